Context: an optimization exercise on an open-source flow, tuned for small area and a short achievable clock period. The choices shown serve that exercise and are no tape-out recipe. Where RTL was checked, it was by simulation tests only, not by an equivalence proof against the original. Runs are listed by start time; runs that overlapped did not see each other's results, and the first one shown may already differ from the original design. The series may have gaps, and a smaller design here may also do less where the tests do not look. The RTL of run 2 was laid out without a check of its function.

## flow/constraint.sdc

```tcl
create_clock -name core_clock -period 6.0 [get_ports {clk}]
set_input_delay 1.2000 -clock core_clock [delete_from_list [all_inputs] [get_ports {clk}]]
set_output_delay 1.2000 -clock core_clock [all_outputs]
set_load 0.01 [all_outputs]
```

## flow/config.mk

```make
export PLATFORM = sky130hd
export DESIGN_NAME = ca_gen_scheduler
export DESIGN_NICKNAME = ca_gen_scheduler
export VERILOG_FILES = /design/flow/design.v
export SDC_FILE = /design/flow/constraint.sdc
export NUM_CORES = 4
export LEC_CHECK = 0
export CAP_MARGIN = 20
export CORE_MARGIN = 2
export CORE_UTILIZATION = 22
export PLACE_DENSITY = 0.35
export SETUP_SLACK_MARGIN = 0.2
export SLEW_MARGIN = 20
export SYNTH_MEMORY_MAX_BITS = 8192
```

## flow/design.v

```verilog
package ca_pkg;
  typedef enum logic [1:0] {
    IDLE,
    CALC,
    WRITE
  } ca_state_e;
  localparam int CA_ROWS = 60;
  localparam int PTR_W   = $clog2(CA_ROWS);
  function automatic int mod_add(int a, int b, int rows);
    int s;
    s = a + b;
    if (s >= rows) s = s - rows;
    mod_add = s;
  endfunction
  function automatic int mod_inc(int a, int rows);
    mod_inc = (a == rows - 1) ? 0 : a + 1;
  endfunction
  function automatic logic rule_bit(logic [7:0] rule,
                                    logic [2:0] win);
    rule_bit = rule[win];
  endfunction
endpackage
module ca_rule_row
#(
  parameter int         WIDTH = 80,
  parameter logic [7:0] RULE  = 8'd30
) (
  input  logic [WIDTH-1:0] row,
  output logic [WIDTH-1:0] next_row
);
  logic [WIDTH+1:0] ext;
  always_comb begin
    ext = {1'b0, row, 1'b0};
    next_row = '0;
    for (int i = 0; i < WIDTH; i++) begin
      next_row[i] = ca_pkg::rule_bit(RULE, ext[i +: 3]);
    end
  end
endmodule
module ca_gen_scheduler
#(
  parameter int               WIDTH          = 80,
  parameter int               ROWS           = ca_pkg::CA_ROWS,
  parameter logic [7:0]       RULE           = 8'd30,
  parameter logic [WIDTH-1:0] SEED           = WIDTH'(1) << 40,
  parameter int               FRAMES_PER_GEN = 4
) (
  input  logic                     clk,
  input  logic                     rstn,
  input  logic                     frame_tick,
  input  logic                     run,
  input  logic                     step,
  input  logic [$clog2(ROWS)-1:0]  rd_row,
  output logic [WIDTH-1:0]         rd_data,
  output logic                     busy,
  output logic                     overrun,
  output logic [15:0]              gen_count
);
  localparam int AW = $clog2(ROWS);
  localparam int CW = $clog2(ROWS + 1);
  localparam int FW = (FRAMES_PER_GEN > 1) ?
                      $clog2(FRAMES_PER_GEN) : 1;
  ca_pkg::ca_state_e state;
  logic [AW-1:0]    head;
  logic [AW-1:0]    wr_ptr;
  logic [AW-1:0]    phys;
  logic [AW-1:0]    wa;
  logic [CW-1:0]    filled;
  logic [FW-1:0]    frame_cnt;
  logic [WIDTH-1:0] cur_row;
  logic [WIDTH-1:0] next_row;
  logic [WIDTH-1:0] calc_row;
  logic [WIDTH-1:0] wd;
  logic [WIDTH-1:0] mem [ROWS];
  logic             seed_pend;
  logic             full;
  logic             frame_last;
  logic             start;
  logic             rd_ok;
  logic             we;
  int               ofs;
  assign full       = (filled == CW'(ROWS));
  assign frame_last = (frame_cnt == FW'(FRAMES_PER_GEN - 1));
  assign start      = step | (run & frame_tick & frame_last);
  always_comb begin
    wr_ptr = full ? head :
             AW'(ca_pkg::mod_add(int'(head), int'(filled), ROWS));
    ofs    = int'(rd_row) + int'(filled) - ROWS;
    rd_ok  = (int'(rd_row) < ROWS) && (ofs >= 0);
    phys   = '0;
    if (rd_ok) begin
      phys = AW'(ca_pkg::mod_add(int'(head), ofs, ROWS));
    end
    we = seed_pend | (state == ca_pkg::WRITE);
    wa = seed_pend ? '0 : wr_ptr;
    wd = seed_pend ? SEED : next_row;
  end
  ca_rule_row #(
    .WIDTH (WIDTH),
    .RULE  (RULE)
  ) u_rule (
    .row      (cur_row),
    .next_row (calc_row)
  );
  always_ff @(posedge clk) begin
    if (we) begin
      mem[wa] <= wd;
    end
  end
  always_ff @(posedge clk or negedge rstn) begin
    if (!rstn) begin
      rd_data <= '0;
    end else if (!rd_ok) begin
      rd_data <= '0;
    end else if (seed_pend) begin
      rd_data <= SEED;
    end else begin
      rd_data <= mem[phys];
    end
  end
  always_ff @(posedge clk or negedge rstn) begin
    if (!rstn) begin
      state     <= ca_pkg::IDLE;
      busy      <= 1'b0;
      overrun   <= 1'b0;
      gen_count <= '0;
      head      <= '0;
      filled    <= CW'(1);
      cur_row   <= SEED;
      next_row  <= '0;
      frame_cnt <= '0;
      seed_pend <= 1'b1;
    end else begin
      seed_pend <= 1'b0;
      if (run & frame_tick) begin
        frame_cnt <= frame_last ? '0 : frame_cnt + 1'b1;
      end
      if (start & busy) begin
        overrun <= 1'b1;
      end
      unique case (state)
        ca_pkg::IDLE: begin
          if (start) begin
            state <= ca_pkg::CALC;
            busy  <= 1'b1;
          end
        end
        ca_pkg::CALC: begin
          next_row <= calc_row;
          state    <= ca_pkg::WRITE;
        end
        ca_pkg::WRITE: begin
          cur_row   <= next_row;
          gen_count <= gen_count + 16'd1;
          if (full) begin
            head <= AW'(ca_pkg::mod_inc(int'(head), ROWS));
          end else begin
            filled <= filled + 1'b1;
          end
          state <= ca_pkg::IDLE;
          busy  <= 1'b0;
        end
        default: begin
          state <= ca_pkg::IDLE;
          busy  <= 1'b0;
        end
      endcase
    end
  end
endmodule
```

## flow/run.sh

```bash
#!/bin/bash
# synth_recipe.tcl (not shown) runs the flow's synth.tcl, then flattens the netlist and writes it again
# the make line also repeats each setting of config.mk as NAME=value (left out here)
make -C /OpenROAD-flow-scripts/flow DESIGN_CONFIG=/design/flow/config.mk WORK_HOME=/design/flow/orfs CLKGATE_MAP_FILE= SYNTH_SCRIPT=/design/flow/synth_recipe.tcl finish
```

==> results of run 1 <==
==> layout by cell type (no fill, tap or decap), drive strengths merged, types with 288 or more instances in the layout <==
master     n
nand3    477
o221ai   295
nand2   2073
clkbuf   827
mux2i    493
a221oi   312
buf     1394
o21ai    545
nor2     857
a21oi    716
edfxtp  4800
and3     288
==> critical path: stages <==
cell	delay, ns
clkdlybuf4s50_1	0.50
ha_1	0.35
ha_1	0.33
buf_4	0.17
o21a_1	0.20
a21oi_1	0.22
ha_1	0.31
or3b_2	0.49
o2111ai_2	0.11
a211oi_2	0.09
nor3_2	0.31
a311oi_4	0.07
buf_12	0.16
xnor2_4	0.13
buf_12	0.15
nor2_4	0.19
buf_12	0.21
buf_16	0.17
buf_16	0.15
buf_12	0.15
o22ai_1	0.10
buf_4	0.17
o21ai_0	0.18
o32a_1	0.29
o221ai_1	0.14
==> kinds of logic after synthesis <==
| family | after synthesis |
|---|---|
| other | 1 |
| flip-flops | 5075 |
| multiplexers | 664 |
| AND/OR/NAND/NOR | 3958 |
| XOR/XNOR | 110 |
| buffers and inverters | 1091 |
| AO/OA/AOI/OAI | 3114 |
| adder cells (fa/ha/maj) | 38 |
==> area by class of cell <==
cell class                      count  area (um^2)
Clock inverter                    245         2120
Antenna cell                       17         42.5
Tap cell                        12200        15300
Clock buffer                      822        16300
Timing Repair Buffer             1508        16900
Fill cell                       93600       667000
Inverter                           20         82.6
Multi-Input combinational cell   7885        48500
Sequential cell                  5075       151000
==> how the worst min path moves through the flow <==
stage	endpoint	depth (start not counted)	slack, ns
floorplan	cur_row[10]	2	0.45
global placement	gen_count[15]	1	0.47
detailed placement	overrun	1	0.47
CTS	overrun	1	0.49
global route	cur_row[75]	2	0.52
finish	overrun	1	0.48
==> stage by stage <==
step                setup slack [ns]  setup TNS [ns]
floorplan                     -0.983        -2596.87
global placement               -1.86         -115.32
detailed placement             -1.78         -110.88
CTS                            0.201               0
global route                   0.211               0
finish                         0.363               0
==> registers in the layout, indices dropped and copies added, names as in the netlist, 6 cells and up <==
register   flops
mem         4800
rd_data       80
cur_row       80
filled         6
gen_count     16
head           6
next_row      80
==> repair_timing <==
action | 4_1_cts | 5_1_grt
pin swaps | 9 | 12
hold buffers | 1 | 0
setup buffers | 11 | 5
endpoints found under the setup margin | 80 | 79
gates cloned | 1 | 5
gates resized for setup | 25 | 61
hold endpoints to repair | 20 | 0
==> layer usage <==
metal	vias up	wire length [um]	global-route usage (%)
met5	-	0	0
met4	0	16900	3.30
met3	845	29600	1.76
met2	2797	413000	30.2
met1	68900	374000	23.6
li1	56600	-	-
==> results.yml, run 1 <==
critical_path:
  critical_path_class: "in2reg"
  timing.rr.end: "rd_data[52]"
  crit_path_end: "rd_data[25]"
  end_kind: "flip-flop"
  cp_data_arrival_time_ns: 6.60
  worstPathMaxFanout: 8
  rrSetupSlack_ns: 0.45
  crit-reg2reg-launch: "filled[1]"
  ff2ff_path_depth: 24
  start_kind: "input pin"
  critPathRequiredTime_ns: 6.96
  cp-startpoint: "rd_row[3]"
grt:
  grt_start_max_net_pins: 125
  grt_pass1_vias: 130000
  grt_util_all_layers_pct: 17.3
  gr-total-overflow: 0
  grt_pass1_wl_um: 1140000
  antenna_found_initial: 42
layout:
  area_growth_pct: 23.7
  finalInstanceArea_um2: 250000
  layout-drive-gt1-share_pct: 16.8
  layout.cells.non_filler: 27800
  fin_util_pct: 27.3
  nets: 15100
logic_synthesis:
  netlist_area_um2: 202000
  synth_comb_area_leader: "compound AO/OA/AOI/OAI gates"
  synth.largest_area_cell: "edfxtp_1"
  synth_common_cells: "edfxtp_1 (4800), nand2_1 (2073), clkbuf_1 (892), nor2_1 (855), a21oi_1 (716)"
  synth-edff-count: 4800
  synth_top_area_share_pct: 71.3
  synth_area_per_cell_um2: 14.4
  syn_nets: 14100
  synth_simple_gate_area_share_pct: 8.35
  seq_area_frac_synth_pct: 74.7
  ys_types: 83
  muxShareOfSynthArea_pct: 3.43
  yosys-top-cells-area: "edfxtp_1 (71%), nand2_1 (3.8%), dfrtp_1 (3.4%), mux2i_1 (2.4%), a21oi_1 (1.8%)"
  ys_ff_latch: 5075
  yosys_warnings: 2
  synthAdderAreaFrac_pct: 0.250
  syn_inst: 14100
  synth_compound_area_share_pct: 10.6
  synth-xor-area-share_pct: 0.484
  synthArstFlopShare_pct: 5.42
  synth.most_common_cell: "edfxtp_1"
  synthFlopType: "edfxtp_1"
detailed_routing:
  viasPerCell: 4.65
  drc_errors: 0
  first_pass_iters: 5
  vias: 129000
  drtIter0Drc: 11200
  wl_per_cell_um: 30.0
  drt.antenna.violating_nets: 0
  wirelength_um: 833000
floorplanning:
  io_pins: 109
  start_util_pct: 22.0
  rows: 352
  dieArea_um2: 927000
  core_area_um2: 917000
  die_w_um: 963
  die_h_um: 963
place:
  place_inst: 26700
  place_congestion: 0.771
  io_buffers: 108
  hpwlAfterDp_um: 509000
  dpl_cell_area_um2: 231000
min_path:
  hold_path.startpoint: "overrun"
  hold_class: "reg2reg"
sta:
  drv_slew: 0
  clock.fmax_mhz: 177
  tightest_slew_ns: 1.06
  setup_viol: 0
  period_share_pct: 93.9
  fin_hold_ws_ns: 0.483
  finClkSkew_ns: 0.0439
  finalCriticalPeriod_ns: 5.64
  rsz0062_at_grt: "no"
  hold_viol: 0
  slew_headroom_pct: 29.5
clocking:
  h-tree-depth: 6
  cts_buffers: 588
  root_buffer: "clkbuf_16"
  tritoncts: "done"
  cts.clk_slew.worst_paths_ns: 0.06
  clock-sinks: 5075
  clk_latency_ns: 1.13
  cts_buffer_depth: 4
flow_run:
  maxCapViolCount: 0
run_status:
  status: "complete, no violations"
Power of run 1 is not shown: the default activity estimate is doubtful for this run.
==> inputs of run 2 (changes only) <==
==> flow/design.v (replaced) <==
package ca_pkg;
  localparam int CA_ROWS = 60;
endpackage
module ca_rule_row
#(
  parameter int         WIDTH = 80,
  parameter logic [7:0] RULE  = 8'd30
) (
  input  logic [WIDTH-1:0] row,
  output logic [WIDTH-1:0] next_row
);
  logic [WIDTH+1:0] ext;
  always_comb begin
    ext = {1'b0, row, 1'b0};
    next_row = '0;
    for (int i = 0; i < WIDTH; i++) begin
      next_row[i] = RULE[ext[i +: 3]];
    end
  end
endmodule
module ca_gen_scheduler
#(
  parameter int               WIDTH          = 80,
  parameter int               ROWS           = ca_pkg::CA_ROWS,
  parameter logic [7:0]       RULE           = 8'd30,
  parameter logic [WIDTH-1:0] SEED           = WIDTH'(1) << 40,
  parameter int               FRAMES_PER_GEN = 4
) (
  input  logic                     clk,
  input  logic                     rstn,
  input  logic                     frame_tick,
  input  logic                     run,
  input  logic                     step,
  input  logic [$clog2(ROWS)-1:0]  rd_row,
  output logic [WIDTH-1:0]         rd_data,
  output logic                     busy,
  output logic                     overrun,
  output logic [15:0]              gen_count
);
  localparam int AW = $clog2(ROWS);
  localparam int FW = (FRAMES_PER_GEN > 1) ? $clog2(FRAMES_PER_GEN) : 1;
  localparam int K  = 8;                           
  localparam int KW = (K > 1) ? $clog2(K) : 1;
  localparam int NB = (ROWS - 1 + K - 1) / K + 1;  
  logic             wr;         
  logic             seed_pend;  
  logic [FW-1:0]    frame_cnt;
  logic [KW-1:0]    ph;         
  logic [AW-1:0]    fill;       
  logic [WIDTH-1:0] cur_row;    
  logic [WIDTH-1:0] nxt_row;
  logic [WIDTH-1:0] bas [NB];
  logic             frame_last, start, append, new_base;
  assign frame_last = (frame_cnt == FW'(FRAMES_PER_GEN - 1));
  assign start      = step | (run & frame_tick & frame_last);
  assign append     = busy & wr;
  assign new_base   = append & (ph == KW'(K - 1));
  ca_rule_row #(.WIDTH(WIDTH), .RULE(RULE)) u_next (.row(cur_row), .next_row(nxt_row));
  always_ff @(posedge clk or negedge rstn) begin
    if (!rstn) begin
      busy      <= 1'b0;
      wr        <= 1'b0;
      overrun   <= 1'b0;
      gen_count <= '0;
      frame_cnt <= '0;
      ph        <= '0;
      fill      <= '0;
      cur_row   <= SEED;
      seed_pend <= 1'b1;
    end else begin
      seed_pend <= 1'b0;
      if (run & frame_tick) begin
        frame_cnt <= frame_last ? '0 : frame_cnt + 1'b1;
      end
      if (start & busy) begin
        overrun <= 1'b1;
      end
      if (!busy) begin
        busy <= start;
      end else if (!wr) begin
        wr <= 1'b1;
      end else begin
        busy      <= 1'b0;
        wr        <= 1'b0;
        cur_row   <= nxt_row;
        gen_count <= gen_count + 16'd1;
        ph        <= (ph == KW'(K - 1)) ? '0 : ph + 1'b1;
        if (fill != AW'(ROWS - 1)) begin
          fill <= fill + 1'b1;
        end
      end
    end
  end
  always_ff @(posedge clk) begin
    if (seed_pend) begin
      bas[0] <= SEED;
    end else if (new_base) begin
      bas[0] <= nxt_row;
    end
    for (int i = 1; i < NB; i++) begin
      if (new_base) begin
        bas[i] <= bas[i-1];
      end
    end
  end
  logic [AW:0]      age;
  logic [AW+1:0]    t;
  logic             rd_ok;
  logic [WIDTH-1:0] chain [K];
  logic [WIDTH-1:0] rd_next;
  always_comb begin
    age   = (AW+1)'(ROWS - 1) - (AW+1)'(rd_row);
    rd_ok = (rd_row <= AW'(ROWS - 1)) && (age <= (AW+1)'(fill));
    t     = (AW+2)'(age) + (AW+2)'(K - 1) - (AW+2)'(ph);
    chain[0] = bas[t / K];
  end
  for (genvar m = 1; m < K; m++) begin : g_chain
    ca_rule_row #(.WIDTH(WIDTH), .RULE(RULE)) u_r (.row(chain[m-1]), .next_row(chain[m]));
  end
  always_comb begin
    rd_next = chain[K - 1 - (t % K)];
    if (seed_pend) begin
      rd_next = (rd_row == AW'(ROWS - 1)) ? SEED : '0;
    end else if (!rd_ok) begin
      rd_next = '0;
    end
  end
  always_ff @(posedge clk or negedge rstn) begin
    if (!rstn) begin
      rd_data <= '0;
    end else begin
      rd_data <= rd_next;
    end
  end
endmodule
==> run 2 against run 1 <==
Now fails the layout checks on negative setup slack. Worst setup slack worse by 1.2 ns. Flip-flop and latch count fell by 4164. Core utilization is 6.7 points higher. Global-route usage up 0.50 points. Design area fell by 64%. Synthesized cell count shrank 57%. Synthesized area is 71% lower. First-iteration DRC count is 65% lower. Via count decreased by 57%. Final cell count fell by 59%. Maximum frequency fell by 18%. Clock skew shrank 0.011 ns. Critical path type unchanged. Highest routed layer is now met5.
==> results.yml, run 2 <==
sta:
  hold_viol: 0
  setup_tns_ns: -41.67
  clock.fmax_mhz: 146
  finClkSkew_ns: 0.0327
  setup_viol: 80
  rsz0062_at_grt: "yes"
  tightest_slew_ns: 0.987
  slew_headroom_pct: 34.2
  period_share_pct: 114
  drv_slew: 0
  worst_slack_ns: -0.861
  finalCriticalPeriod_ns: 6.86
logic_synthesis:
  yosys-top-cells-area: "edfxtp_1 (33%), dfrtp_1 (8.1%), xnor2_1 (6.2%), a21oi_1 (4.1%), nand2_1 (3.8%)"
  synthArstFlopShare_pct: 21.0
  ys_types: 145
  synth.most_common_cell: "edfxtp_1"
  synth_common_cells: "edfxtp_1 (640), nand2_1 (588), nor2_1 (487), a21oi_1 (484), o21ai_0 (423)"
  synth_area_per_cell_um2: 9.69
  synthFlopType: "edfxtp_1"
  syn_nets: 6073
  syn_inst: 6026
  synth_top_area_share_pct: 32.9
  synth-edff-count: 640
  ys_ff_latch: 911
  synth.largest_area_cell: "edfxtp_1"
  netlist_area_um2: 58400
  seq_area_frac_synth_pct: 43.8
  yosys_warnings: 13
clocking:
  root_buffer: "clkbuf_16"
  cts.clk_slew.worst_paths_ns: 0.06
  clk_latency_ns: 0.77
  cts_buffer_depth: 3
  cts_hold_buf: 0
  cts_buffers: 112
  tritoncts: "done"
  clock-sinks: 911
  h-tree-depth: 3
grt:
  grt_start_max_net_pins: 146
  antenna_found_initial: 14
  grt_util_all_layers_pct: 17.8
  grt_pass1_vias: 53600
  gr-total-overflow: 0
  grt_pass1_wl_um: 363000
detailed_routing:
  first_pass_iters: 6
  drt.antenna.violating_nets: 0
  viasPerCell: 4.84
  drc_errors: 0
  wirelength_um: 254000
  drtIter0Drc: 3893
  wl_per_cell_um: 22.4
  vias: 54900
run_status:
  failed_checks: "negative setup slack"
  status: "finished with violations"
place:
  place_ws_ns: -2.49
  hpwlAfterDp_um: 181000
  place_congestion: 0.858
  io_buffers: 108
floorplanning:
  start_util_pct: 22.1
  dieArea_um2: 270000
  die_h_um: 519
  io_pins: 109
  die_w_um: 519
  core_area_um2: 265000
  rows: 189
layout:
  reg_top3: "bas x720, cur_row x80, rd_data x80"
  layout-drive-gt1-share_pct: 42.8
  layout_common_cells: "buf_4 (1576), edfxtp_1 (640), nand2_1 (525)"
  area_growth_pct: 53.8
  final_common_cell: "buf_4"
  nets: 7747
  multiInputGateArea_um2: 37700
  fill_cells: 27000
  largest_register_ffs: 720
  regArea_um2: 25600
  largest_register: "bas"
critical_path:
  critPathMostFrequentCell: "ha_4"
  crit-reg2reg-launch: "ph[1]"
  rrSetupSlack_ns: -0.66
  worstPathMaxFanout: 5
  cpMaxStageDelayCell: "fa_4"
  critical_path_class: "in2reg"
  end_kind: "flip-flop"
  ff2ff_path_depth: 33
  cp_data_arrival_time_ns: 7.50
  cpLargestDelayFamily: "adder cells"
  timing.rr.end: "rd_data[0]"
  crit_buf_inv: 10
  slowest_delay_ns: 0.49
  start_kind: "input pin"
  cp-startpoint: "rd_row[1]"
  critPathRequiredTime_ns: 6.64
flow_run:
  maxCapViolCount: 0
min_path:
  hold_class: "in2async"
==> run 2: through the flow <==
| stage | std cells | hold WS (ns) | cell area, um^2 | utilization (%) |
|---|---|---|---|---|
| after detailed placement | 10700 | 0.415 | 74900 | 28.3 |
| after global placement | 10700 | 0.411 | 74900 | 28.3 |
| after CTS | 11100 | 0.322 | 82700 | 31.2 |
| after floorplan | 6026 | 0.408 | 59200 | - |
| final | 11300 | 0.376 | 89800 | 33.9 |
| after global routing | 11300 | 0.370 | 89800 | 33.9 |
==> run 2: cell families (layout without fill, tap and decap cells) <==
logic type / count (synthesis) / count (layout) / synth area share (%)
muxes: 120 / 120 / 2.61
adders and majority gates: 53 / 53 / 1.08
buffers and inverters: 543 / 2316 / 4.32
xor gates and xnor gates: 559 / 559 / 9.03
DFF: 911 / 911 / 43.8
and+or+nand+nor: 1852 / 1852 / 15.5
AOI/OAI and AO/OA: 1987 / 1987 / 23.7
other: 1 / 6 / 0.00642
==> run 2: area by class of cell <==
type / instances / area share (%)
multi-input cells: 4572 / 41.9
flip-flops and latches: 911 / 28.5
repair buffers: 2030 / 20.1
well taps: 3533 / 4.92
clock buffers: 133 / 3.33
clock inverters: 80 / 0.875
inverters: 73 / 0.338
diodes: 5 / 0.0139
==> run 2: how the worst max path moves through the flow <==
stage	endpoint	slack, ns	cells after the start
after global placement	rd_data[21]	-2.47	27
after CTS	rd_data[0]	-0.87	35
after detailed placement	rd_data[21]	-2.49	27
after floorplan	rd_data[0]	-1.58	41
final	rd_data[0]	-0.86	35
after global routing	rd_data[0]	-1.04	36
==> run 2: timing repair <==
action	4_1_cts	5_1_grt
setup buffers	143	230
resized for setup	551	1009
cloned	4	8
endpoints found under the setup margin	80	80
pin swaps	175	483
==> run 2: metal layers <==
layer  share of wire [%]  track usage, %  wire [um]
met1                  47            25.2     120000
met2                  47            29.2     119000
met3                 3.4            1.56       8730
met4                 2.4            4.33       6220
met5              0.0047               0         12
Power of run 2 is left out: the tool's default activity adds up to more than one toggle a clock period on the data nets, which glitch-free logic cannot reach.
==> inputs of run 3 (changes only) <==
--- a/flow/design.v
+++ b/flow/design.v
@@ -40,20 +40,21 @@
   localparam int AW = $clog2(ROWS);
   localparam int FW = (FRAMES_PER_GEN > 1) ? $clog2(FRAMES_PER_GEN) : 1;
-  localparam int K  = 8;                           
-  localparam int KW = (K > 1) ? $clog2(K) : 1;
+  localparam int L  = 2;                           
+  localparam int K  = 1 << L;
+  localparam int HW = AW - L;
+  localparam int NH = 1 << HW;
   localparam int NB = (ROWS - 1 + K - 1) / K + 1;  
+  localparam int C  = ROWS - 1 + K - 1;
   logic             wr;         
-  logic             seed_pend;  
   logic [FW-1:0]    frame_cnt;
-  logic [KW-1:0]    ph;         
-  logic [AW-1:0]    fill;       
+  logic [K-1:0]     ph;         
+  logic [AW-1:0]    lo;         
   logic [WIDTH-1:0] cur_row;    
   logic [WIDTH-1:0] nxt_row;
   logic [WIDTH-1:0] bas [NB];
-  logic             frame_last, start, append, new_base;
+  logic             frame_last, start, append;
   assign frame_last = (frame_cnt == FW'(FRAMES_PER_GEN - 1));
   assign start      = step | (run & frame_tick & frame_last);
   assign append     = busy & wr;
-  assign new_base   = append & (ph == KW'(K - 1));
   ca_rule_row #(.WIDTH(WIDTH), .RULE(RULE)) u_next (.row(cur_row), .next_row(nxt_row));
   always_ff @(posedge clk or negedge rstn) begin
@@ -64,10 +65,8 @@
       gen_count <= '0;
       frame_cnt <= '0;
-      ph        <= '0;
-      fill      <= '0;
+      ph        <= K'(1);
+      lo        <= AW'(ROWS - 1);
       cur_row   <= SEED;
-      seed_pend <= 1'b1;
     end else begin
-      seed_pend <= 1'b0;
       if (run & frame_tick) begin
         frame_cnt <= frame_last ? '0 : frame_cnt + 1'b1;
@@ -85,7 +84,7 @@
         cur_row   <= nxt_row;
         gen_count <= gen_count + 16'd1;
-        ph        <= (ph == KW'(K - 1)) ? '0 : ph + 1'b1;
-        if (fill != AW'(ROWS - 1)) begin
-          fill <= fill + 1'b1;
+        ph        <= {ph[K-2:0], ph[K-1]};
+        if (lo != '0) begin
+          lo <= lo - 1'b1;
         end
       end
@@ -93,25 +92,58 @@
   end
   always_ff @(posedge clk) begin
-    if (seed_pend) begin
-      bas[0] <= SEED;
-    end else if (new_base) begin
-      bas[0] <= nxt_row;
+    if (ph[0]) begin
+      bas[0] <= cur_row;
     end
     for (int i = 1; i < NB; i++) begin
-      if (new_base) begin
+      if (append & ph[K-1]) begin
         bas[i] <= bas[i-1];
       end
     end
   end
-  logic [AW:0]      age;
-  logic [AW+1:0]    t;
+  logic [HW-1:0]    h;
+  logic [L-1:0]     l;
+  logic [NH-1:0]    hdec;
+  logic [K-1:0]     ldec;
+  logic [2:0]       cs;         
+  logic [K-1:0]     msel;
+  logic [NB:0]      bsel;       
   logic             rd_ok;
+  logic [WIDTH-1:0] base;
   logic [WIDTH-1:0] chain [K];
   logic [WIDTH-1:0] rd_next;
+  assign h = rd_row[AW-1:L];
+  assign l = rd_row[L-1:0];
   always_comb begin
-    age   = (AW+1)'(ROWS - 1) - (AW+1)'(rd_row);
-    rd_ok = (rd_row <= AW'(ROWS - 1)) && (age <= (AW+1)'(fill));
-    t     = (AW+2)'(age) + (AW+2)'(K - 1) - (AW+2)'(ph);
-    chain[0] = bas[t / K];
+    hdec = '0;
+    hdec[h] = 1'b1;
+    ldec = '0;
+    ldec[l] = 1'b1;
+    cs   = '0;
+    msel = '0;
+    for (int li = 0; li < K; li++) begin
+      for (int p = 0; p < K; p++) begin
+        if (ldec[li] & ph[p]) begin
+          cs[(C - li - p) / K - (C / K - 2)] = 1'b1;
+          msel[K - 1 - (C - li - p) % K]     = 1'b1;
+        end
+      end
+    end
+    rd_ok = (rd_row <= AW'(ROWS - 1)) && (rd_row >= lo);
+    bsel = '0;
+    for (int b = 0; b < NB; b++) begin
+      for (int ci = 0; ci < 3; ci++) begin
+        if (C / K - 2 + ci - b >= 0 && C / K - 2 + ci - b < NH) begin
+          bsel[b] = bsel[b] | (cs[ci] & hdec[C / K - 2 + ci - b]);
+        end
+      end
+    end
+    bsel[NB] = bsel[0] & ph[0];
+    bsel[0]  = bsel[0] & ~ph[0];
+    base = '0;
+    for (int b = 0; b < NB; b++) begin
+      base = base | ({WIDTH{bsel[b]}} & bas[b]);
+    end
+    base = base | ({WIDTH{bsel[NB]}} & cur_row);
+    chain[0] = base;
   end
   for (genvar m = 1; m < K; m++) begin : g_chain
@@ -119,9 +151,7 @@
   end
   always_comb begin
-    rd_next = chain[K - 1 - (t % K)];
-    if (seed_pend) begin
-      rd_next = (rd_row == AW'(ROWS - 1)) ? SEED : '0;
-    end else if (!rd_ok) begin
-      rd_next = '0;
+    rd_next = '0;
+    for (int m = 0; m < K; m++) begin
+      rd_next = rd_next | ({WIDTH{msel[m] & rd_ok}} & chain[m]);
     end
   end
--- a/flow/config.mk
+++ b/flow/config.mk
@@ -8,7 +8,7 @@
 export CAP_MARGIN = 20
 export CORE_MARGIN = 2
-export CORE_UTILIZATION = 22
-export PLACE_DENSITY = 0.35
-export SETUP_SLACK_MARGIN = 0.2
+export CORE_UTILIZATION = 40
+export PLACE_DENSITY = 0.6
+export SETUP_SLACK_MARGIN = 3
 export SLEW_MARGIN = 20
 export SYNTH_MEMORY_MAX_BITS = 8192
==> run 3 against run 2 <==
Clock skew grew 0.0095 ns. The run now finishes clean. First-iteration DRC count rose by 90%. Non-clock buffer count is 977 lower. Highest routed layer unchanged. Flip-flop and latch count up 560. Critical endpoint is now rd_data[56]. Critical path type unchanged. Register-to-register slack improved by 2.3 ns. Count of clock-buffer cells in the layout increased by 80. Via count shrank 9.0%. Global-route usage is 9.7 points higher. Final cell count is 31% lower. Synthesized cell count shrank 22%. Core utilization up 20 points.
==> results.yml, run 3 <==
place:
  hpwlAfterDp_um: 143000
  place_congestion: 0.922
  io_buffers: 108
sta:
  hold_viol: 0
  finalCriticalPeriod_ns: 4.43
  setup_viol: 0
  slew_headroom_pct: 25.0
  setup_tns_ns: 0
  tightest_slew_ns: 1.13
  period_share_pct: 73.9
  finClkSkew_ns: 0.0422
  clock.fmax_mhz: 226
  drv_slew: 0
  rsz0062_at_grt: "yes"
grt:
  grt_pass1_vias: 46700
  grt_start_max_net_pins: 179
  grt_pass1_wl_um: 328000
  gr-total-overflow: 0
  antenna_found_initial: 6
  grt_util_all_layers_pct: 27.6
clocking:
  clock-sinks: 1471
  root_buffer: "clkbuf_16"
  tritoncts: "done"
  cts_buffers: 157
  cts.clk_slew.worst_paths_ns: 0.06
  clk_latency_ns: 0.83
  h-tree-depth: 4
  cts_buffer_depth: 3
detailed_routing:
  viasPerCell: 6.40
  vias: 50000
  wirelength_um: 239000
  first_pass_iters: 7
  wl_per_cell_um: 30.6
  drt.antenna.violating_nets: 0
  drtIter0Drc: 7387
  drc_errors: 0
min_path:
  hold_class: "in2async"
logic_synthesis:
  ys_ff_latch: 1471
  netlist_area_um2: 63800
  syn_nets: 4748
  synth_area_per_cell_um2: 13.5
  yosys-top-cells-area: "edfxtp_1 (60%), dfrtp_1 (7.2%), nand3_1 (3.7%), a22oi_1 (2.1%), o21ai_0 (2.1%)"
  yosys_warnings: 9
  synth_top_area_share_pct: 60.2
  synth-edff-count: 1280
  synthFlopType: "edfxtp_1"
  synthArstFlopShare_pct: 13.0
  synth_common_cells: "edfxtp_1 (1280), nand3_1 (467), o21ai_0 (263), a21oi_1 (206), clkbuf_1 (201)"
  synth.largest_area_cell: "edfxtp_1"
  ys_types: 99
  seq_area_frac_synth_pct: 67.8
  syn_inst: 4716
  synth.most_common_cell: "edfxtp_1"
critical_path:
  cp_data_arrival_time_ns: 5.14
  critical_path_class: "in2reg"
  start_kind: "input pin"
  end_kind: "flip-flop"
  worstPathMaxFanout: 15
  critPathRequiredTime_ns: 6.71
layout:
  reg_top3: "bas x1280, cur_row x80, rd_data x80"
  largest_register_ffs: 1280
  nets: 5630
  layout-drive-gt1-share_pct: 32.8
  final_common_cell: "edfxtp_1"
  largest_register: "bas"
  area_growth_pct: 34.7
  layout_common_cells: "edfxtp_1 (1280), buf_4 (640), nand3_1 (431)"
floorplanning:
  dieArea_um2: 163000
  die_h_um: 403
  rows: 146
  start_util_pct: 40.3
  core_area_um2: 158000
  io_pins: 109
  die_w_um: 403
flow_run:
  maxCapViolCount: 0
run_status:
  status: "complete, no violations"
-- run 3: logic make-up after synthesis --
logic type	share of synthesized area, %
flops	67.8
simple gates	12.5
compound gates	12.4
buf+inv	2.44
xor+xnor	2.71
mux	1.73
fa+ha+maj	0.412
-- run 3: repair_timing --
action	in CTS	in global routing
endpoints found under the setup margin	103	81
setup buffers	224	139
cloned	17	17
hold buffers	0	0
pin swaps	232	300
resized for setup	647	460
-- run 3: area by class of cell --
cell class	instances	area (um^2)
Clock buffer	213	4320
Timing Repair Buffer	1053	11000
Multi-Input combinational cell	2891	23600
Sequential cell	1471	43200
Clock inverter	77	1020
Antenna cell	5	12.5
Fill cell	12500	72400
Tap cell	2072	2590
Inverter	24	103
-- run 3: final timing paths --
kind | start | end | slack (ns) | cells after the start
setup / recovery | rd_row[2] | rd_data[56] | 1.57 | 21
hold / removal | rstn | cur_row[56] | 0.40 | 1
setup reg to reg | ph[1] | rd_data[73] | 1.59 | 18
hold reg to reg | bas[0][12] | bas[1][12] | 0.43 | 0
max in group asynchronous | rstn | rd_data[18] | 4.19 | 2
min in group core_clock | bas[0][12] | bas[1][12] | 0.43 | 0
-- run 3: layer usage --
| layer | share of wire (%) | GRT usage [%] |
|---|---|---|
| met5 | 0.013 | 0 |
| met4 | 4.8 | 11.2 |
| met3 | 14 | 8.49 |
| met2 | 44 | 40.7 |
| met1 | 38 | 37.9 |
-- run 3: worst max-delay path: stages --
cell and delay (ns):
buf_8 0.11, buf_4 0.19, or2_2 0.32, buf_4 0.17, o21ai_4 0.20, buf_4 0.15, and2_4 0.26, buf_6 0.18
buf_12 0.18, a22oi_1 0.10, o211ai_1 0.32, nor4_4 0.07, buf_4 0.17, buf_4 0.14, buf_4 0.13, a21oi_1 0.10
o21ai_0 0.13, xnor2_1 0.38, nor2b_1 0.12, xnor2_1 0.14, a221o_1 0.32
-- run 3: per-stage QoR --
stage,cells,utilization [%],hold slack (ns),instance area [um^2],setup slack [ns]
CTS,7645,51.8,0.413,82000,1.62
floorplan,4716,-,0.417,63800,-3.35
global route,7803,54.3,0.426,85900,1.48
finish,7806,54.3,0.395,85900,1.57
detailed placement,7114,45.1,0.425,71400,-0.286
global placement,7114,45.1,0.422,71400,-0.249
Power of run 3 is not shown: the default activity estimate is doubtful for this run.
==> inputs of run 4 (changes only) <==
--- a/flow/config.mk
+++ b/flow/config.mk
@@ -6,4 +6,5 @@
 export NUM_CORES = 4
 export LEC_CHECK = 0
+export ABC_AREA = 1
 export CAP_MARGIN = 20
 export CORE_MARGIN = 2
==> run 4 against run 3 <==
Die area grew 1.7%. Largest cell class unchanged. Non-clock buffer count shrank 603. Count of clock-buffer cells in the layout grew 8. Global-route usage shrank 5.4 points. Wire length shrank 19%. Core utilization shrank 4.0 points. Synthesized cell count grew 36%. Synthesized area grew 1.7%. First-iteration DRC count shrank 32%. Critical endpoint is now rd_data[0]. Register-to-register slack gained 0.96 ns. Clock skew shrank 0.014 ns.
==> results.yml, run 4 <==
grt:
  grt_util_met3_pct: 3.75
  gr-total-overflow: 0
  grt.busiest_layer: "met2"
  grt_pass1_vias: 43700
  gr-usage-met1_pct: 31.7
  gr-usage-met2_pct: 34.9
  grt_start_max_net_pins: 129
  antenna_found_initial: 5
  grt_util_all_layers_pct: 22.2
  grt_pass1_wl_um: 275000
sta:
  hold_viol: 0
  rsz0062_at_grt: "yes"
  period_share_pct: 58.6
  finalCriticalPeriod_ns: 3.52
  tightest_slew_ns: 0.907
  finClkSkew_ns: 0.0277
  drv_slew: 0
  slew_headroom_pct: 39.4
  setup_viol: 0
  setup_tns_ns: 0
  clock.fmax_mhz: 284
place:
  io_buffers: 108
  hpwlAfterDp_um: 101000
  place_congestion: 0.814
clocking:
  clock-sinks: 1471
  cts_buffer_depth: 3
  clk_latency_ns: 0.81
  cts.clk_slew.worst_paths_ns: 0.06
  tritoncts: "done"
  root_buffer: "clkbuf_16"
  h-tree-depth: 4
  cts_buffers: 158
critical_path:
  rrSetupSlack_ns: 2.55
  crit-reg2reg-launch: "ph[2]"
  end_kind: "flip-flop"
  start_kind: "input pin"
  critical_path_class: "in2reg"
  cp_data_arrival_time_ns: 4.19
  timing.rr.end: "rd_data[0]"
  worstPathMaxFanout: 5
  ff2ff_path_depth: 21
  critPathRequiredTime_ns: 6.67
  cp-startpoint: "rd_row[3]"
detailed_routing:
  drtIter0Drc: 5052
  viasPerCell: 5.14
  drt.antenna.violating_nets: 0
  first_pass_iters: 6
  wl_per_cell_um: 21.2
  wirelength_um: 193000
  drc_errors: 0
  vias: 46900
run_status:
  status: "complete, no violations"
logic_synthesis:
  seq_area_frac_synth_pct: 66.6
  synth_common_cells: "nand2_1 (2256), edfxtp_1 (1280), nor2_1 (614), nand3_1 (605), inv_1 (595)"
  yosys-top-cells-area: "edfxtp_1 (59%), nand2_1 (13%), dfrtp_1 (7.1%), nand3_1 (4.7%), nor2_1 (3.6%)"
  synthFlopType: "edfxtp_1"
  synth.largest_area_cell: "edfxtp_1"
  yosys_warnings: 9
  synth_top_area_share_pct: 59.2
  synth.most_common_cell: "nand2_1"
  ys_types: 40
  syn_nets: 6445
  netlist_area_um2: 64900
  synthArstFlopShare_pct: 13.0
  synth-edff-count: 1280
  ys_ff_latch: 1471
  syn_inst: 6413
  synth_area_per_cell_um2: 10.1
layout:
  fill_cells: 14000
  multiInputGateArea_um2: 20900
  layout_common_cells: "nand2_1 (2116), edfxtp_1 (1280), nor2_1 (576)"
  final_common_cell: "nand2_1"
  largest_register_ffs: 1280
  largest_register: "bas"
  reg_top3: "bas x1280, cur_row x80, rd_data x80"
  nets: 6853
  layout-drive-gt1-share_pct: 17.0
  area_growth_pct: 24.7
  regArea_um2: 43200
floorplanning:
  io_pins: 109
  dieArea_um2: 165000
  core_area_um2: 161000
  rows: 147
  start_util_pct: 40.3
  die_w_um: 407
  die_h_um: 407
min_path:
  hold_class: "in2async"
flow_run:
  maxCapViolCount: 0
[run 4: cell types whose count changed after synthesis, sizes merged, moves of 117 or more]
cell    delta
clkbuf   -117
o21ai    -179
nand2   +2220
a21oi    -189
nand4    -147
nor2     +543
inv      +577
nand3    +138
a22oi    -178
[run 4: metal layers]
| layer | up-vias | routed length, um | share of wire, % |
|---|---|---|---|
| li1 | 21900 | - | - |
| met4 | 2 | 6100 | 3.2 |
| met3 | 311 | 17300 | 9.0 |
| met2 | 1878 | 89500 | 46 |
| met1 | 22800 | 80300 | 42 |
| met5 | - | 13 | 0.0067 |
[run 4: cell type report]
class | instances | area share [%]
antenna | 1 | 0.00309
sequential | 1471 | 53.4
clock inverter | 74 | 0.875
multi-input combinational | 4139 | 25.9
tap | 2160 | 3.34
timing repair buffer | 450 | 8.14
inverter | 601 | 2.88
clock buffer | 221 | 5.45
[run 4: timing repair]
item | in CTS | in global routing
cloned | 34 | 26
endpoints found under the setup margin | 143 | 85
pin swaps | 106 | 170
gates resized for setup | 349 | 440
hold buffers | 0 | 0
setup buffers | 129 | 59
[run 4: cells by family (layout without fill, tap and decap cells)]
| family | count (synthesis) | in the layout | synth area share [%] |
|---|---|---|---|
| AOI/OAI and AO/OA | 281 | 281 | 2.68 |
| and+or+nand+nor | 3732 | 3739 | 24.0 |
| buffers and inverters | 810 | 1346 | 5.01 |
| DFF | 1471 | 1471 | 66.6 |
| muxes | 1 | 1 | 0.0173 |
| other | 0 | 1 | 0 |
| xor gates and xnor gates | 97 | 97 | 1.31 |
| adders and majority gates | 21 | 21 | 0.405 |
[run 4: through the flow]
step                      util (%)  hold slack, ns  area (um^2)  cells  setup WS, ns
after global placement        42.9           0.428        69100   8573         0.657
after CTS                     48.3           0.406        77800   9031          2.66
after global routing          50.3           0.436        80900   9116          2.40
after detailed placement      42.9           0.432        69100   8573         0.616
final                         50.3           0.399        80900   9117          2.48
after floorplan                  -           0.419        64900   6413        -13.21
[run 4: worst max path at each step]
stage	to	slack, ns	depth (start not counted)
2_1_floorplan	ph[0]	-13.21	5
3_3_place_gp	rd_data[0]	0.66	24
3_5_place_dp	rd_data[0]	0.62	24
4_1_cts	rd_data[0]	2.66	22
5_1_grt	rd_data[2]	2.40	27
6_report	rd_data[0]	2.48	24
[run 4: worst max-delay path, stage by stage]
cell	delay (ns)
buf_12	0.12
inv_4	0.06
ha_4	0.18
inv_4	0.06
nand2_8	0.10
nand2_8	0.08
nand2_4	0.09
a21oi_4	0.05
nand2_4	0.08
nand2_4	0.07
a22o_1	0.24
a21oi_2	0.15
nand3_1	0.16
nor4_2	0.19
buf_4	0.21
ha_4	0.15
nand2_4	0.05
o21ai_4	0.10
ha_4	0.24
inv_1	0.10
ha_1	0.24
nand2_1	0.07
o21a_1	0.12
nand3_1	0.06
Power of run 4 is not shown: the default activity estimate is doubtful for this run.
==> inputs of run 5 (changes only) <==
--- a/flow/design.v
+++ b/flow/design.v
@@ -40,10 +40,6 @@
   localparam int AW = $clog2(ROWS);
   localparam int FW = (FRAMES_PER_GEN > 1) ? $clog2(FRAMES_PER_GEN) : 1;
-  localparam int L  = 2;                           
-  localparam int K  = 1 << L;
-  localparam int HW = AW - L;
-  localparam int NH = 1 << HW;
-  localparam int NB = (ROWS - 1 + K - 1) / K + 1;  
-  localparam int C  = ROWS - 1 + K - 1;
+  localparam int K  = 4;                           
+  localparam int NB = 16;                          
   logic             wr;         
   logic [FW-1:0]    frame_cnt;
@@ -53,8 +49,9 @@
   logic [WIDTH-1:0] nxt_row;
   logic [WIDTH-1:0] bas [NB];
-  logic             frame_last, start, append;
+  logic             frame_last, start, append, new_base;
   assign frame_last = (frame_cnt == FW'(FRAMES_PER_GEN - 1));
   assign start      = step | (run & frame_tick & frame_last);
   assign append     = busy & wr;
+  assign new_base   = append & ph[K-1];
   ca_rule_row #(.WIDTH(WIDTH), .RULE(RULE)) u_next (.row(cur_row), .next_row(nxt_row));
   always_ff @(posedge clk or negedge rstn) begin
@@ -68,4 +65,5 @@
       lo        <= AW'(ROWS - 1);
       cur_row   <= SEED;
+      bas[0]    <= SEED;
     end else begin
       if (run & frame_tick) begin
@@ -89,60 +87,50 @@
         end
       end
+      if (new_base) begin
+        bas[0] <= nxt_row;
+      end
     end
   end
   always_ff @(posedge clk) begin
-    if (ph[0]) begin
-      bas[0] <= cur_row;
-    end
     for (int i = 1; i < NB; i++) begin
-      if (append & ph[K-1]) begin
+      if (new_base) begin
         bas[i] <= bas[i-1];
       end
     end
   end
-  logic [HW-1:0]    h;
-  logic [L-1:0]     l;
-  logic [NH-1:0]    hdec;
-  logic [K-1:0]     ldec;
-  logic [2:0]       cs;         
+  logic [3:0]       phi, pmid;
+  logic [15:0]      hdec;
+  logic [1:0]       l;
+  logic             s;
   logic [K-1:0]     msel;
-  logic [NB:0]      bsel;       
+  logic [NB-1:0]    bsel;
   logic             rd_ok;
   logic [WIDTH-1:0] base;
   logic [WIDTH-1:0] chain [K];
   logic [WIDTH-1:0] rd_next;
-  assign h = rd_row[AW-1:L];
-  assign l = rd_row[L-1:0];
+  assign l = rd_row[1:0];
   always_comb begin
-    hdec = '0;
-    hdec[h] = 1'b1;
-    ldec = '0;
-    ldec[l] = 1'b1;
-    cs   = '0;
-    msel = '0;
-    for (int li = 0; li < K; li++) begin
+    for (int a = 0; a < 4; a++) begin
+      phi[a]  = (rd_row[5:4] == 2'(a));
+      pmid[a] = (rd_row[3:2] == 2'(a));
+    end
+    for (int h = 0; h < 16; h++) begin
+      hdec[h] = phi[h / 4] & pmid[h % 4];
+    end
+    s = ph[3] | (ph[2] & (l != 2'd0)) | (ph[1] & l[1]) | (ph[0] & (l == 2'd3));
+    for (int b = 0; b < NB; b++) begin
+      bsel[b] = s ? ((b < 15) ? hdec[14 - b] : 1'b0) : hdec[15 - b];
+    end
+    for (int m = 0; m < K; m++) begin
+      msel[m] = 1'b0;
       for (int p = 0; p < K; p++) begin
-        if (ldec[li] & ph[p]) begin
-          cs[(C - li - p) / K - (C / K - 2)] = 1'b1;
-          msel[K - 1 - (C - li - p) % K]     = 1'b1;
-        end
+        msel[m] = msel[m] | (ph[p] & (l == 2'((m + 3 - p) % 4)));
       end
     end
     rd_ok = (rd_row <= AW'(ROWS - 1)) && (rd_row >= lo);
-    bsel = '0;
-    for (int b = 0; b < NB; b++) begin
-      for (int ci = 0; ci < 3; ci++) begin
-        if (C / K - 2 + ci - b >= 0 && C / K - 2 + ci - b < NH) begin
-          bsel[b] = bsel[b] | (cs[ci] & hdec[C / K - 2 + ci - b]);
-        end
-      end
-    end
-    bsel[NB] = bsel[0] & ph[0];
-    bsel[0]  = bsel[0] & ~ph[0];
     base = '0;
     for (int b = 0; b < NB; b++) begin
       base = base | ({WIDTH{bsel[b]}} & bas[b]);
     end
-    base = base | ({WIDTH{bsel[NB]}} & cur_row);
     chain[0] = base;
   end
==> run 5 against run 4 <==
Count of clock-buffer cells in the layout is the same. Critical path type unchanged. First-iteration DRC count grew 12%. Still clean. Non-clock buffer count grew 42.
==> results.yml, run 5 <==
logic_synthesis:
  synthArstFlopShare_pct: 18.4
  yosys_warnings: 9
  netlist_area_um2: 66300
  yosys-top-cells-area: "edfxtp_1 (54%), nand3_1 (11%), nand2_1 (11%), dfrtp_1 (9.9%), inv_1 (2.4%)"
  synthFlopType: "edfxtp_1"
  synth-edff-count: 1200
  synth_area_per_cell_um2: 10.0
  synth_top_area_share_pct: 54.3
  seq_area_frac_synth_pct: 64.6
  syn_nets: 6632
  ys_types: 43
  synth_common_cells: "nand2_1 (1866), nand3_1 (1503), edfxtp_1 (1200), inv_1 (425), nor2_1 (414)"
  synth.most_common_cell: "nand2_1"
  ys_ff_latch: 1471
  syn_inst: 6605
  synth.largest_area_cell: "edfxtp_1"
layout:
  nets: 6972
  layout_common_cells: "nand2_1 (1512), nand3_1 (1297), edfxtp_1 (1200)"
  area_growth_pct: 25.5
  multiInputGateArea_um2: 24200
  reg_top3: "bas x1280, cur_row x80, rd_data x80"
  layout-drive-gt1-share_pct: 22.6
  fill_cells: 14400
  final_common_cell: "nand2_1"
  largest_register_ffs: 1280
  largest_register: "bas"
  regArea_um2: 42900
clocking:
  h-tree-depth: 4
  clk_latency_ns: 0.81
  cts_buffer_depth: 3
  cts.clk_slew.worst_paths_ns: 0.07
  root_buffer: "clkbuf_16"
  cts_buffers: 160
  cts_hold_buf: 0
  tritoncts: "done"
  clock-sinks: 1471
detailed_routing:
  wl_per_cell_um: 22.7
  drt.antenna.violating_nets: 0
  drc_errors: 0
  wirelength_um: 211000
  drtIter0Drc: 5681
  vias: 51100
  viasPerCell: 5.51
  first_pass_iters: 6
min_path:
  hold_class: "in2async"
floorplanning:
  dieArea_um2: 169000
  rows: 149
  io_pins: 109
  start_util_pct: 40.2
  die_w_um: 411
  core_area_um2: 165000
  die_h_um: 411
critical_path:
  timing.rr.end: "rd_data[0]"
  start_kind: "input pin"
  crit-reg2reg-launch: "ph[3]"
  slowest_delay_ns: 0.27
  end_kind: "flip-flop"
  worstPathMaxFanout: 8
  cpMaxStageDelayCell: "nor2_4"
  cp_data_arrival_time_ns: 4.14
  ff2ff_path_depth: 22
  critical_path_class: "in2reg"
  critPathRequiredTime_ns: 6.67
  rrSetupSlack_ns: 2.54
  crit_chain: "buf_12 > nand2_4 > nand2_4 > nor2_4 > buf_12 > buf_4 > nand3_4 > buf_12 > nand3_1 > nand2_1 > nor2_1 > nand2_1 > nor2_4 > nand2_2 > o21ai_4 > ha_4 > nand2_2 > o21ai_2 > ha_1 > nand2_1 > o21ai_2 > a21oi_1 > o21ai_1"
grt:
  grt_util_all_layers_pct: 23.1
  gr-total-overflow: 0
  grt_pass1_vias: 48300
  grt_pass1_wl_um: 298000
  grt_start_max_net_pins: 181
  antenna_found_initial: 6
flow_run:
  maxCapViolCount: 0
place:
  place_congestion: 0.832
  io_buffers: 108
  hpwlAfterDp_um: 109000
sta:
  slew_headroom_pct: 28.0
  finalCriticalPeriod_ns: 3.47
  hold_viol: 0
  setup_tns_ns: 0
  period_share_pct: 57.9
  finClkSkew_ns: 0.0287
  tightest_slew_ns: 1.08
  clock.fmax_mhz: 288
  drv_slew: 0
  setup_viol: 0
  rsz0062_at_grt: "yes"
run_status:
  status: "complete, no violations"
==> run 5: logic make-up (layout without fill, tap and decap cells) <==
kind of cell | Yosys count | count (layout) | share of synthesized area [%]
AOI/OAI and AO/OA | 275 | 275 | 2.58
xor gates and xnor gates | 96 | 96 | 1.27
adders and majority gates | 16 | 16 | 0.302
buffers and inverters | 750 | 1222 | 4.60
DFF | 1471 | 1471 | 64.6
other | 0 | 2 | 0
and+or+nand+nor | 3997 | 4001 | 26.7
==> run 5: what timing repair did <==
| item | 4_1_cts | 5_1_grt |
|---|---|---|
| pin swaps | 135 | 330 |
| setup buffers | 124 | 94 |
| endpoints found under the setup margin | 258 | 257 |
| cloned | 34 | 27 |
| endpoints found under the hold margin | 0 | 0 |
| resized for setup | 541 | 749 |
==> run 5: through the flow <==
step / setup WS (ns) / util (%) / hold slack (ns) / std cells / area, um^2
global route: 2.45 / 50.5 / 0.365 / 9270 / 83300
detailed placement: 0.667 / 42.5 / 0.432 / 8693 / 70000
global placement: 0.666 / 42.5 / 0.428 / 8693 / 70000
CTS: 2.76 / 48.0 / 0.323 / 9149 / 79100
floorplan: 1.84 / - / 0.419 / 6605 / 66400
finish: 2.53 / 50.5 / 0.355 / 9272 / 83300
==> run 5: cell type report <==
class,count,area share [%]
Sequential cell,1471,51.5
Multi-Input combinational cell,4388,29.0
Timing Repair Buffer,492,7.88
Clock buffer,221,5.28
Tap cell,2189,3.29
Inverter,431,1.97
Clock inverter,77,1.07
Timing Repair inverter,1,0.00601
Antenna cell,2,0.00601
==> run 5: how the worst max path moves through the flow <==
| stage | start | end | slack [ns] |
|---|---|---|---|
| 2_1_floorplan | busy | bas[10][0] | 1.84 |
| 3_3_place_gp | rd_row[1] | rd_data[0] | 0.67 |
| 3_5_place_dp | rd_row[1] | rd_data[0] | 0.67 |
| 4_1_cts | rd_row[1] | rd_data[0] | 2.76 |
| 5_1_grt | ph[3] | rd_data[0] | 2.45 |
| 6_report | rd_row[1] | rd_data[0] | 2.53 |
==> run 5: critical path: cells and delay by family <==
family / cells / cell delay [ns]
adder cells (fa/ha/maj): 2 / 0.43
AND/OR/NAND/NOR: 12 / 1.35
AO/OA/AOI/OAI: 5 / 0.49
buffers and inverters: 4 / 0.63
==> run 5: metal layers <==
metal | wire length, um | share of wire, % | vias up | GRT usage [%]
met4 | 8130 | 3.9 | 4 | 7.95
met1 | 83600 | 40 | 25100 | 31.1
li1 | - | - | 23200 | -
met5 | 27 | 0.013 | - | 0
met3 | 19800 | 9.4 | 479 | 4.04
met2 | 99300 | 47 | 2291 | 37.6
Power of run 5 is not shown: the default activity estimate is doubtful for this run.
==> inputs of run 6 (changes only) <==
--- a/flow/config.mk
+++ b/flow/config.mk
@@ -9,6 +9,9 @@
 export CAP_MARGIN = 20
 export CORE_MARGIN = 2
-export CORE_UTILIZATION = 40
-export PLACE_DENSITY = 0.6
+export CORE_UTILIZATION = 65
+export CTS_BUF_LIST = sky130_fd_sc_hd__clkbuf_16
+export CTS_CLUSTER_DIAMETER = 60
+export CTS_CLUSTER_SIZE = 20
+export PLACE_DENSITY = 0.85
 export SETUP_SLACK_MARGIN = 3
 export SLEW_MARGIN = 20
==> run 6 against run 5 <==
Design area is 7.7% lower. Non-clock buffer count is 156 lower. Synthesized cell count did not move. Still clean. Maximum frequency down 3.8%. Synthesized area unchanged. Global-route usage is 9.5 points higher. Flip-flop and latch count did not move. Critical path type unchanged. Worst hold slack improved by 0.071 ns. Register-to-register slack got worse by 0.07 ns. Count of clock-buffer cells in the layout down 116.
==> results.yml, run 6 <==
critical_path:
  slowest_delay_ns: 0.25
  cpLargestDelayFamily: "simple AND/OR/NAND/NOR gates"
  crit_buf_inv: 5
  worstPathMaxFanout: 8
  cp_data_arrival_time_ns: 4.19
  ff2ff_path_depth: 22
  cpMaxStageDelayCell: "ha_1"
  start_kind: "input pin"
  crit_cells: 24
  crit-reg2reg-launch: "ph[3]"
  critical_path_class: "in2reg"
  rrSetupSlack_ns: 2.47
  timing.rr.end: "rd_data[0]"
  critPathRequiredTime_ns: 6.58
  end_kind: "flip-flop"
  crit_chain: "buf_12 > inv_4 > nand2_4 > nand2_4 > buf_6 > buf_16 > buf_6 > nand3_4 > nand3_1 > nand2_1 > nor2_1 > nand2_1 > nor2_4 > ha_4 > nand2_4 > o21ai_4 > ha_4 > nand2_2 > o21ai_2 > ha_1 > nand2_1 > o21ai_2 > a21oi_2 > o21ai_1"
clocking:
  cts_buffers: 102
  clock-sinks: 1471
  cts_buffer_depth: 3
  cts.clk_slew.worst_paths_ns: 0.08
  clk_latency_ns: 0.74
  root_buffer: "clkbuf_16"
  tritoncts: "done"
  h-tree-depth: 3
sta:
  drv_slew: 0
  rsz0062_at_grt: "yes"
  setup_viol: 0
  worst_slack_ns: 2.39
  finClkSkew_ns: 0.0376
  slew_headroom_pct: 35.9
  period_share_pct: 60.1
  finalCriticalPeriod_ns: 3.61
  hold_viol: 0
  setup_tns_ns: 0
  clock.fmax_mhz: 277
  tightest_slew_ns: 0.961
logic_synthesis:
  yosys_warnings: 9
  synth-xor-area-share_pct: 1.27
  ys_ff_latch: 1471
  synth_common_cells: "nand2_1 (1866), nand3_1 (1503), edfxtp_1 (1200), inv_1 (425), nor2_1 (414)"
  muxShareOfSynthArea_pct: 0
  synthAdderAreaFrac_pct: 0.302
  syn_nets: 6632
  netlist_area_um2: 66300
  synth-edff-count: 1200
  synth_compound_area_share_pct: 2.58
  synth_area_per_cell_um2: 10.0
  synth.most_common_cell: "nand2_1"
  ys_types: 43
  synthArstFlopShare_pct: 18.4
  synth_top_area_share_pct: 54.3
  synth_comb_area_leader: "simple AND/OR/NAND/NOR gates"
  syn_inst: 6605
  synthFlopType: "edfxtp_1"
  synth.largest_area_cell: "edfxtp_1"
  yosys-top-cells-area: "edfxtp_1 (54%), nand3_1 (11%), nand2_1 (11%), dfrtp_1 (9.9%), inv_1 (2.4%)"
  synth_simple_gate_area_share_pct: 26.7
  seq_area_frac_synth_pct: 64.6
min_path:
  min_to: "bas[6][20]"
  hold-path-cell-count: 0
  hold_class: "reg2reg"
  hold_path.startpoint: "bas[5][20]"
place:
  hpwlAfterDp_um: 100000
  io_buffers: 108
  place_congestion: 0.899
  place_inst: 7854
  place_ws_ns: 0.693
layout:
  layout_common_cells: "nand2_1 (1627), nand3_1 (1376), edfxtp_1 (1200)"
  final_common_cell: "nand2_1"
  area_growth_pct: 15.9
  layout.cells.non_filler: 8184
  nets: 6753
  layout-drive-gt1-share_pct: 16.2
  fin_util_pct: 75.8
  antenna_cells: 0
  fill_cells: 5669
  largest_register_ffs: 1280
  largest_register: "bas"
  reg_top3: "bas x1280, cur_row x80, rd_data x80"
detailed_routing:
  viasPerCell: 6.45
  wirelength_um: 192000
  drtIter0Drc: 8489
  vias: 52800
  drt.antenna.violating_nets: 0
  drc_errors: 0
  first_pass_iters: 9
  wl_per_cell_um: 23.5
floorplanning:
  rows: 117
  start_util_pct: 65.4
  dieArea_um2: 105000
  core_area_um2: 101000
  die_h_um: 323
  die_w_um: 323
  io_pins: 109
grt:
  gr-total-overflow: 0
  grt_start_max_net_pins: 190
  antenna_found_initial: 3
  grt_util_all_layers_pct: 32.6
  grt_pass1_vias: 48800
  grt_pass1_wl_um: 266000
flow_run:
  maxCapViolCount: 0
run_status:
  status: "complete, no violations"
[run 6: metrics by stage]
| stage | hold WS (ns) | instance area (um^2) |
|---|---|---|
| 2_1_floorplan | 0.419 | 66400 |
| 3_3_place_gp | 0.428 | 68600 |
| 3_5_place_dp | 0.432 | 68600 |
| 4_1_cts | 0.431 | 73800 |
| 5_1_grt | 0.436 | 76900 |
| 6_report | 0.426 | 76900 |
[run 6: logic make-up (layout without fill, tap and decap cells)]
logic type,Yosys count,after routing
AOI/OAI and AO/OA,275,275
xor gates and xnor gates,96,96
adders and majority gates,16,16
buffers and inverters,750,961
DFF,1471,1471
and+or+nand+nor,3997,3997
[run 6: area by class of cell]
class | instances | area, um^2 | area share (%)
Clock buffer | 105 | 2630 | 3.42
Clock inverter | 89 | 800 | 1.04
Inverter | 431 | 1650 | 2.15
Multi-Input combinational cell | 4384 | 22900 | 29.8
Sequential cell | 1471 | 42800 | 55.7
Tap cell | 1368 | 1710 | 2.23
Timing Repair Buffer | 336 | 4340 | 5.65
[run 6: how the worst max path moves through the flow]
stage                         start         end  slack [ns]
after floorplan                busy  bas[10][0]        1.84
after global placement    rd_row[1]  rd_data[0]        0.67
final                     rd_row[1]  rd_data[0]        2.39
after detailed placement  rd_row[1]  rd_data[0]        0.69
after global routing      rd_row[1]  rd_data[0]        2.25
after CTS                 rd_row[3]  rd_data[0]        2.66
[run 6: worst register-to-register path, cell delays in order, from the launching register on]
cell     delay (ns)
dfrtp_1        0.46
inv_2          0.16
nand2_4        0.07
nor2_4         0.12
buf_12         0.14
buf_4          0.17
nand3_4        0.22
nand3_1        0.24
nand2_1        0.10
nor2_1         0.15
nand2_1        0.12
nor2_4         0.20
ha_4           0.19
nand2_4        0.06
o21ai_4        0.11
ha_4           0.17
nand2_2        0.06
o21ai_2        0.07
ha_1           0.25
nand2_1        0.09
o21ai_2        0.07
a21oi_2        0.11
o21ai_1        0.09
[run 6: what timing repair did]
action | CTS | global route
gates resized for setup | 329 | 546
setup buffers | 41 | 68
pin swaps | 57 | 229
endpoints found under the hold margin | 0 | 0
hold buffers | 0 | 0
gates cloned | 6 | 21
endpoints found under the setup margin | 148 | 330
[run 6: routing by layer]
layer,GRT usage [%],part of all wire [%],vias to the layer above
met5,0.0463,0.014,-
met2,52.9,47,4036
met3,7.19,14,994
met4,14.1,6.6,4
li1,-,-,22700
met1,42.7,33,25100
Power of run 6 is not shown: the default activity estimate is doubtful for this run.
==> inputs of run 7 (changes only) <==
--- a/flow/design.v
+++ b/flow/design.v
@@ -16,4 +16,7 @@
     for (int i = 0; i < WIDTH; i++) begin
       next_row[i] = RULE[ext[i +: 3]];
+    end
+    if (RULE == 8'd30 && WIDTH > 2) begin
+      next_row[1] = row[1] ? ~row[2] : (row[0] ^ row[2]);
     end
   end
==> run 7 against run 6 <==
The flow now stops in global routing. Synthesized cell count barely moved. Synthesized area fell by 0.15%.
==> results.yml, run 7 <==
run_status:
  status: "aborted with a tool error"
  lastStage: "global routing"
  firstError: "[ERROR GRT-0232] Routing congestion too high. Check the congestion heatmap in the GUI."
logic_synthesis:
  yosys_warnings: 9
  synthArstFlopShare_pct: 18.4
  syn_inst: 6610
  synth-edff-count: 1200
  synth.most_common_cell: "nand2_1"
  synth_common_cells: "nand2_1 (1892), nand3_1 (1519), edfxtp_1 (1200), inv_1 (425), nor2_1 (422)"
  synthFlopType: "edfxtp_1"
  syn_nets: 6631
  synth_area_per_cell_um2: 10.0
  seq_area_frac_synth_pct: 64.7
  ys_types: 36
  netlist_area_um2: 66200
  ys_ff_latch: 1471
  synth_top_area_share_pct: 54.4
  yosys-top-cells-area: "edfxtp_1 (54%), nand3_1 (11%), nand2_1 (11%), dfrtp_1 (9.9%), inv_1 (2.4%)"
  synth.largest_area_cell: "edfxtp_1"
floorplanning:
  io_pins: 109
  start_util_pct: 65.3
  rows: 117
  die_w_um: 323
  die_h_um: 323
place:
  io_buffers: 108
  hpwlAfterDp_um: 105000
  place_congestion: 0.866
clocking:
  h-tree-depth: 3
  cts_buffers: 104
  cts_buffer_depth: 3
  root_buffer: "clkbuf_16"
  clock-sinks: 1471
sta:
  crit_endpoint: "rd_data[13]$_DFF_PN0_/D"
  worst-ep-kind: "register data pin"
grt:
  grt_util_all_layers_pct: 83.6
  antenna_found_initial: 65
  gr-total-overflow: 188
  grt_start_max_net_pins: 221
run 7: cell types whose count changed after synthesis, sizes merged, moves of 3 or more:
cell    before   now
buf        159   146
nand4        6     3
nand3     1515  1538
clkbuf     160   172
xor2        89    92
a21oi        9     6
ha          16    10
nor2       495   501
nand2     1970  1966
run 7: repair_timing:
action	4_1_cts
hold buffers	0
gates resized for setup	782
setup buffers	201
endpoints found under the setup margin	81
gates cloned	81
pin swaps	336
run 7: per-layer routing:
layer / overflow / global-route usage, %
met2: 78 / 92.6
met1: 20 / 80.7
met5: 6 / 70.2
met3: 20 / 79.0
met4: 64 / 81.5
run 7: cells by family after synthesis:
| family | Yosys count | synth area share (%) |
|---|---|---|
| AO/OA/AOI/OAI | 270 | 2.53 |
| XOR/XNOR | 98 | 1.30 |
| adder cells (fa/ha/maj) | 10 | 0.189 |
| buffers and inverters | 748 | 4.64 |
| flip-flops | 1471 | 64.7 |
| AND/OR/NAND/NOR | 4013 | 26.7 |
run 7: worst max path at each step:
stage	slack, ns	depth (start not counted)	to
2_1_floorplan	1.81	3	bas[10][0]
4_1_cts	2.77	25	rd_data[40]
3_3_place_gp	0.57	19	rd_data[66]
3_5_place_dp	0.45	19	rd_data[66]
run 7: stage by stage:
step | hold WS, ns | std cells | area [um^2] | setup WS (ns) | util (%)
floorplan | 0.425 | 6610 | 66300 | 1.81 | -
global placement | 0.428 | 7867 | 68800 | 0.574 | 67.9
detailed placement | 0.432 | 7867 | 68800 | 0.445 | 67.9
CTS | 0.433 | 8344 | 79200 | 2.77 | 78.1
==> inputs of run 8 (changes only) <==
--- a/flow/config.mk
+++ b/flow/config.mk
@@ -9,9 +9,9 @@
 export CAP_MARGIN = 20
 export CORE_MARGIN = 2
-export CORE_UTILIZATION = 65
+export CORE_UTILIZATION = 55
 export CTS_BUF_LIST = sky130_fd_sc_hd__clkbuf_16
 export CTS_CLUSTER_DIAMETER = 60
 export CTS_CLUSTER_SIZE = 20
-export PLACE_DENSITY = 0.85
+export PLACE_DENSITY = 0.75
 export SETUP_SLACK_MARGIN = 3
 export SLEW_MARGIN = 20
==> run 8 against run 7 <==
The run now finishes clean. Synthesized area unchanged. Synthesized cell count unchanged.
==> results.yml, run 8 <==
sta:
  finalCriticalPeriod_ns: 3.56
  setup_tns_ns: 0
  tightest_slew_ns: 1.12
  fin_hold_ws_ns: 0.402
  finClkSkew_ns: 0.0699
  slew_headroom_pct: 25.1
  setup_viol: 0
  hold_viol: 0
  period_share_pct: 59.3
  rsz0062_at_grt: "yes"
  drv_slew: 0
  clock.fmax_mhz: 281
logic_synthesis:
  synth_area_per_cell_um2: 10.0
  syn_inst: 6610
  ys_ff_latch: 1471
  synth_common_cells: "nand2_1 (1892), nand3_1 (1519), edfxtp_1 (1200), inv_1 (425), nor2_1 (422)"
  syn_nets: 6631
  synth_top_area_share_pct: 54.4
  ys_types: 36
  yosys-top-cells-area: "edfxtp_1 (54%), nand3_1 (11%), nand2_1 (11%), dfrtp_1 (9.9%), inv_1 (2.4%)"
  seq_area_frac_synth_pct: 64.7
  synthFlopType: "edfxtp_1"
  synth.most_common_cell: "nand2_1"
  yosys_warnings: 9
  synth-edff-count: 1200
  netlist_area_um2: 66200
  synthArstFlopShare_pct: 18.4
  synth.largest_area_cell: "edfxtp_1"
place:
  hpwlAfterDp_um: 106000
  place_congestion: 0.898
  place_inst: 8136
  io_buffers: 108
clocking:
  cts_hold_buf: 0
  clock-sinks: 1471
  clk_latency_ns: 0.76
  cts_buffer_depth: 3
  root_buffer: "clkbuf_16"
  h-tree-depth: 3
  tritoncts: "done"
  cts.clk_slew.worst_paths_ns: 0.08
  cts_buffers: 114
run_status:
  status: "complete, no violations"
detailed_routing:
  drtIter0Drc: 7970
  viasPerCell: 6.10
  first_pass_iters: 6
  vias: 52400
  wirelength_um: 202000
  wl_per_cell_um: 23.5
  drt.antenna.violating_nets: 0
  drc_errors: 0
critical_path:
  cp_data_arrival_time_ns: 4.21
  crit_cells: 21
  crit-reg2reg-launch: "ph[0]"
  cpMaxStageDelayCell: "dfstp_2"
  cp-startpoint: "ph[0]"
  worstPathMaxFanout: 7
  crit_buf_inv: 6
  crit_chain: "nand3_1 > nand3_4 > buf_12 > buf_12 > nand2_8 > buf_12 > nand3_1 > nand2_1 > nor2_1 > nand2_1 > nor2_4 > buf_6 > nand2_1 > nand2_2 > nand2_4 > nand3_2 > nand2_4 > buf_12 > o21bai_1 > inv_1 > nand2_1"
  rrSetupSlack_ns: 2.44
  start_kind: "flip-flop"
  slowest_delay_ns: 0.57
  end_kind: "flip-flop"
  cpLargestDelayFamily: "simple AND/OR/NAND/NOR gates"
  ff2ff_path_depth: 21
  critPathRequiredTime_ns: 6.66
  crit_path_end: "rd_data[15]"
  critical_path_class: "reg2reg"
  timing.rr.end: "rd_data[15]"
grt:
  grt_start_max_net_pins: 176
  grt_pass1_vias: 49700
  grt_util_all_layers_pct: 31.0
  gr-total-overflow: 0
  antenna_found_initial: 3
  grt_pass1_wl_um: 292000
floorplanning:
  die_h_um: 351
  io_pins: 109
  start_util_pct: 55.4
  core_area_um2: 120000
  die_w_um: 351
  rows: 127
  dieArea_um2: 123000
layout:
  reg_top3: "bas x1280, cur_row x80, rd_data x80"
  largest_register_ffs: 1280
  fill_cells: 8359
  layout.cells.non_filler: 8590
  final_common_cell: "nand2_1"
  largest_register: "bas"
  area_growth_pct: 19.4
  layout_common_cells: "nand2_1 (1658), nand3_1 (1440), edfxtp_1 (1200)"
  layout-drive-gt1-share_pct: 17.1
  nets: 6897
  fin_util_pct: 66.1
flow_run:
  maxCapViolCount: 0
min_path:
  hold_class: "reg2reg"
  hold-path-cell-count: 0
-- run 8: timing repair --
action                                 in CTS  in global routing
resized for setup                         565                290
gates cloned                               20                 16
setup endpoints to repair                  86                 81
pin swaps                                 174                153
endpoints found under the hold margin       0                  0
setup buffers                             155                 44
-- run 8: cell type report --
type | count | area (um^2) | share of cell area [%]
tap | 1612 | 2020 | 2.55
clock inverter | 100 | 1140 | 1.44
clock buffer | 117 | 2930 | 3.70
multi-input combinational | 4394 | 22800 | 28.8
timing repair buffer | 465 | 5780 | 7.31
sequential | 1471 | 42800 | 54.2
inverter | 430 | 1620 | 2.05
antenna | 1 | 2.50 | 0.00316
-- run 8: how the worst min path moves through the flow --
stage,startpoint,endpoint
5_1_grt,bas[1][76],bas[2][76]
6_report,bas[8][79],bas[9][79]
2_1_floorplan,bas[0][77],bas[1][77]
3_5_place_dp,bas[0][78],bas[1][78]
3_3_place_gp,bas[5][26],bas[6][26]
4_1_cts,bas[1][73],bas[2][73]
-- run 8: worst reg2reg max path, cell delays in order, from the launching register on --
cell and delay, ns:
dfstp_2 0.57, nand3_1 0.20, nand3_4 0.22, buf_12 0.20
buf_12 0.14, nand2_8 0.12, buf_12 0.19, nand3_1 0.08
nand2_1 0.07, nor2_1 0.14, nand2_1 0.12, nor2_4 0.26
buf_6 0.19, nand2_1 0.07, nand2_2 0.10, nand2_4 0.09
nand3_2 0.11, nand2_4 0.09, buf_12 0.14, o21bai_1 0.18
inv_1 0.08, nand2_1 0.10
-- run 8: cell families after synthesis --
logic type                 share of synthesized area [%]
DFF                                                 64.7
AOI/OAI and AO/OA                                   2.53
adders and majority gates                          0.189
buffers and inverters                               4.64
and+or+nand+nor                                     26.7
xor gates and xnor gates                            1.30
-- run 8: layer usage --
metal,vias to the layer above,global-route usage [%],part of all wire (%)
li1,23000,-,-
met1,25200,40.9,36
met2,3423,48.3,45
met3,747,8.01,13
met4,2,14.5,5.6
met5,-,0,0.0055
-- run 8: stage by stage --
step                cell area, um^2  setup slack [ns]
CTS                           77200              2.77
floorplan                     66300              1.81
finish                        79100              2.44
global route                  79100              2.46
detailed placement            69200             0.440
global placement              69200             0.502
Power of run 8 is not shown: the default activity estimate is doubtful for this run.
==> inputs of run 9 (changes only) <==
--- a/flow/config.mk
+++ b/flow/config.mk
@@ -9,9 +9,9 @@
 export CAP_MARGIN = 20
 export CORE_MARGIN = 2
-export CORE_UTILIZATION = 55
+export CORE_UTILIZATION = 45
 export CTS_BUF_LIST = sky130_fd_sc_hd__clkbuf_16
 export CTS_CLUSTER_DIAMETER = 60
 export CTS_CLUSTER_SIZE = 20
-export PLACE_DENSITY = 0.75
+export PLACE_DENSITY = 0.65
 export SETUP_SLACK_MARGIN = 3
 export SLEW_MARGIN = 20
==> run 9 against run 8 <==
Clock skew fell by 0.025 ns. Still clean. Global-route usage fell by 4.0 points. Non-clock buffer count grew 119. Flip-flop and latch count unchanged. Final cell count up 5.2%. Critical path depth is 4 higher. Sequential share of layout area decreased by 3.3 points. Worst setup slack got worse by 0.0088 ns. Critical endpoint is now rd_data[12]. Maximum frequency is 0.25% lower. Synthesized area unchanged.
==> results.yml, run 9 <==
layout:
  largest_register: "bas"
  layout-drive-gt1-share_pct: 25.1
  nets: 7040
  reg_top3: "bas x1280, cur_row x80, rd_data x80"
  largest_register_ffs: 1280
  area_growth_pct: 27.1
  fill_cells: 11600
  layout_common_cells: "nand2_1 (1434), nand3_1 (1275), edfxtp_1 (1200)"
  final_common_cell: "nand2_1"
place:
  place_congestion: 0.822
  io_buffers: 108
  hpwlAfterDp_um: 105000
critical_path:
  start_kind: "input pin"
  cpMaxStageDelayCell: "buf_4"
  end_kind: "flip-flop"
  cp_data_arrival_time_ns: 4.18
  crit_cells: 25
  cpLargestDelayFamily: "simple AND/OR/NAND/NOR gates"
  critical_path_class: "in2reg"
  critPathMostFrequentCell: "nand2_4"
  slowest_delay_ns: 0.22
  crit_buf_inv: 7
  critPathRequiredTime_ns: 6.62
  worstPathMaxFanout: 10
  ff2ff_path_depth: 24
grt:
  gr-total-overflow: 0
  grt_pass1_wl_um: 310000
  grt_pass1_vias: 49000
  grt_util_all_layers_pct: 27.0
  grt_start_max_net_pins: 172
  antenna_found_initial: 6
clocking:
  cts_hold_buf: 0
  tritoncts: "done"
  cts.clk_slew.worst_paths_ns: 0.08
  cts_buffer_depth: 3
  clk_latency_ns: 0.78
  h-tree-depth: 3
  cts_buffers: 113
  clock-sinks: 1471
  root_buffer: "clkbuf_16"
sta:
  hold_viol: 0
  slew_headroom_pct: 28.7
  tightest_slew_ns: 1.07
  clock.fmax_mhz: 281
  finalCriticalPeriod_ns: 3.56
  rsz0062_at_grt: "yes"
  period_share_pct: 59.4
  setup_tns_ns: 0
  setup_viol: 0
  drv_slew: 0
  finClkSkew_ns: 0.0448
logic_synthesis:
  synth_common_cells: "nand2_1 (1892), nand3_1 (1519), edfxtp_1 (1200), inv_1 (425), nor2_1 (422)"
  ys_ff_latch: 1471
  synth_top_area_share_pct: 54.4
  syn_inst: 6610
  seq_area_frac_synth_pct: 64.7
  synth_area_per_cell_um2: 10.0
  synth.most_common_cell: "nand2_1"
  syn_nets: 6631
  ys_types: 36
  synth-edff-count: 1200
  synthFlopType: "edfxtp_1"
  yosys-top-cells-area: "edfxtp_1 (54%), nand3_1 (11%), nand2_1 (11%), dfrtp_1 (9.9%), inv_1 (2.4%)"
  synthArstFlopShare_pct: 18.4
  yosys_warnings: 9
  synth.largest_area_cell: "edfxtp_1"
  netlist_area_um2: 66200
detailed_routing:
  wl_per_cell_um: 23.8
  first_pass_iters: 7
  drt.antenna.violating_nets: 0
  drtIter0Drc: 6668
  drc_errors: 0
  viasPerCell: 5.80
  vias: 52400
  wirelength_um: 215000
run_status:
  status: "complete, no violations"
floorplanning:
  io_pins: 109
  start_util_pct: 45.4
  dieArea_um2: 150000
  core_area_um2: 146000
  die_w_um: 388
  rows: 140
  die_h_um: 388
flow_run:
  maxCapViolCount: 0
min_path:
  hold_class: "in2async"
==> run 9: changes by cell type in the layout (fill, tap and decap cells not counted), sizes merged <==
cell / change
buf: +119
nand2: +13
inv: +12
nand3: +12
bufinv: -7
clkbuf: -7
clkdlybuf4s50: -6
dlygate4sd2: +6
bufbuf: +5
clkinvlp: -4
clkinv: -3
clkdlybuf4s15: +1
clkdlybuf4s18: +1
diode: +1
==> run 9: what timing repair did <==
action	4_1_cts	5_1_grt
pin swaps	321	310
cloned	74	10
setup buffers	247	64
endpoints found under the setup margin	408	266
resized for setup	984	563
==> run 9: layer usage <==
layer  part of all wire [%]  track usage [%]
met3                     11             4.92
met4                    5.9             12.3
met2                     46             43.9
met1                     37             35.2
met5                 0.0056                0
==> run 9: layout make-up <==
cell class / count / area [um^2] / share of cell area, %
sequential: 1471 / 42800 / 50.9
multi-input combinational: 4419 / 25300 / 30.1
timing repair buffer: 584 / 8040 / 9.56
clock buffer: 117 / 2930 / 3.48
tap: 1917 / 2400 / 2.85
inverter: 430 / 1640 / 1.95
clock inverter: 98 / 956 / 1.14
antenna: 2 / 5.00 / 0.00595
==> run 9: cells by family (layout without fill, tap and decap cells) <==
group	after synthesis	count (layout)	synth area share (%)
other	0	2	0
adder cells (fa/ha/maj)	10	10	0.189
AO/OA/AOI/OAI	270	270	2.53
AND/OR/NAND/NOR	4013	4041	26.7
XOR/XNOR	98	98	1.30
flip-flops	1471	1471	64.7
buffers and inverters	748	1229	4.64
==> run 9: worst reg2reg max path: cells and delay by family, from the launching register on <==
kind / cells / cell delay [ns]
buf+inv: 7 / 1.17
flops: 1 / 0.38
simple gates: 17 / 1.84
==> run 9: final timing paths <==
kind | startpoint | endpoint | slack (ns)
setup / recovery | rd_row[1] | rd_data[12] | 2.44
hold / removal | rstn | bas[0][35] | 0.36
setup reg to reg | ph[0] | rd_data[12] | 2.49
hold reg to reg | bas[11][8] | bas[12][8] | 0.43
max in group asynchronous | rstn | ph[3] | 4.45
min in group core_clock | bas[11][8] | bas[12][8] | 0.43
==> run 9: through the flow <==
| step | utilization (%) | cells | instance area (um^2) | worst slack [ns] | hold WS (ns) |
|---|---|---|---|---|---|
| global route | 57.7 | 9036 | 84100 | 2.33 | 0.356 |
| finish | 57.7 | 9038 | 84200 | 2.44 | 0.356 |
| CTS | 55.7 | 8962 | 81300 | 2.71 | 0.327 |
| detailed placement | 47.7 | 8426 | 69500 | 0.268 | 0.432 |
| floorplan | - | 6610 | 66300 | 1.81 | 0.425 |
| global placement | 47.7 | 8426 | 69500 | 0.383 | 0.428 |
Power of run 9 is not shown: the default activity estimate is doubtful for this run.
==> inputs of run 10 (changes only) <==
--- a/flow/config.mk
+++ b/flow/config.mk
@@ -9,9 +9,9 @@
 export CAP_MARGIN = 20
 export CORE_MARGIN = 2
-export CORE_UTILIZATION = 45
+export CORE_UTILIZATION = 65
 export CTS_BUF_LIST = sky130_fd_sc_hd__clkbuf_16
 export CTS_CLUSTER_DIAMETER = 60
-export CTS_CLUSTER_SIZE = 20
-export PLACE_DENSITY = 0.65
+export CTS_CLUSTER_SIZE = 25
+export PLACE_DENSITY = 0.8
 export SETUP_SLACK_MARGIN = 3
 export SLEW_MARGIN = 20
==> run 10 against run 9 <==
The run now fails in global routing. Synthesized cell count unchanged. Synthesized area did not move.
==> results.yml, run 10 <==
run_status:
  status: "aborted with a tool error"
  lastStage: "global routing"
  firstError: "[ERROR GRT-0232] Routing congestion too high. Check the congestion heatmap in the GUI."
logic_synthesis:
  syn_inst: 6610
  yosys_warnings: 9
  synth_common_cells: "nand2_1 (1892), nand3_1 (1519), edfxtp_1 (1200), inv_1 (425), nor2_1 (422)"
  synth-edff-count: 1200
  ys_types: 36
  ys_ff_latch: 1471
  seq_area_frac_synth_pct: 64.7
  synthArstFlopShare_pct: 18.4
  synthFlopType: "edfxtp_1"
  syn_nets: 6631
  netlist_area_um2: 66200
  yosys-top-cells-area: "edfxtp_1 (54%), nand3_1 (11%), nand2_1 (11%), dfrtp_1 (9.9%), inv_1 (2.4%)"
  synth_top_area_share_pct: 54.4
  synth.most_common_cell: "nand2_1"
  synth_area_per_cell_um2: 10.0
  synth.largest_area_cell: "edfxtp_1"
grt:
  antenna_found_initial: 60
  gr-total-overflow: 115
  grt_util_all_layers_pct: 73.2
  grt_start_max_net_pins: 189
clocking:
  root_buffer: "clkbuf_16"
  h-tree-depth: 3
  cts_buffers: 114
  clock-sinks: 1471
  cts_buffer_depth: 3
place:
  dpl_cell_area_um2: 69000
  place_congestion: 0.871
  hpwlAfterDp_um: 104000
  io_buffers: 108
  place_inst: 7876
sta:
  crit_endpoint: "rd_data[13]$_DFF_PN0_/D"
  worst-ep-kind: "register data pin"
floorplanning:
  die_h_um: 323
  rows: 117
  die_w_um: 323
  io_pins: 109
  start_util_pct: 65.3
[run 10: cells by family after synthesis]
logic type      count (synthesis)  synth area share, %
compound gates                270                 2.53
xor+xnor                       98                 1.30
fa+ha+maj                      10                0.189
buf+inv                       748                 4.64
flops                        1471                 64.7
simple gates                 4013                 26.7
[run 10: per-stage QoR]
step,hold slack [ns],utilization (%),worst slack (ns)
floorplan,0.425,-,1.81
global placement,0.428,68.0,0.661
detailed placement,0.432,68.0,0.518
CTS,0.346,79.6,2.78
[run 10: worst max path at each step]
stage | startpoint | slack, ns | end | depth (start not counted)
2_1_floorplan | busy | 1.81 | bas[10][0] | 3
3_5_place_dp | rd_row[1] | 0.52 | rd_data[16] | 18
3_3_place_gp | rd_row[1] | 0.66 | rd_data[15] | 18
4_1_cts | rd_row[1] | 2.78 | rd_data[16] | 22
[run 10: per-layer routing]
metal | GRT usage [%] | overflow
met5 | 45.7 | 1
met4 | 70.5 | 53
met3 | 62.8 | 10
met2 | 87.3 | 48
met1 | 71.2 | 3
[run 10: repair_timing]
action / 4_1_cts
hold buffers: 0
setup buffers: 225
cloned: 78
gates resized for setup: 883
pin swaps: 316
endpoints found under the setup margin: 80

-- port drivers added, routing unchanged --
No port has a modelled driver above. Below, the same layouts with a new extraction and two added sets of constraints.
Step 1 sets driving cells, clkbuf_16 on the clock port and buf_2 on the other inputs (assumed; they add their load-dependent delay and slew).
Step 2 moves the port delays by t, midway between the first and last clock arrival at a register: inputs arrive t later, outputs are due t later. That takes back most of the time a late clock gives input paths.
a / b / c = no drivers / after step 1 / after step 2; a / b = the first two.
run	shift t [ns]	setup slack, ns	hold WS [ns]	cell pins on the clock port's net
run 1	1.230	0.363 / 0.446 / -0.767	0.483 / 0.483 / 0.483	1
run 2	0.853	-0.861 / -0.819 / -1.672	0.376 / 0.337 / 0.426	1
run 3	0.901	1.569 / 1.591 / 0.716	0.395 / 0.355 / 0.425	1
run 4	0.865	2.482 / 2.433 / 1.568	0.399 / 0.375 / 0.423	1
run 5	0.879	2.527 / 2.527 / 1.648	0.355 / 0.316 / 0.427	1
run 6	0.784	2.392 / 2.413 / 1.628	0.426 / 0.426 / 0.426	1
run 8	0.801	2.445 / 2.264 / 1.463	0.402 / 0.402 / 0.402	1
run 9	0.829	2.436 / 2.463 / 1.634	0.356 / 0.332 / 0.430	1
Met with ideal ports but missed after step 2: setup timing in run 1. The setup slack of run 1, which loses most, moves by +0.083 ns with the drivers and by -1.130 ns with both steps.
